Source: an optimization exercise on an open RTL-to-GDS flow (aim: a short achievable clock period and few clock cycles per item). Production flows keep margins and buffers that such runs may drop.
In this exercise RTL edits were held to simulation tests only and were not proved equivalent to the original.
Runs are listed by start time; runs that overlapped did not see each other's results, and the first one shown may already differ from the original design.
Not every run is shown, and edits may drop behaviour that the tests do not exercise.
No activity file was given, so power comes from the tool's default toggle rates.

**flow/design.v**
```verilog
package rv_int_pkg;
    localparam int REG_ADDR_W = 5;
    localparam int NUM_REGS   = 32;
    localparam int INSTR_W    = 32;
    typedef logic [REG_ADDR_W-1:0] reg_addr_t;
    typedef enum logic [6:0] {
        OPC_REG = 7'b0110011,
        OPC_IMM = 7'b0010011
    } opcode_e;
    typedef enum logic [2:0] {
        ALU_ADD = 3'b000,
        ALU_SUB = 3'b001,
        ALU_AND = 3'b010,
        ALU_OR  = 3'b011,
        ALU_SLT = 3'b101
    } alu_op_e;
    localparam logic [2:0] FUNCT3_ADD = 3'b000;  
    localparam logic [2:0] FUNCT3_SLT = 3'b010;
    localparam logic [2:0] FUNCT3_OR  = 3'b110;
    localparam logic [2:0] FUNCT3_AND = 3'b111;
    localparam int OPC_LSB    = 0;
    localparam int OPC_MSB    = 6;
    localparam int RD_LSB     = 7;
    localparam int RD_MSB     = 11;
    localparam int FUNCT3_LSB = 12;
    localparam int FUNCT3_MSB = 14;
    localparam int RS1_LSB    = 15;
    localparam int RS1_MSB    = 19;
    localparam int RS2_LSB    = 20;
    localparam int RS2_MSB    = 24;
    localparam int FUNCT7_B5  = 30;  
    localparam int IMM_I_LSB  = 20;
    localparam int IMM_I_MSB  = 31;  
endpackage
module register_file #(
    parameter int XLEN = 32
) (
    input  logic                   clk,
    input  logic                   rst,
    input  rv_int_pkg::reg_addr_t  rd_addr1,
    input  rv_int_pkg::reg_addr_t  rd_addr2,
    input  logic                   wr_en,
    input  rv_int_pkg::reg_addr_t  wr_addr,
    input  logic [XLEN-1:0]        wr_data,
    output logic [XLEN-1:0]        rd_data1,
    output logic [XLEN-1:0]        rd_data2
);
    logic [XLEN-1:0] regs [rv_int_pkg::NUM_REGS];
    logic            wr_live;
    logic            hit1;
    logic            hit2;
    assign wr_live = wr_en && (wr_addr != '0);
    always_ff @(posedge clk or posedge rst) begin
        if (rst) begin
            for (int i = 0; i < rv_int_pkg::NUM_REGS; i++) begin
                regs[i] <= '0;
            end
        end else if (wr_live) begin
            regs[wr_addr] <= wr_data;
        end
    end
    assign hit1 = wr_live && (wr_addr == rd_addr1);
    assign hit2 = wr_live && (wr_addr == rd_addr2);
    assign rd_data1 = hit1 ? wr_data : regs[rd_addr1];
    assign rd_data2 = hit2 ? wr_data : regs[rd_addr2];
endmodule
module decode_stage #(
    parameter int XLEN = 32
) (
    input  logic                              clk,
    input  logic                              rst,
    input  logic                              in_valid,
    input  logic [rv_int_pkg::INSTR_W-1:0]    in_instr,
    input  logic                              advance,
    input  logic                              wr_en,
    input  rv_int_pkg::reg_addr_t             wr_addr,
    input  logic [XLEN-1:0]                   wr_data,
    output logic                              issue_valid,
    output rv_int_pkg::alu_op_e               issue_alu_op,
    output logic                              issue_use_imm,
    output rv_int_pkg::reg_addr_t             issue_rs1,
    output rv_int_pkg::reg_addr_t             issue_rs2,
    output rv_int_pkg::reg_addr_t             issue_rd,
    output logic [XLEN-1:0]                   issue_rs1_data,
    output logic [XLEN-1:0]                   issue_rs2_data,
    output logic [XLEN-1:0]                   issue_imm,
    output logic                              issue_write_en,
    output logic                              issue_illegal
);
    localparam int IMM_W = rv_int_pkg::IMM_I_MSB - rv_int_pkg::IMM_I_LSB + 1;
    logic [6:0]             opcode;
    logic [2:0]             funct3;
    rv_int_pkg::reg_addr_t  rs1;
    rv_int_pkg::reg_addr_t  rs2;
    rv_int_pkg::reg_addr_t  rd;
    logic [XLEN-1:0]        imm_ext;
    logic [XLEN-1:0]        rs1_data;
    logic [XLEN-1:0]        rs2_data;
    rv_int_pkg::alu_op_e    alu_op;
    logic                   legal;
    logic                   use_imm;
    assign opcode = in_instr[rv_int_pkg::OPC_MSB:rv_int_pkg::OPC_LSB];
    assign funct3 = in_instr[rv_int_pkg::FUNCT3_MSB:rv_int_pkg::FUNCT3_LSB];
    assign rs1    = in_instr[rv_int_pkg::RS1_MSB:rv_int_pkg::RS1_LSB];
    assign rs2    = in_instr[rv_int_pkg::RS2_MSB:rv_int_pkg::RS2_LSB];
    assign rd     = in_instr[rv_int_pkg::RD_MSB:rv_int_pkg::RD_LSB];
    assign imm_ext = {{(XLEN-IMM_W){in_instr[rv_int_pkg::IMM_I_MSB]}},
                      in_instr[rv_int_pkg::IMM_I_MSB:rv_int_pkg::IMM_I_LSB]};
    always_comb begin
        alu_op  = rv_int_pkg::ALU_ADD;
        legal   = 1'b1;
        use_imm = 1'b0;
        case (opcode)
            rv_int_pkg::OPC_REG: begin
                case (funct3)
                    rv_int_pkg::FUNCT3_ADD: alu_op = in_instr[rv_int_pkg::FUNCT7_B5] ?
                                                     rv_int_pkg::ALU_SUB : rv_int_pkg::ALU_ADD;
                    rv_int_pkg::FUNCT3_SLT: alu_op = rv_int_pkg::ALU_SLT;
                    rv_int_pkg::FUNCT3_OR:  alu_op = rv_int_pkg::ALU_OR;
                    rv_int_pkg::FUNCT3_AND: alu_op = rv_int_pkg::ALU_AND;
                    default:                legal  = 1'b0;
                endcase
            end
            rv_int_pkg::OPC_IMM: begin
                use_imm = 1'b1;
                case (funct3)
                    rv_int_pkg::FUNCT3_ADD: alu_op = rv_int_pkg::ALU_ADD;  
                    rv_int_pkg::FUNCT3_SLT: alu_op = rv_int_pkg::ALU_SLT;
                    rv_int_pkg::FUNCT3_OR:  alu_op = rv_int_pkg::ALU_OR;
                    rv_int_pkg::FUNCT3_AND: alu_op = rv_int_pkg::ALU_AND;
                    default:                legal  = 1'b0;
                endcase
            end
            default: legal = 1'b0;
        endcase
    end
    register_file #(
        .XLEN(XLEN)
    ) u_register_file (
        .clk      (clk),
        .rst      (rst),
        .rd_addr1 (rs1),
        .rd_addr2 (rs2),
        .wr_en    (wr_en),
        .wr_addr  (wr_addr),
        .wr_data  (wr_data),
        .rd_data1 (rs1_data),
        .rd_data2 (rs2_data)
    );
    always_ff @(posedge clk or posedge rst) begin
        if (rst) begin
            issue_valid    <= 1'b0;
            issue_write_en <= 1'b0;
            issue_illegal  <= 1'b0;
        end else if (advance) begin
            issue_valid    <= in_valid;
            issue_write_en <= in_valid && legal;
            issue_illegal  <= in_valid && !legal;
        end
    end
    always_ff @(posedge clk) begin
        if (advance) begin
            issue_alu_op   <= alu_op;
            issue_use_imm  <= use_imm;
            issue_rs1      <= rs1;
            issue_rs2      <= rs2;
            issue_rd       <= rd;
            issue_rs1_data <= rs1_data;
            issue_rs2_data <= rs2_data;
            issue_imm      <= imm_ext;
        end
    end
endmodule
module execute_stage #(
    parameter int XLEN = 32
) (
    input  logic                   clk,
    input  logic                   rst,
    input  logic                   advance,
    input  logic                   issue_valid,
    input  rv_int_pkg::alu_op_e    issue_alu_op,
    input  logic                   issue_use_imm,
    input  rv_int_pkg::reg_addr_t  issue_rs1,
    input  rv_int_pkg::reg_addr_t  issue_rs2,
    input  rv_int_pkg::reg_addr_t  issue_rd,
    input  logic [XLEN-1:0]        issue_rs1_data,
    input  logic [XLEN-1:0]        issue_rs2_data,
    input  logic [XLEN-1:0]        issue_imm,
    input  logic                   issue_write_en,
    input  logic                   issue_illegal,
    output logic                   retire_valid,
    output rv_int_pkg::reg_addr_t  retire_rd,
    output logic [XLEN-1:0]        retire_data,
    output logic                   retire_write_en,
    output logic                   retire_illegal
);
    logic             fwd1;
    logic             fwd2;
    logic [XLEN-1:0]  op_a;
    logic [XLEN-1:0]  op_b_reg;
    logic [XLEN-1:0]  op_b;
    logic [XLEN-1:0]  result;
    logic             less;
    assign fwd1 = retire_write_en && (retire_rd != '0) && (retire_rd == issue_rs1);
    assign fwd2 = retire_write_en && (retire_rd != '0) && (retire_rd == issue_rs2);
    assign op_a     = fwd1 ? retire_data : issue_rs1_data;
    assign op_b_reg = fwd2 ? retire_data : issue_rs2_data;
    assign op_b     = issue_use_imm ? issue_imm : op_b_reg;
    assign less = $signed(op_a) < $signed(op_b);
    always_comb begin
        case (issue_alu_op)
            rv_int_pkg::ALU_ADD: result = op_a + op_b;
            rv_int_pkg::ALU_SUB: result = op_a - op_b;
            rv_int_pkg::ALU_AND: result = op_a & op_b;
            rv_int_pkg::ALU_OR:  result = op_a | op_b;
            rv_int_pkg::ALU_SLT: result = {{(XLEN-1){1'b0}}, less};
            default:             result = '0;
        endcase
    end
    always_ff @(posedge clk or posedge rst) begin
        if (rst) begin
            retire_valid    <= 1'b0;
            retire_write_en <= 1'b0;
            retire_illegal  <= 1'b0;
        end else if (advance) begin
            retire_valid    <= issue_valid;
            retire_write_en <= issue_write_en;
            retire_illegal  <= issue_illegal;
        end
    end
    always_ff @(posedge clk) begin
        if (advance) begin
            retire_rd   <= issue_rd;
            retire_data <= result;
        end
    end
endmodule
module result_stage #(
    parameter int XLEN = 32
) (
    input  logic                   out_ready,
    input  logic                   retire_valid,
    input  rv_int_pkg::reg_addr_t  retire_rd,
    input  logic [XLEN-1:0]        retire_data,
    input  logic                   retire_write_en,
    input  logic                   retire_illegal,
    output logic                   advance,
    output logic                   out_valid,
    output rv_int_pkg::reg_addr_t  out_rd,
    output logic [XLEN-1:0]        out_data,
    output logic                   out_illegal,
    output logic                   wr_en,
    output rv_int_pkg::reg_addr_t  wr_addr,
    output logic [XLEN-1:0]        wr_data
);
    logic take;  
    assign take = retire_valid && out_ready;
    assign advance = !retire_valid || out_ready;
    assign out_valid   = retire_valid;
    assign out_rd      = retire_rd;
    assign out_data    = retire_data;
    assign out_illegal = retire_illegal;
    assign wr_en   = take && retire_write_en;
    assign wr_addr = retire_rd;
    assign wr_data = retire_data;
endmodule
module rv_int_core #(
    parameter int XLEN = 32
) (
    input  logic                            clk,
    input  logic                            rst,
    input  logic                            in_valid,
    output logic                            in_ready,
    input  logic [rv_int_pkg::INSTR_W-1:0]  in_instr,
    output logic                            out_valid,
    input  logic                            out_ready,
    output rv_int_pkg::reg_addr_t           out_rd,
    output logic [XLEN-1:0]                 out_data,
    output logic                            out_illegal
);
    logic                   advance;
    logic                   wr_en;
    rv_int_pkg::reg_addr_t  wr_addr;
    logic [XLEN-1:0]        wr_data;
    logic                   issue_valid;
    rv_int_pkg::alu_op_e    issue_alu_op;
    logic                   issue_use_imm;
    rv_int_pkg::reg_addr_t  issue_rs1;
    rv_int_pkg::reg_addr_t  issue_rs2;
    rv_int_pkg::reg_addr_t  issue_rd;
    logic [XLEN-1:0]        issue_rs1_data;
    logic [XLEN-1:0]        issue_rs2_data;
    logic [XLEN-1:0]        issue_imm;
    logic                   issue_write_en;
    logic                   issue_illegal;
    logic                   retire_valid;
    rv_int_pkg::reg_addr_t  retire_rd;
    logic [XLEN-1:0]        retire_data;
    logic                   retire_write_en;
    logic                   retire_illegal;
    assign in_ready = advance;
    decode_stage #(
        .XLEN(XLEN)
    ) u_decode (
        .clk            (clk),
        .rst            (rst),
        .in_valid       (in_valid),
        .in_instr       (in_instr),
        .advance        (advance),
        .wr_en          (wr_en),
        .wr_addr        (wr_addr),
        .wr_data        (wr_data),
        .issue_valid    (issue_valid),
        .issue_alu_op   (issue_alu_op),
        .issue_use_imm  (issue_use_imm),
        .issue_rs1      (issue_rs1),
        .issue_rs2      (issue_rs2),
        .issue_rd       (issue_rd),
        .issue_rs1_data (issue_rs1_data),
        .issue_rs2_data (issue_rs2_data),
        .issue_imm      (issue_imm),
        .issue_write_en (issue_write_en),
        .issue_illegal  (issue_illegal)
    );
    execute_stage #(
        .XLEN(XLEN)
    ) u_execute (
        .clk             (clk),
        .rst             (rst),
        .advance         (advance),
        .issue_valid     (issue_valid),
        .issue_alu_op    (issue_alu_op),
        .issue_use_imm   (issue_use_imm),
        .issue_rs1       (issue_rs1),
        .issue_rs2       (issue_rs2),
        .issue_rd        (issue_rd),
        .issue_rs1_data  (issue_rs1_data),
        .issue_rs2_data  (issue_rs2_data),
        .issue_imm       (issue_imm),
        .issue_write_en  (issue_write_en),
        .issue_illegal   (issue_illegal),
        .retire_valid    (retire_valid),
        .retire_rd       (retire_rd),
        .retire_data     (retire_data),
        .retire_write_en (retire_write_en),
        .retire_illegal  (retire_illegal)
    );
    result_stage #(
        .XLEN(XLEN)
    ) u_result (
        .out_ready       (out_ready),
        .retire_valid    (retire_valid),
        .retire_rd       (retire_rd),
        .retire_data     (retire_data),
        .retire_write_en (retire_write_en),
        .retire_illegal  (retire_illegal),
        .advance         (advance),
        .out_valid       (out_valid),
        .out_rd          (out_rd),
        .out_data        (out_data),
        .out_illegal     (out_illegal),
        .wr_en           (wr_en),
        .wr_addr         (wr_addr),
        .wr_data         (wr_data)
    );
endmodule
```
**flow/run.sh**
```bash
#!/bin/bash
# synth_recipe.tcl (not shown) runs the flow's synth.tcl, then flattens the netlist and writes it again
# the make line also repeats each setting of config.mk as NAME=value (left out here)
make -C /OpenROAD-flow-scripts/flow DESIGN_CONFIG=/design/flow/config.mk WORK_HOME=/design/flow/orfs CLKGATE_MAP_FILE= SYNTH_SCRIPT=/design/flow/synth_recipe.tcl finish
```
**flow/config.mk**
```make
export PLATFORM = sky130hd
export DESIGN_NAME = rv_int_core
export DESIGN_NICKNAME = rv_int_core
export VERILOG_FILES = /design/flow/design.v
export SDC_FILE = /design/flow/constraint.sdc
export NUM_CORES = 4
export LEC_CHECK = 0
export CAP_MARGIN = 20
export CORE_MARGIN = 2
export CORE_UTILIZATION = 40
export SLEW_MARGIN = 20
```
**flow/constraint.sdc**
```tcl
create_clock -name core_clock -period 5.0 [get_ports {clk}]
set_input_delay 1.0000 -clock core_clock [delete_from_list [all_inputs] [get_ports {clk}]]
set_output_delay 1.0000 -clock core_clock [all_outputs]
set_load 0.01 [all_outputs]
```
==> out/qor.csv, run 1 <==
metric,value,unit
setup.worst_path.start_class,flop,
antenna_found_initial,9,
setup_viol,0,
fp.dieH,392,microns
r2r_start,u_execute.retire_rd[4],
yosysWarningCount,4,
routedWlPerCell,39.3,microns
dp_hpwl,167000,microns
tightest_slew,1260,ps
power,22.9,mW
clk_path_buf_depth,3,
pwr_density_cell,325,nW/um^2
cap_violations,0,
routed_wirelength,286000,microns
root_buffer,clkbuf_16,
reg2reg_depth,16,
final_core_util,47.2,%
p_leak,31.6,nW
drv_slew,0,
synth-seq-cells,1157,
synthesis.area,60100,sq um
postRouteAntennaNets,0,
whs_endpoint,u_decode.u_register_file.regs[0][31],
dieArea,153000,sq um
final_layout_size_suffix_gt1_share,33.0,%
synth_ff_type,dfrtp_1,
synthArstFlopShare,89.0,%
final_common_cell,dfrtp_1,
grt_start_max_net_pins,132,
critPathMaxFanout,4,
ios,76,
hp-start,u_decode.u_register_file.regs[0][31],
initial_core_util,40.2,%
cp_data_required_time,5550,ps
vias,51800,
clkSinkCount,1157,
synth.avg_cell_area,11.8,sq um
min_period,4800,ps
tns,0,ps
numCtsBuffers,120,
critPathKind,flop to flop,
syn_to_final_growth,17.4,%
grt_first_pass_wirelength,397000,microns
ir_worst_vdd,278,uV
synth_area_leader_cell,dfrtp_1,
post-route-period-util,96.0,%
hold_violations,0,
relSlewSlack,15.8,%
yosysTopAreaCellShare,42.9,%
die-width,392,microns
whs_path_depth,0,
rsz0062_at_grt,true,
crit_path_end_kind,flop,
seq_area_frac_synth,49.2,%
h-tree-depth,3,
io_buffers,75,
arrival,5350,ps
first_pass_iters,11,
fin_worst_skew,37.8,ps
synth_edf_count,127,
final_cell_mix,"dfrtp_1 (1030), mux2_2 (1021), a221oi_1 (324)",
placementRows,142,
r2r_end,u_execute.retire_data[27],
clk_latency,800,ps
r2r_slack,200,ps
core,150000,sq um
yosys-top-cells-area,"dfrtp_1 (43%), mux2_2 (19%), edfxtp_1 (6.3%)",
first_global_vias,50100,
place_congestion,0.954,
vias_per_cell,7.11,
cts_tree,done,
status,finished clean,
clk_pin_slew,70,ps
nets,5310,
grt_use_total,36.7,%
drtIter0Drc,9565,
synth_fp_nets,5232,
max_freq,0.208,GHz
netlist_instances,5084,
hp-class,flop to flop,
drc,0,
ys_types,81,
nFillCells,13500,
gr-total-overflow,0,
timing repair:
action / CTS / global route
cloned: 0 / 0
endpoints found under the setup margin: 12 / 12
pin swaps: 1 / 1
setup buffers: 3 / 0
hold buffers: 0 / 0
resized for setup: 1 / 16
critical path: stages (launching register included):
cell      delay [ps]
edfxtp_1         420
buf_4            180
o41ai_4          510
nor4_4           100
buf_4            190
buf_4            150
mux2_2           300
ha_1             310
or2_2            340
or4_1            430
a21oi_2          170
o21ai_1          180
o211ai_1         310
a41o_1           300
a21oi_1          100
or3_1            350
a31o_1           210
Yosys cell counts (3+ instances only):
cell and number:
buf_4 3, a221oi_1 324, a31oi_1 6, nor2b_1 15, mux2_2 1021, nand2b_1 16, xnor2_1 32, nand3_1 82
o21bai_1 19, inv_1 99, nand3b_1 11, a21oi_1 157, a22oi_1 318, edfxtp_1 127, a211oi_1 16, clkbuf_1 383
and3_1 7, o31a_1 3, nor4_2 3, o211ai_1 8, o21ai_0 132, a22o_1 322, o32ai_1 65, nor3_1 17
o22ai_1 15, or3_1 7, or2_2 8, ha_1 110, o31ai_1 11, nand2_1 149, buf_2 100, or4_1 3
xor2_1 14, nor2_1 163, mux2i_1 45, a41oi_1 5, dfrtp_1 1030, nand4_1 136, a21o_1 15, buf_1 22
nor4_1 9, a2111oi_0 3, o211a_1 3
metrics by stage:
| step | hold WS (ps) | worst slack, ps | std cells | instance area [sq um] |
|---|---|---|---|---|
| floorplan | 400 | -10200 | 5084 | 60100 |
| global placement | 389 | -254 | 7051 | 66300 |
| detailed placement | 392 | -258 | 7051 | 66300 |
| CTS | 405 | 51.2 | 7281 | 70500 |
| global route | 411 | -24.8 | 7285 | 70600 |
| finish | 408 | 201 | 7288 | 70600 |
layout make-up:
class / instances / area (sq um) / share of cell area (%)
timing repair buffer: 465 / 5010 / 7.10
multi-input combinational: 3318 / 28900 / 40.9
clock inverter: 50 / 626 / 0.886
sequential: 1157 / 29600 / 41.9
tap: 2016 / 2520 / 3.57
antenna: 5 / 12.5 / 0.0177
clock buffer: 177 / 3530 / 5.00
inverter: 100 / 384 / 0.544
worst max-delay path by stage:
stage                                           end  cells after the start                    from  slack, ps
after global placement    u_execute.retire_data[31]                     17  u_execute.retire_rd[0]       -250
after global routing      u_execute.retire_data[31]                     19  u_execute.retire_rd[3]        -20
after CTS                 u_execute.retire_data[31]                     18  u_execute.retire_rd[0]         50
after floorplan              u_decode.issue_illegal                      1                     rst     -10200
final                     u_execute.retire_data[27]                     16  u_execute.retire_rd[4]        200
after detailed placement  u_execute.retire_data[31]                     17  u_execute.retire_rd[4]       -260
sequential cells by signal, summed over array words and instances, names as in the netlist, 3 cells and up:
register / cells
u_decode.u_register_file.regs: 1024
u_decode.issue_rs1_data: 32
u_decode.issue_rs2_data: 32
u_execute.retire_data: 32
u_decode.issue_imm: 12
u_decode.issue_rd: 5
u_decode.issue_rs1: 5
u_execute.retire_rd: 5
u_decode.issue_alu_op: 3
kinds of logic (layout without fill, tap and decap cells):
kind of cell             after synthesis  count (layout)  share of synthesized area [%]
AO/OA/AOI/OAI                       1455            1455                           18.6
XOR/XNOR                              46              46                          0.670
adder cells (fa/ha/maj)              112             112                           2.36
buffers and inverters                609             792                           4.04
flip-flops                          1157            1157                           49.2
multiplexers                        1068            1068                           19.9
other                                  0               5                              0
AND/OR/NAND/NOR                      637             637                           5.22
per-layer routing:
metal	track usage [%]	up-vias	wire length, microns
met2	51.6	4548	116000
met4	22.8	18	21900
met1	45.6	26000	105000
met3	16.3	1410	43200
li1	-	19800	-
met5	1.72	-	393
power by group:
group / switching [mW] / internal [mW]
Combinational: 2.48 / 0.989
Sequential: 0.129 / 9.73
Clock: 4.14 / 5.47
Total: 6.76 / 16.2
Testbench counts, summed over its fixed seeds: cycles 12,016, items 12,000.
==> inputs of run 2 (changes only) <==
==> flow/design.v (replaced) <==
package rv_int_pkg;
    localparam int REG_ADDR_W = 5;
    localparam int NUM_REGS   = 32;
    localparam int INSTR_W    = 32;
    typedef logic [REG_ADDR_W-1:0] reg_addr_t;
    typedef enum logic [6:0] {
        OPC_REG = 7'b0110011,
        OPC_IMM = 7'b0010011
    } opcode_e;
    typedef enum logic [2:0] {
        ALU_ADD = 3'b000,
        ALU_SUB = 3'b001,
        ALU_AND = 3'b010,
        ALU_OR  = 3'b011,
        ALU_SLT = 3'b101
    } alu_op_e;
    localparam logic [2:0] FUNCT3_ADD = 3'b000;  
    localparam logic [2:0] FUNCT3_SLT = 3'b010;
    localparam logic [2:0] FUNCT3_OR  = 3'b110;
    localparam logic [2:0] FUNCT3_AND = 3'b111;
    localparam int OPC_LSB    = 0;
    localparam int OPC_MSB    = 6;
    localparam int RD_LSB     = 7;
    localparam int RD_MSB     = 11;
    localparam int FUNCT3_LSB = 12;
    localparam int FUNCT3_MSB = 14;
    localparam int RS1_LSB    = 15;
    localparam int RS1_MSB    = 19;
    localparam int RS2_LSB    = 20;
    localparam int RS2_MSB    = 24;
    localparam int FUNCT7_B5  = 30;  
    localparam int IMM_I_LSB  = 20;
    localparam int IMM_I_MSB  = 31;  
endpackage
module register_file #(
    parameter int XLEN = 32
) (
    input  logic                   clk,
    input  logic                   rst,
    input  logic [31:0]            rd_sel1,    
    input  logic [31:0]            rd_sel2,
    input  logic [31:0]            wr_sel,     
    input  logic [XLEN-1:0]        wr_data,
    output logic [XLEN-1:0]        rd_data1,
    output logic [XLEN-1:0]        rd_data2
);
    logic [XLEN-1:0] regs [1:rv_int_pkg::NUM_REGS-1];
    always_ff @(posedge clk or posedge rst) begin
        if (rst) begin
            for (int i = 1; i < rv_int_pkg::NUM_REGS; i++) begin
                regs[i] <= '0;
            end
        end else begin
            for (int i = 1; i < rv_int_pkg::NUM_REGS; i++) begin
                if (wr_sel[i]) regs[i] <= wr_data;
            end
        end
    end
    always_comb begin
        rd_data1 = '0;
        rd_data2 = '0;
        for (int i = 1; i < rv_int_pkg::NUM_REGS; i++) begin
            rd_data1 = rd_data1 | ({XLEN{rd_sel1[i]}} & regs[i]);
            rd_data2 = rd_data2 | ({XLEN{rd_sel2[i]}} & regs[i]);
        end
    end
endmodule
module decode_stage (
    input  logic [31:0] instr,
    output logic        legal,
    output logic        use_imm,
    output logic        op_add,    
    output logic        op_sub,
    output logic        op_slt,
    output logic        op_or,
    output logic        op_and
);
    logic [6:0] opcode;
    logic [2:0] funct3;
    logic       is_reg;
    logic       is_imm;
    assign opcode = instr[rv_int_pkg::OPC_MSB:rv_int_pkg::OPC_LSB];
    assign funct3 = instr[rv_int_pkg::FUNCT3_MSB:rv_int_pkg::FUNCT3_LSB];
    assign is_reg = opcode == rv_int_pkg::OPC_REG;
    assign is_imm = opcode == rv_int_pkg::OPC_IMM;
    assign op_add  = funct3 == rv_int_pkg::FUNCT3_ADD;
    assign op_slt  = funct3 == rv_int_pkg::FUNCT3_SLT;
    assign op_or   = funct3 == rv_int_pkg::FUNCT3_OR;
    assign op_and  = funct3 == rv_int_pkg::FUNCT3_AND;
    assign op_sub  = op_add && is_reg && instr[rv_int_pkg::FUNCT7_B5];
    assign legal   = (is_reg || is_imm) && (op_add || op_slt || op_or || op_and);
    assign use_imm = is_imm;
endmodule
module execute_stage #(
    parameter int W = 16,
    parameter int L = 5             
) (
    input  logic [W-1:0] a,
    input  logic [W-1:0] b,
    input  logic         cin,
    input  logic         inv,
    input  logic         ge,
    input  logic         arith,
    input  logic         s_and,
    input  logic         s_or,
    output logic [W-1:0] s,
    output logic         co,        
    output logic         c_msb,     
    output logic         p_msb      
);
    logic [W-1:0] p;
    logic [W-1:0] x;
    logic [W:0]   gg [L+1];         
    logic [W:0]   pp [L+1];
    logic [W:0]   c;
    assign p = a ^ b;
    always_comb begin
        gg[0] = {(a & (b & {W{ge}})), cin};
        pp[0] = {p, 1'b0};
        for (int l = 1; l <= L; l++) begin
            for (int i = 0; i <= W; i++) begin
                if (i >= (1 << (l - 1))) begin
                    gg[l][i] = gg[l-1][i] | (pp[l-1][i] & gg[l-1][i - (1 << (l - 1))]);
                    pp[l][i] = pp[l-1][i] & pp[l-1][i - (1 << (l - 1))];
                end else begin
                    gg[l][i] = gg[l-1][i];
                    pp[l][i] = pp[l-1][i];
                end
            end
        end
        c = gg[L];                   
    end
    assign x = ({W{arith}} & (p ^ {W{inv}}))
             | (a & (b & {W{s_and}}))
             | ((a & {W{s_or}}) | (b & {W{s_or}}));
    assign s     = x ^ c[W-1:0];
    assign co    = c[W];
    assign c_msb = c[W-1];
    assign p_msb = p[W-1];
endmodule
module result_stage #(
    parameter int XLEN  = 32,
    parameter int DEPTH = 8,
    parameter int PW    = 3      
) (
    input  logic                   clk,
    input  logic                   rst,
    input  logic                   out_ready,
    input  logic                   push,
    input  rv_int_pkg::reg_addr_t  push_rd,
    input  logic [XLEN-1:0]        push_data,
    input  logic                   push_ill,
    output logic                   out_valid,
    output rv_int_pkg::reg_addr_t  out_rd,
    output logic [XLEN-1:0]        out_data,
    output logic                   out_illegal
);
    localparam int EW = XLEN + rv_int_pkg::REG_ADDR_W + 1;
    logic [EW-1:0] fifo [DEPTH];
    logic [PW-1:0] rp;
    logic [PW-1:0] wp;
    logic [PW:0]   cnt;       
    logic          ov;
    logic [EW-1:0] head;
    logic          pop;
    logic          more;      
    logic [EW-1:0] in_ent;
    logic [EW-1:0] second;
    logic [PW-1:0] rp1;
    assign in_ent = {push_ill, push_rd, push_data};
    assign pop    = ov && out_ready;
    assign more   = cnt > 1;
    assign rp1    = rp + 1'b1;
    assign second = more ? fifo[rp1] : in_ent;
    always_ff @(posedge clk or posedge rst) begin
        if (rst) begin
            ov  <= 1'b0;
            rp  <= '0;
            wp  <= '0;
            cnt <= '0;
        end else begin
            if (pop)
                ov <= more || push;
            else if (!ov)
                ov <= push;
            if (pop) rp <= rp1;
            if (push) wp <= wp + 1'b1;
            cnt <= cnt + push - pop;
        end
    end
    always_ff @(posedge clk) begin
        if (!ov)
            head <= in_ent;
        else if (out_ready)
            head <= second;
        if (push) fifo[wp] <= in_ent;
    end
    assign out_valid   = ov;
    assign out_illegal = head[EW-1];
    assign out_rd      = head[EW-2:XLEN];
    assign out_data    = head[XLEN-1:0];
endmodule
module rv_int_core #(
    parameter int XLEN = 32
) (
    input  logic                            clk,
    input  logic                            rst,
    input  logic                            in_valid,
    output logic                            in_ready,
    input  logic [rv_int_pkg::INSTR_W-1:0]  in_instr,
    output logic                            out_valid,
    input  logic                            out_ready,
    output rv_int_pkg::reg_addr_t           out_rd,
    output logic [XLEN-1:0]                 out_data,
    output logic                            out_illegal
);
    localparam int HW  = XLEN / 2;    
    localparam int CAP = 8;           
    logic       rdy_q;
    logic       hold_q;
    logic [3:0] occ;
    logic       acc;
    logic       pop;
    logic       full_nx;
    logic       haz;
    logic        iv;
    logic [31:0] ir;
    logic [31:0] oh1;
    logic [31:0] oh2;
    logic        i_slt_we;      
    assign in_ready = rdy_q;
    assign acc      = in_valid && rdy_q;
    assign pop      = out_valid && out_ready;
    assign haz = iv && i_slt_we &&
                 ((in_instr[rv_int_pkg::RS1_MSB:rv_int_pkg::RS1_LSB] ==
                   ir[rv_int_pkg::RD_MSB:rv_int_pkg::RD_LSB]) ||
                  (in_instr[5] &&
                   in_instr[rv_int_pkg::RS2_MSB:rv_int_pkg::RS2_LSB] ==
                   ir[rv_int_pkg::RD_MSB:rv_int_pkg::RD_LSB]));
    always_comb begin
        if (pop)
            full_nx = 1'b0;
        else if (acc)
            full_nx = occ >= 4'(CAP - 1);
        else
            full_nx = occ >= 4'(CAP);
    end
    always_ff @(posedge clk or posedge rst) begin
        if (rst) begin
            occ    <= '0;
            rdy_q  <= 1'b1;
            hold_q <= 1'b0;
        end else begin
            occ    <= occ + acc - pop;
            hold_q <= acc && haz;
            rdy_q  <= !full_nx && !(acc && haz);
        end
    end
    logic i_legal, i_imm, i_add, i_sub, i_slt, i_or, i_and;
    decode_stage u_idec (
        .instr   (ir),
        .legal   (i_legal),
        .use_imm (i_imm),
        .op_add  (i_add),
        .op_sub  (i_sub),
        .op_slt  (i_slt),
        .op_or   (i_or),
        .op_and  (i_and)
    );
    assign i_slt_we = i_legal && i_slt && (ir[rv_int_pkg::RD_MSB:rv_int_pkg::RD_LSB] != '0);
    logic [31:0] park;
    always_ff @(posedge clk or posedge rst) begin
        if (rst) iv <= 1'b0;
        else     iv <= hold_q || (acc && !haz);
    end
    always_ff @(posedge clk) begin
        if (acc && haz) park <= in_instr;
    end
    logic [31:0]            src;
    rv_int_pkg::reg_addr_t  n_rs1, n_rs2;
    logic                   n_imm;
    logic                   i_we;
    logic                   h1a, h2a, h3a, h4a, h1b, h2b, h3b, h4b;
    logic                   s_fa, s_2a, s_2an, s_3a, s_3ah, s_4a, s_rfa, s_l2a;
    logic                   s_fb, s_2b, s_2bn, s_3b, s_3bh, s_4b, s_rfb, s_l2b, s_imm;
    assign src   = hold_q ? park : in_instr;
    assign n_rs1 = src[rv_int_pkg::RS1_MSB:rv_int_pkg::RS1_LSB];
    assign n_rs2 = src[rv_int_pkg::RS2_MSB:rv_int_pkg::RS2_LSB];
    assign n_imm = src[rv_int_pkg::OPC_MSB:rv_int_pkg::OPC_LSB] == rv_int_pkg::OPC_IMM;
    assign i_we  = iv && i_legal && (ir[rv_int_pkg::RD_MSB:rv_int_pkg::RD_LSB] != '0);
    assign h1a   = i_we && (n_rs1 == ir[rv_int_pkg::RD_MSB:rv_int_pkg::RD_LSB]);
    assign h2a   = x_we && (n_rs1 == x_rd);
    assign h3a   = y_we && (n_rs1 == y_rd);
    assign h4a   = r_we && (n_rs1 == r_rd);
    assign h1b   = !n_imm && i_we && (n_rs2 == ir[rv_int_pkg::RD_MSB:rv_int_pkg::RD_LSB]);
    assign h2b   = !n_imm && x_we && (n_rs2 == x_rd);
    assign h3b   = !n_imm && y_we && (n_rs2 == y_rd);
    assign h4b   = !n_imm && r_we && (n_rs2 == r_rd);
    always_ff @(posedge clk) begin
        s_fa  <= h1a;
        s_2a  <= !h1a && h2a;
        s_2an <= !h1a && h2a && !x_slt;
        s_l2a <= !h1a && h2a && x_slt;
        s_3a  <= !h1a && !h2a && h3a;
        s_3ah <= !h1a && !h2a && h3a && !y_slt;
        s_4a  <= !h1a && !h2a && !h3a && h4a;
        s_rfa <= !h1a && !h2a && !h3a && !h4a;
        s_imm <= n_imm;
        s_fb  <= h1b;
        s_2b  <= !h1b && h2b;
        s_2bn <= !h1b && h2b && !x_slt;
        s_l2b <= !h1b && h2b && x_slt;
        s_3b  <= !h1b && !h2b && h3b;
        s_3bh <= !h1b && !h2b && h3b && !y_slt;
        s_4b  <= !h1b && !h2b && !h3b && h4b;
        s_rfb <= !n_imm && !h1b && !h2b && !h3b && !h4b;
    end
    always_ff @(posedge clk) begin
        ir  <= hold_q ? park : in_instr;
        oh1 <= 32'd1 << (hold_q ? park[rv_int_pkg::RS1_MSB:rv_int_pkg::RS1_LSB]
                                : in_instr[rv_int_pkg::RS1_MSB:rv_int_pkg::RS1_LSB]);
        oh2 <= 32'd1 << (hold_q ? park[rv_int_pkg::RS2_MSB:rv_int_pkg::RS2_LSB]
                                : in_instr[rv_int_pkg::RS2_MSB:rv_int_pkg::RS2_LSB]);
    end
    logic                   xv, x_we, x_ill, x_slt;
    rv_int_pkg::reg_addr_t  x_rd;
    logic                   x_inv, x_or, x_and;
    logic [HW-1:0]          x_a_lo, x_xa_lo, x_b_lo;
    logic [HW-1:0]          x_a_hi, x_xa_hi, x_b_hi;
    logic                   x_fa, x_fb;            
    logic                   x_at, x_an, x_ar;      
    logic                   x_bt, x_br;            
    logic                   x_p2a, x_p2b;          
    logic                   x_l2a, x_l2b;          
    logic                   x_arith;               
    logic                   yv, y_we, y_ill, y_slt;
    rv_int_pkg::reg_addr_t  y_rd;
    logic                   y_inv, y_or, y_and;
    logic [HW-1:0]          y_l, y_ln;             
    logic                   y_co;                  
    logic [HW-1:0]          y_a_hi, y_xa_hi, y_b_hi;
    logic                   y_fa, y_fb;
    logic                   y_at, y_an, y_ar;      
    logic                   y_bt, y_br;            
    logic                   y_arith;
    logic                   rv, r_we, r_ill;
    rv_int_pkg::reg_addr_t  r_rd;
    logic [XLEN-1:0]        rres;
    logic [HW-1:0]          rn_hi;                 
    logic                   wv, wwe, w_ill;
    logic [31:0]            w_sel;                 
    logic                   r_slt;
    rv_int_pkg::reg_addr_t  wrd;
    logic [XLEN-1:0]        wdata;
    logic                   d_legal, d_imm, d_add, d_sub, d_slt, d_or, d_and, d_inv;
    rv_int_pkg::reg_addr_t  d_rs1, d_rs2, d_rd;
    logic [XLEN-1:0]        d_immv;
    logic [XLEN-1:0]        rf1, rf2;
    logic                   d_fa, d_fb;
    logic [XLEN-1:0]        d_a, d_b;
    logic                   d_we;
    decode_stage u_decode (
        .instr   (ir),
        .legal   (d_legal),
        .use_imm (d_imm),
        .op_add  (d_add),
        .op_sub  (d_sub),
        .op_slt  (d_slt),
        .op_or   (d_or),
        .op_and  (d_and)
    );
    assign d_rs1  = ir[rv_int_pkg::RS1_MSB:rv_int_pkg::RS1_LSB];
    assign d_rs2  = ir[rv_int_pkg::RS2_MSB:rv_int_pkg::RS2_LSB];
    assign d_rd   = ir[rv_int_pkg::RD_MSB:rv_int_pkg::RD_LSB];
    assign d_immv = {{(XLEN-12){ir[rv_int_pkg::IMM_I_MSB]}},
                     ir[rv_int_pkg::IMM_I_MSB:rv_int_pkg::IMM_I_LSB]};
    assign d_inv  = d_sub || d_slt;
    assign d_we   = iv && d_legal && (d_rd != '0);
    register_file #(
        .XLEN(XLEN)
    ) u_register_file (
        .clk      (clk),
        .rst      (rst),
        .rd_sel1  (oh1),
        .rd_sel2  (oh2),
        .wr_sel   (w_sel),
        .wr_data  (wdata),
        .rd_data1 (rf1),
        .rd_data2 (rf2)
    );
    assign d_fa = s_fa;
    assign d_fb = s_fb;
    assign d_a = ({XLEN{s_2an}} & {{HW{1'b0}}, y_l})
               | ({XLEN{s_3ah}} & rres)
               | ({XLEN{s_3a}}  & {{HW{1'b0}}, rres[HW-1:0]})
               | ({XLEN{s_4a}}  & wdata)
               | ({XLEN{s_rfa}} & rf1);
    assign d_b = ({XLEN{s_imm}} & d_immv)
               | ({XLEN{s_2bn}} & {{HW{1'b0}}, y_l})
               | ({XLEN{s_3bh}} & rres)
               | ({XLEN{s_3b}}  & {{HW{1'b0}}, rres[HW-1:0]})
               | ({XLEN{s_4b}}  & wdata)
               | ({XLEN{s_rfb}} & rf2);
    always_ff @(posedge clk or posedge rst) begin
        if (rst) begin
            xv    <= 1'b0;
            x_we  <= 1'b0;
            x_ill <= 1'b0;
        end else begin
            xv    <= iv;
            x_we  <= d_we;
            x_ill <= iv && !d_legal;
        end
    end
    always_ff @(posedge clk) begin
        x_rd    <= d_rd;
        x_slt   <= d_slt;
        x_inv   <= d_inv;
        x_or    <= d_or;
        x_and   <= d_and;
        x_a_lo  <= d_a[HW-1:0];
        x_xa_lo <= d_inv ? ~d_a[HW-1:0] : d_a[HW-1:0];
        x_b_lo  <= d_b[HW-1:0];
        x_a_hi  <= d_a[XLEN-1:HW];
        x_xa_hi <= d_inv ? ~d_a[XLEN-1:HW] : d_a[XLEN-1:HW];
        x_b_hi  <= d_b[XLEN-1:HW];
        x_fa    <= d_fa;
        x_fb    <= d_fb;
        x_at    <= d_fa && !d_inv;
        x_an    <= d_fa && d_inv;
        x_ar    <= !d_fa;
        x_bt    <= d_fb;
        x_br    <= !d_fb;
        x_p2a   <= s_2a;
        x_p2b   <= s_2b;
        x_l2a   <= s_l2a;
        x_l2b   <= s_l2b;
        x_arith <= d_add;
    end
    logic [HW-1:0] e1_a, e1_xa, e1_b;
    logic          fix_a, fix_b;
    logic [HW-1:0] e1_opx, e1_opb;
    logic [HW-1:0] e1_l;
    logic          e1_co;
    logic          unused_e1c, unused_e1p;
    assign fix_a = x_l2a && rres[0];
    assign fix_b = x_l2b && rres[0];
    assign e1_a  = {x_a_lo[HW-1:1],  x_a_lo[0] | fix_a};
    assign e1_xa = {x_xa_lo[HW-1:1], x_xa_lo[0] ^ fix_a};
    assign e1_b  = {x_b_lo[HW-1:1],  x_b_lo[0] | fix_b};
    assign e1_opx = ({HW{x_at}} & y_l) | ({HW{x_an}} & y_ln) | ({HW{x_ar}} & e1_xa);
    assign e1_opb = ({HW{x_bt}} & y_l) | ({HW{x_br}} & e1_b);
    execute_stage #(.W(HW), .L(5)) u_lo (
        .a(e1_opx), .b(e1_opb), .cin(1'b0), .inv(x_inv),
        .ge(x_arith || x_slt), .arith(x_arith), .s_and(x_and), .s_or(x_or),
        .s(e1_l), .co(e1_co), .c_msb(unused_e1c), .p_msb(unused_e1p));
    logic [HW-1:0] e1_ahi, e1_bhi;
    assign e1_ahi = x_p2a ? (x_l2a ? '0 : rres[XLEN-1:HW]) : x_a_hi;
    assign e1_bhi = x_p2b ? (x_l2b ? '0 : rres[XLEN-1:HW]) : x_b_hi;
    always_ff @(posedge clk or posedge rst) begin
        if (rst) begin
            yv    <= 1'b0;
            y_we  <= 1'b0;
            y_ill <= 1'b0;
        end else begin
            yv    <= xv;
            y_we  <= x_we;
            y_ill <= x_ill;
        end
    end
    always_ff @(posedge clk) begin
        y_rd     <= x_rd;
        y_slt    <= x_slt;
        y_inv    <= x_inv;
        y_or     <= x_or;
        y_and    <= x_and;
        y_l      <= e1_l;
        y_ln     <= ~e1_l;
        y_co     <= e1_co;
        y_a_hi   <= e1_ahi;
        y_xa_hi  <= x_inv ? ~e1_ahi : e1_ahi;
        y_b_hi   <= e1_bhi;
        y_fa     <= x_fa;
        y_fb     <= x_fb;
        y_at     <= x_fa && !x_inv;
        y_an     <= x_fa && x_inv;
        y_ar     <= !x_fa;
        y_bt     <= x_fb;
        y_br     <= !x_fb;
        y_arith  <= x_arith;
    end
    logic [HW-1:0] r_hi;
    logic [HW-1:0] e2_opx, e2_opb;
    logic [HW-1:0] e2_h;
    logic          unused_e2co;
    logic          e2_cmsb, e2_pmsb;
    logic          sa, sb;           
    logic          less;
    assign r_hi = rres[XLEN-1:HW];
    assign e2_opx = ({HW{y_at}} & r_hi) | ({HW{y_an}} & rn_hi) | ({HW{y_ar}} & y_xa_hi);
    assign e2_opb = ({HW{y_bt}} & r_hi) | ({HW{y_br}} & y_b_hi);
    execute_stage #(.W(HW), .L(5)) u_hi (
        .a(e2_opx), .b(e2_opb), .cin(y_co), .inv(y_inv),
        .ge(y_arith || y_slt), .arith(y_arith), .s_and(y_and), .s_or(y_or),
        .s(e2_h), .co(unused_e2co), .c_msb(e2_cmsb), .p_msb(e2_pmsb));
    assign sa   = y_fa ? r_hi[HW-1] : y_a_hi[HW-1];
    assign sb   = y_fb ? r_hi[HW-1] : y_b_hi[HW-1];
    assign less = (sa ^ sb) ? sa : !(e2_pmsb ^ e2_cmsb);
    always_ff @(posedge clk or posedge rst) begin
        if (rst) begin
            rv    <= 1'b0;
            r_we  <= 1'b0;
            r_ill <= 1'b0;
        end else begin
            rv    <= yv;
            r_we  <= y_we;
            r_ill <= y_ill;
        end
    end
    always_ff @(posedge clk) begin
        r_rd  <= y_rd;
        r_slt <= y_slt;
        rres  <= {e2_h, (y_slt ? {{(HW-1){1'b0}}, less} : y_l)};
        rn_hi <= ~e2_h;
    end
    always_ff @(posedge clk or posedge rst) begin
        if (rst) begin
            wv    <= 1'b0;
            wwe   <= 1'b0;
            w_ill <= 1'b0;
        end else begin
            wv    <= rv;
            wwe   <= r_we;
            w_ill <= r_ill;
        end
    end
    always_ff @(posedge clk) begin
        wrd   <= r_rd;
        wdata <= r_slt ? {{HW{1'b0}}, rres[HW-1:0]} : rres;
        w_sel <= r_we ? (32'd1 << r_rd) : 32'd0;
    end
    result_stage #(
        .XLEN  (XLEN),
        .DEPTH (CAP),
        .PW    (3)
    ) u_result (
        .clk         (clk),
        .rst         (rst),
        .out_ready   (out_ready),
        .push        (wv),
        .push_rd     (wrd),
        .push_data   (wdata),
        .push_ill    (w_ill),
        .out_valid   (out_valid),
        .out_rd      (out_rd),
        .out_data    (out_data),
        .out_illegal (out_illegal)
    );
endmodule
--- a/flow/config.mk
+++ b/flow/config.mk
@@ -9,3 +9,4 @@
 export CORE_MARGIN = 2
 export CORE_UTILIZATION = 40
+export SETUP_SLACK_MARGIN = 2.5
 export SLEW_MARGIN = 20
==> run 2 against run 1 <==
Largest cell class unchanged. Hold slack got worse by 56 ps. Core utilization decreased by 0.68 points. Via count increased by 15%. Critical path type unchanged. Flip-flop and latch count increased by 632. Non-clock buffer count decreased by 42. Design area increased by 27%.
==> out/qor.csv, run 2 <==
metric,value,unit,change
placed_area,81300,sq um,was 66300 sq um
crit_cells,12,,was 16
io_buffers,75,,unchanged
crit_path_end_kind,flop,,unchanged
setup_viol,0,,unchanged
arrival,3660,ps,was 5350 ps
r2r_start,y_at,,was u_execute.retire_rd[4]
dieArea,197000,sq um,was 153000 sq um
fp.dieH,443,microns,was 392 microns
final_layout_size_suffix_gt1_share,33.4,%,was 33.0%
grt_first_pass_wirelength,444000,microns,was 397000 microns
min_period,2950,ps,was 4800 ps
yosysTopAreaCellShare,33.1,%,was 42.9%
yosysMostFrequentCell,dfrtp_1,,unchanged
drc,0,,unchanged
synth_ff_type,dfrtp_1,,unchanged
setup.worst_path.start_class,flop,,unchanged
critPathMaxFanout,7,,was 4
final_cell_mix,"dfrtp_1 (1017), mux2_2 (1016), a221oi_1 (457)",,"was dfrtp_1 (1030), mux2_2 (1021), a221oi_1 (324)"
nFillCells,17000,,was 13500
regArea,44900,sq um,was 29600 sq um
grt_start_max_net_pins,133,,was 132
r2r_slack,2050,ps,was 200 ps
crit_start,y_at,,was u_execute.retire_rd[4]
cp_slowest_stage_delay,410,ps,was 510 ps
seq_area_frac_synth,57.9,%,was 49.2%
regMostFlops,u_register_file.regs,,was u_decode.u_register_file.regs
numCtsBuffers,181,,was 120
post-route-period-util,59.0,%,was 96.0%
clk_path_buf_depth,3,,unchanged
clk_latency,870,ps,was 800 ps
drv_slew,0,,unchanged
antenna_found_initial,17,,was 9
postRouteAntennaNets,0,,unchanged
first_pass_iters,14,,was 11
critPathKind,flop to flop,,unchanged
hold_violations,0,,unchanged
die-width,443,microns,was 392 microns
routed_wirelength,322000,microns,was 286000 microns
placementRows,161,,was 142
clkSinkCount,1789,,was 1157
core,192000,sq um,was 150000 sq um
tns,0,ps,unchanged
fin_worst_skew,53.2,ps,was 37.8 ps
crit_end,rres[0],,was u_execute.retire_data[27]
synthArstFlopShare,57.1,%,was 89.0%
cts_hold_buf,0,,unchanged
synth-seq-cells,1789,,was 1157
cpMaxStageDelayCell,dfxtp_4,,was o41ai_4
netlist_instances,5795,,was 5084
tightest_slew,1290,ps,was 1260 ps
h-tree-depth,4,,was 3
yosysWarningCount,7,,was 4
grt_use_total,31.7,%,was 36.7%
rsz0062_at_grt,true,,unchanged
ir_worst_vdd,287,uV,was 278 uV
drtIter0Drc,11000,,was 9565
synth.avg_cell_area,13.3,sq um,was 11.8 sq um
crit_top_cell,buf_4,,unchanged
multiInputGateArea,31000,sq um,was 28900 sq um
pre_cts_ws,1370,ps,was -258 ps
synthesis.area,77200,sq um,was 60100 sq um
synth_area_leader_cell,dfrtp_1,,unchanged
dp_hpwl,187000,microns,was 167000 microns
initial_core_util,40.2,%,about the same
largest_reg_flops,992,,was 1024
path_cells,buf_2 -> a222oi_1 -> buf_4 -> buf_4 -> or2_2 -> maj3_1 -> o21ai_0 -> nand3_1 -> o31a_1 -> o22a_1 -> xnor2_1 -> o221a_1,,was buf_4 -> o41ai_4 -> nor4_4 -> buf_4 -> buf_4 -> mux2_2 -> ha_1 -> or2_2 -> or4_1 -> a21oi_2 -> o21ai_1 -> o211ai_1 -> a41o_1 -> a21oi_1 -> or3_1 -> a31o_1
ios,76,,unchanged
synth_common_cells,"dfrtp_1 (1020), mux2_2 (1016), a221oi_1 (458)",,"was dfrtp_1 (1030), mux2_2 (1021), clkbuf_1 (383)"
root_buffer,clkbuf_16,,unchanged
hp-class,flop to flop,,unchanged
cp_num_buf_inv,3,,unchanged
clk_pin_slew,60,ps,was 70 ps
final_core_util,46.5,%,was 47.2%
fin_ws,2050,ps,was 201 ps
place_congestion,0.951,,was 0.954
pwr_density_cell,389,nW/um^2,was 325 nW/um^2
r2r_end,rres[0],,was u_execute.retire_data[27]
cts_tree,done,,unchanged
fin_area,89400,sq um,was 70600 sq um
nets,5925,,was 5310
relSlewSlack,13.6,%,was 15.8%
reg2reg_depth,12,,was 16
cp_data_required_time,5710,ps,was 5550 ps
routedWlPerCell,37.6,microns,was 39.3 microns
synth_edf_count,374,,was 127
gr-total-overflow,0,,unchanged
yosys-top-cells-area,"dfrtp_1 (33%), mux2_2 (15%), edfxtp_1 (15%)",,"was dfrtp_1 (43%), mux2_2 (19%), edfxtp_1 (6.3%)"
max_freq,0.339,GHz,was 0.208 GHz
p_leak,37.8,nW,was 31.6 nW
power,34.8,mW,was 22.9 mW
status,finished clean,,unchanged
largestRegisters,"u_register_file.regs x992, u_result.fifo x304, u_result.head x38",,
vias_per_cell,6.95,,was 7.11
first_global_vias,57200,,was 50100
synth_fp_nets,5846,,was 5232
syn_to_final_growth,15.7,%,was 17.4%
final_common_cell,dfrtp_1,,unchanged
ys_types,67,,was 81
path_delay_family,compound AO/OA/AOI/OAI gates,,unchanged
cap_violations,0,,unchanged
vias,59500,,was 51800
run 2: changes by cell type after synthesis, moves of 112 or more:
cell	before	now
dfxtp_1	0	394
a222oi_1	0	150
buf_1	22	137
a221oi_1	324	458
a22o_1	322	434
edfxtp_1	127	374
a22oi_1	318	78
a21oi_1	157	23
run 2: kinds of logic (layout without fill, tap and decap cells):
group / Yosys count / in the layout / share of synthesized area [%]
compound gates: 1343 / 1344 / 14.5
flops: 1789 / 1789 / 57.9
xor+xnor: 195 / 195 / 2.21
other cells: 0 / 8 / 0
mux: 1144 / 1144 / 17.7
fa+ha+maj: 21 / 21 / 0.340
buf+inv: 626 / 855 / 3.07
simple gates: 677 / 680 / 4.35
run 2: worst min-delay path by stage:
stage	startpoint	endpoint	slack, ps	cells past startpoint
after floorplan	s_l2a	x_l2a	310	0
after global placement	xv	yv	340	0
after detailed placement	xv	yv	350	0
after CTS	xv	yv	350	0
after global routing	xv	yv	360	0
final	xv	yv	350	0
run 2: power by group:
group | switching (mW) | internal, mW | total (mW)
Sequential | 0.511 | 15.6 | 16.1
Combinational | 2.56 | 1.97 | 4.53
Clock | 6.03 | 8.10 | 14.1
Total | 9.10 | 25.7 | 34.8
run 2: layer usage:
metal	global-route usage, %	part of all wire [%]
met3	12.7	15
met4	20.6	8.1
met2	43.5	40
met1	41.2	37
met5	0	0.027
run 2: what timing repair did:
| action | in CTS | in global routing |
|---|---|---|
| gates cloned | 3 | 1 |
| gates resized for setup | 232 | 135 |
| endpoints found under the setup margin | 274 | 156 |
| setup buffers | 57 | 70 |
| pin swaps | 39 | 65 |
run 2: worst register-to-register path: cells and delay by family (launching register included):
kind / cells / cell delay (ps)
buf+inv: 3 / 540
compound gates: 5 / 970
xor+xnor: 1 / 150
flops: 1 / 410
fa+ha+maj: 1 / 380
simple gates: 2 / 400
run 2: layout make-up:
cell class / instances / share of cell area (%)
flip-flops and latches: 1789 / 50.2
multi-input cells: 3384 / 34.7
clock buffers: 255 / 5.94
repair buffers: 423 / 4.18
well taps: 2526 / 3.54
clock inverters: 82 / 1.00
inverters: 95 / 0.403
diodes: 8 / 0.0224
run 2: per-stage QoR:
step	std cells	hold WS [ps]
floorplan	5795	310
global placement	8086	340
detailed placement	8086	346
CTS	8483	354
global route	8555	358
finish	8562	351
Testbench counts for the RTL of run 2, summed over its fixed seeds: cycles 12,378, items 12,000.
==> inputs of run 3 (changes only) <==
--- a/flow/design.v
+++ b/flow/design.v
@@ -105,4 +105,5 @@
     input  logic         s_or,
     output logic [W-1:0] s,
+    output logic [W-1:0] sn,        
     output logic         co,        
     output logic         c_msb,     
@@ -135,4 +136,5 @@
              | ((a & {W{s_or}}) | (b & {W{s_or}}));
     assign s     = x ^ c[W-1:0];
+    assign sn    = ~x ^ c[W-1:0];
     assign co    = c[W];
     assign c_msb = c[W-1];
@@ -215,5 +217,6 @@
     output logic                            out_illegal
 );
-    localparam int HW  = XLEN / 2;    
+    localparam int LW  = 16;          
+    localparam int UW  = XLEN - LW;   
     localparam int CAP = 8;           
     logic       rdy_q;
@@ -325,39 +328,34 @@
     logic                   xv, x_we, x_ill, x_slt;
     rv_int_pkg::reg_addr_t  x_rd;
-    logic                   x_inv, x_or, x_and;
-    logic [HW-1:0]          x_a_lo, x_xa_lo, x_b_lo;
-    logic [HW-1:0]          x_a_hi, x_xa_hi, x_b_hi;
-    logic                   x_fa, x_fb;            
-    logic                   x_at, x_an, x_ar;      
-    logic                   x_bt, x_br;            
-    logic                   x_p2a, x_p2b;          
-    logic                   x_l2a, x_l2b;          
-    logic                   x_arith;               
+    logic                   x_inv, x_or, x_and, x_arith;
+    logic [LW-1:0]          x_xa_lo, x_b_lo;       
+    logic [UW-1:0]          x_xa_hi, x_b_hi;
+    logic                   x_fat, x_fan, x_fb;    
     logic                   yv, y_we, y_ill, y_slt;
     rv_int_pkg::reg_addr_t  y_rd;
-    logic                   y_inv, y_or, y_and;
-    logic [HW-1:0]          y_l, y_ln;             
+    logic                   y_inv, y_or, y_and, y_arith;
+    logic [LW-1:0]          y_l;                   
     logic                   y_co;                  
-    logic [HW-1:0]          y_a_hi, y_xa_hi, y_b_hi;
-    logic                   y_fa, y_fb;
-    logic                   y_at, y_an, y_ar;      
-    logic                   y_bt, y_br;            
-    logic                   y_arith;
-    logic                   rv, r_we, r_ill;
+    logic [UW-1:0]          y_xa_hi, y_b_hi;
+    logic                   rv, r_we, r_ill, r_slt;
     rv_int_pkg::reg_addr_t  r_rd;
     logic [XLEN-1:0]        rres;
-    logic [HW-1:0]          rn_hi;                 
     logic                   wv, wwe, w_ill;
     logic [31:0]            w_sel;                 
-    logic                   r_slt;
     rv_int_pkg::reg_addr_t  wrd;
     logic [XLEN-1:0]        wdata;
+    logic [LW-1:0]          e1_s, e1_sn;           
+    logic                   e1_co;
+    logic [UW-1:0]          e2_s, e2_sn;           
+    logic                   less;                  
     logic                   d_legal, d_imm, d_add, d_sub, d_slt, d_or, d_and, d_inv;
-    rv_int_pkg::reg_addr_t  d_rs1, d_rs2, d_rd;
+    rv_int_pkg::reg_addr_t  d_rd;
     logic [XLEN-1:0]        d_immv;
     logic [XLEN-1:0]        rf1, rf2;
-    logic                   d_fa, d_fb;
-    logic [XLEN-1:0]        d_a, d_b;
     logic                   d_we;
+    logic [XLEN-1:0]        ea, eb;                
+    logic                   ea_ok;                 
+    logic [LW-1:0]          n_xa_lo, n_b_lo;
+    logic [UW-1:0]          n_xa_hi, n_b_hi;
     decode_stage u_decode (
         .instr   (ir),
@@ -370,6 +368,4 @@
         .op_and  (d_and)
     );
-    assign d_rs1  = ir[rv_int_pkg::RS1_MSB:rv_int_pkg::RS1_LSB];
-    assign d_rs2  = ir[rv_int_pkg::RS2_MSB:rv_int_pkg::RS2_LSB];
     assign d_rd   = ir[rv_int_pkg::RD_MSB:rv_int_pkg::RD_LSB];
     assign d_immv = {{(XLEN-12){ir[rv_int_pkg::IMM_I_MSB]}},
@@ -389,17 +385,29 @@
         .rd_data2 (rf2)
     );
-    assign d_fa = s_fa;
-    assign d_fb = s_fb;
-    assign d_a = ({XLEN{s_2an}} & {{HW{1'b0}}, y_l})
-               | ({XLEN{s_3ah}} & rres)
-               | ({XLEN{s_3a}}  & {{HW{1'b0}}, rres[HW-1:0]})
-               | ({XLEN{s_4a}}  & wdata)
-               | ({XLEN{s_rfa}} & rf1);
-    assign d_b = ({XLEN{s_imm}} & d_immv)
-               | ({XLEN{s_2bn}} & {{HW{1'b0}}, y_l})
-               | ({XLEN{s_3bh}} & rres)
-               | ({XLEN{s_3b}}  & {{HW{1'b0}}, rres[HW-1:0]})
-               | ({XLEN{s_4b}}  & wdata)
-               | ({XLEN{s_rfb}} & rf2);
+    assign ea = ({XLEN{s_2an}} & {{UW{1'b0}}, y_l})
+              | ({XLEN{s_3ah}} & rres)
+              | ({XLEN{s_3a}}  & {{UW{1'b0}}, rres[LW-1:0]})
+              | ({XLEN{s_4a}}  & wdata)
+              | ({XLEN{s_rfa}} & rf1);
+    assign eb = ({XLEN{s_imm}} & d_immv)
+              | ({XLEN{s_2bn}} & {{UW{1'b0}}, y_l})
+              | ({XLEN{s_3bh}} & rres)
+              | ({XLEN{s_3b}}  & {{UW{1'b0}}, rres[LW-1:0]})
+              | ({XLEN{s_4b}}  & wdata)
+              | ({XLEN{s_rfb}} & rf2);
+    assign ea_ok = !s_fa && !s_l2a;
+    assign n_xa_lo = ({LW{ea_ok}} & (ea[LW-1:0] ^ {LW{d_inv}}))
+                   | ({LW{s_fa && !d_inv}} & e1_s)
+                   | ({LW{s_fa && d_inv}}  & e1_sn)
+                   | ({LW{s_l2a}} & {{(LW-1){d_inv}}, less ^ d_inv});
+    assign n_xa_hi = ({UW{ea_ok && !s_2an}} & (ea[XLEN-1:LW] ^ {UW{d_inv}}))
+                   | ({UW{s_2an && !d_inv}} & e2_s)
+                   | ({UW{s_2an && d_inv}}  & e2_sn)
+                   | ({UW{s_l2a && d_inv}});
+    assign n_b_lo  = eb[LW-1:0]
+                   | ({LW{s_fb}} & e1_s)
+                   | {{(LW-1){1'b0}}, s_l2b && less};
+    assign n_b_hi  = eb[XLEN-1:LW]
+                   | ({UW{s_2bn}} & e2_s);
     always_ff @(posedge clk or posedge rst) begin
         if (rst) begin
@@ -419,43 +427,18 @@
         x_or    <= d_or;
         x_and   <= d_and;
-        x_a_lo  <= d_a[HW-1:0];
-        x_xa_lo <= d_inv ? ~d_a[HW-1:0] : d_a[HW-1:0];
-        x_b_lo  <= d_b[HW-1:0];
-        x_a_hi  <= d_a[XLEN-1:HW];
-        x_xa_hi <= d_inv ? ~d_a[XLEN-1:HW] : d_a[XLEN-1:HW];
-        x_b_hi  <= d_b[XLEN-1:HW];
-        x_fa    <= d_fa;
-        x_fb    <= d_fb;
-        x_at    <= d_fa && !d_inv;
-        x_an    <= d_fa && d_inv;
-        x_ar    <= !d_fa;
-        x_bt    <= d_fb;
-        x_br    <= !d_fb;
-        x_p2a   <= s_2a;
-        x_p2b   <= s_2b;
-        x_l2a   <= s_l2a;
-        x_l2b   <= s_l2b;
         x_arith <= d_add;
-    end
-    logic [HW-1:0] e1_a, e1_xa, e1_b;
-    logic          fix_a, fix_b;
-    logic [HW-1:0] e1_opx, e1_opb;
-    logic [HW-1:0] e1_l;
-    logic          e1_co;
-    logic          unused_e1c, unused_e1p;
-    assign fix_a = x_l2a && rres[0];
-    assign fix_b = x_l2b && rres[0];
-    assign e1_a  = {x_a_lo[HW-1:1],  x_a_lo[0] | fix_a};
-    assign e1_xa = {x_xa_lo[HW-1:1], x_xa_lo[0] ^ fix_a};
-    assign e1_b  = {x_b_lo[HW-1:1],  x_b_lo[0] | fix_b};
-    assign e1_opx = ({HW{x_at}} & y_l) | ({HW{x_an}} & y_ln) | ({HW{x_ar}} & e1_xa);
-    assign e1_opb = ({HW{x_bt}} & y_l) | ({HW{x_br}} & e1_b);
-    execute_stage #(.W(HW), .L(5)) u_lo (
-        .a(e1_opx), .b(e1_opb), .cin(1'b0), .inv(x_inv),
+        x_xa_lo <= n_xa_lo;
+        x_b_lo  <= n_b_lo;
+        x_xa_hi <= n_xa_hi;
+        x_b_hi  <= n_b_hi;
+        x_fat   <= s_fa && !d_inv;
+        x_fan   <= s_fa && d_inv;
+        x_fb    <= s_fb;
+    end
+    logic unused_e1c, unused_e1p;
+    execute_stage #(.W(LW), .L(5)) u_lo (
+        .a(x_xa_lo), .b(x_b_lo), .cin(1'b0), .inv(x_inv),
         .ge(x_arith || x_slt), .arith(x_arith), .s_and(x_and), .s_or(x_or),
-        .s(e1_l), .co(e1_co), .c_msb(unused_e1c), .p_msb(unused_e1p));
-    logic [HW-1:0] e1_ahi, e1_bhi;
-    assign e1_ahi = x_p2a ? (x_l2a ? '0 : rres[XLEN-1:HW]) : x_a_hi;
-    assign e1_bhi = x_p2b ? (x_l2b ? '0 : rres[XLEN-1:HW]) : x_b_hi;
+        .s(e1_s), .sn(e1_sn), .co(e1_co), .c_msb(unused_e1c), .p_msb(unused_e1p));
     always_ff @(posedge clk or posedge rst) begin
         if (rst) begin
@@ -470,40 +453,25 @@
     end
     always_ff @(posedge clk) begin
-        y_rd     <= x_rd;
-        y_slt    <= x_slt;
-        y_inv    <= x_inv;
-        y_or     <= x_or;
-        y_and    <= x_and;
-        y_l      <= e1_l;
-        y_ln     <= ~e1_l;
-        y_co     <= e1_co;
-        y_a_hi   <= e1_ahi;
-        y_xa_hi  <= x_inv ? ~e1_ahi : e1_ahi;
-        y_b_hi   <= e1_bhi;
-        y_fa     <= x_fa;
-        y_fb     <= x_fb;
-        y_at     <= x_fa && !x_inv;
-        y_an     <= x_fa && x_inv;
-        y_ar     <= !x_fa;
-        y_bt     <= x_fb;
-        y_br     <= !x_fb;
-        y_arith  <= x_arith;
-    end
-    logic [HW-1:0] r_hi;
-    logic [HW-1:0] e2_opx, e2_opb;
-    logic [HW-1:0] e2_h;
-    logic          unused_e2co;
-    logic          e2_cmsb, e2_pmsb;
-    logic          sa, sb;           
-    logic          less;
-    assign r_hi = rres[XLEN-1:HW];
-    assign e2_opx = ({HW{y_at}} & r_hi) | ({HW{y_an}} & rn_hi) | ({HW{y_ar}} & y_xa_hi);
-    assign e2_opb = ({HW{y_bt}} & r_hi) | ({HW{y_br}} & y_b_hi);
-    execute_stage #(.W(HW), .L(5)) u_hi (
-        .a(e2_opx), .b(e2_opb), .cin(y_co), .inv(y_inv),
+        y_rd    <= x_rd;
+        y_slt   <= x_slt;
+        y_inv   <= x_inv;
+        y_or    <= x_or;
+        y_and   <= x_and;
+        y_arith <= x_arith;
+        y_l     <= e1_s;
+        y_co    <= e1_co;
+        y_xa_hi <= ({UW{x_fat}} & e2_s) | ({UW{x_fan}} & e2_sn)
+                 | ({UW{!x_fat && !x_fan}} & x_xa_hi);
+        y_b_hi  <= ({UW{x_fb}} & e2_s) | ({UW{!x_fb}} & x_b_hi);
+    end
+    logic unused_e2co;
+    logic e2_cmsb, e2_pmsb;
+    logic sa, sb;                    
+    execute_stage #(.W(UW), .L(5)) u_hi (
+        .a(y_xa_hi), .b(y_b_hi), .cin(y_co), .inv(y_inv),
         .ge(y_arith || y_slt), .arith(y_arith), .s_and(y_and), .s_or(y_or),
-        .s(e2_h), .co(unused_e2co), .c_msb(e2_cmsb), .p_msb(e2_pmsb));
-    assign sa   = y_fa ? r_hi[HW-1] : y_a_hi[HW-1];
-    assign sb   = y_fb ? r_hi[HW-1] : y_b_hi[HW-1];
+        .s(e2_s), .sn(e2_sn), .co(unused_e2co), .c_msb(e2_cmsb), .p_msb(e2_pmsb));
+    assign sa   = !y_xa_hi[UW-1];
+    assign sb   = y_b_hi[UW-1];
     assign less = (sa ^ sb) ? sa : !(e2_pmsb ^ e2_cmsb);
     always_ff @(posedge clk or posedge rst) begin
@@ -521,6 +489,5 @@
         r_rd  <= y_rd;
         r_slt <= y_slt;
-        rres  <= {e2_h, (y_slt ? {{(HW-1){1'b0}}, less} : y_l)};
-        rn_hi <= ~e2_h;
+        rres  <= {e2_s, (y_slt ? {{(LW-1){1'b0}}, less} : y_l)};
     end
     always_ff @(posedge clk or posedge rst) begin
@@ -537,5 +504,5 @@
     always_ff @(posedge clk) begin
         wrd   <= r_rd;
-        wdata <= r_slt ? {{HW{1'b0}}, rres[HW-1:0]} : rres;
+        wdata <= r_slt ? {{UW{1'b0}}, rres[LW-1:0]} : rres;
         w_sel <= r_we ? (32'd1 << r_rd) : 32'd0;
     end
==> run 3 against run 2 <==
Die area down 0.62%. Combinational power about the same. Area after synthesis down 0.62%. Highest routed layer unchanged. Non-clock buffer count up 136.
==> out/qor.csv, run 3 <==
metric,value,unit,change
status,finished clean,,unchanged
dp_hpwl,193000,microns,was 187000 microns
grt_start_max_net_pins,103,,was 133
numCtsBuffers,182,,was 181
seq_area_frac_synth,57.0,%,was 57.9%
first_global_vias,58000,,was 57200
r2r_end,x_xa_lo[0],,was rres[0]
post-route-period-util,55.1,%,was 59.0%
hold_violations,0,,unchanged
pre_cts_ws,1400,ps,was 1370 ps
initial_core_util,40.3,%,was 40.2%
io_buffers,75,,unchanged
placementRows,160,,was 161
synth_edf_count,374,,unchanged
setup.worst_path.start_class,flop,,unchanged
ir_worst_vdd,394,uV,was 287 uV
relSlewSlack,13.2,%,was 13.6%
yosysMostFrequentCell,mux2_2,,was dfrtp_1
critPathMaxFanout,9,,was 7
yosysTopAreaCellShare,33.3,%,was 33.1%
ys_types,84,,was 67
critPathKind,flop to flop,,unchanged
yosys-top-cells-area,"dfrtp_1 (33%), mux2_2 (15%), edfxtp_1 (15%)",,unchanged
netlist_instances,5848,,was 5795
rsz0062_at_grt,true,,unchanged
largestRegisters,"u_register_file.regs x992, u_result.fifo x304, u_result.head x38",,unchanged
clk_path_buf_depth,3,,unchanged
vias_per_cell,7.01,,was 6.95
setup_viol,0,,unchanged
max_freq,0.363,GHz,was 0.339 GHz
p_leak,38.3,nW,was 37.8 nW
yosysWarningCount,7,,unchanged
clk_latency,860,ps,was 870 ps
pwr_density_cell,374,nW/um^2,was 389 nW/um^2
hp-class,flop to flop,,unchanged
reg2reg_depth,9,,was 12
cp_data_required_time,5720,ps,was 5710 ps
arrival,3480,ps,was 3660 ps
final_cell_mix,"mux2_2 (1023), dfrtp_1 (1017), a22o_1 (375)",,"was dfrtp_1 (1017), mux2_2 (1016), a221oi_1 (457)"
nets,6087,,was 5925
final_layout_size_suffix_gt1_share,36.6,%,was 33.4%
dieArea,195000,sq um,was 197000 sq um
h-tree-depth,4,,unchanged
tns,0,ps,unchanged
fin_ws,2240,ps,was 2050 ps
whs_path_depth,0,,unchanged
first_pass_iters,12,,was 14
routedWlPerCell,38.1,microns,was 37.6 microns
clkSinkCount,1741,,was 1789
min_period,2760,ps,was 2950 ps
fin_worst_skew,37.5,ps,was 53.2 ps
fp.dieH,442,microns,was 443 microns
synth_ff_type,dfrtp_1,,unchanged
drc,0,,unchanged
synth_area_leader_cell,dfrtp_1,,unchanged
whs_endpoint,yv,,unchanged
regMostFlops,u_register_file.regs,,unchanged
clk_pin_slew,60,ps,about the same
die-width,442,microns,was 443 microns
gr-total-overflow,0,,unchanged
drv_slew,0,,unchanged
cts_tree,done,,unchanged
hp-start,xv,,unchanged
core,190000,sq um,was 192000 sq um
crit_path_end_kind,flop,,unchanged
antenna_found_initial,20,,was 17
vias,61100,,was 59500
grt_first_pass_wirelength,458000,microns,was 444000 microns
tightest_slew,1300,ps,was 1290 ps
synthesis.area,76700,sq um,was 77200 sq um
grt_use_total,32.7,%,was 31.7%
largest_reg_flops,992,,unchanged
synth_common_cells,"mux2_2 (1025), dfrtp_1 (1020), clkbuf_1 (418)",,"was dfrtp_1 (1020), mux2_2 (1016), a221oi_1 (458)"
root_buffer,clkbuf_16,,unchanged
postRouteAntennaNets,0,,unchanged
r2r_slack,2240,ps,was 2050 ps
place_congestion,0.966,,was 0.951
synth.avg_cell_area,13.1,sq um,was 13.3 sq um
final_common_cell,mux2_2,,was dfrtp_1
synth_fp_nets,5900,,was 5846
drtIter0Drc,10400,,was 11000
synthArstFlopShare,58.6,%,was 57.1%
routed_wirelength,331000,microns,was 322000 microns
ios,76,,unchanged
synth-seq-cells,1741,,was 1789
syn_to_final_growth,18.8,%,was 15.7%
cap_violations,0,,unchanged
r2r_start,oh1[2],,was y_at
run 3: changes by cell type in the layout (fill, tap and decap cells not counted), sizes merged, moves of 40 or more:
cell	change
dfxtp	-48
xor2	-51
buf	+119
a221oi	-57
a22oi	+85
a222oi	-41
nand3	+81
xnor2	+40
a22o	-58
inv	-51
run 3: cells by family (layout without fill, tap and decap cells):
family                   count (synthesis)  after routing  share of synthesized area (%)
buffers and inverters                  602            934                           2.97
multiplexers                          1152           1152                           17.9
AO/OA/AOI/OAI                         1395           1395                           14.7
adder cells (fa/ha/maj)                 27             27                          0.437
AND/OR/NAND/NOR                        747            749                           4.81
XOR/XNOR                               184            184                           2.15
flip-flops                            1741           1741                           57.0
other                                    0             15                              0
run 3: timing repair:
action	CTS	global route
cloned	2	3
setup endpoints to repair	265	147
pin swaps	99	114
setup buffers	168	51
hold buffers	0	0
gates resized for setup	411	213
run 3: through the flow:
step / std cells / power (mW) / instance area, sq um / hold slack, ps / util, %
global route: 8696 / 35.2 / 91100 / 353 / 47.8
global placement: 8137 / 20.2 / 80900 / 335 / 42.5
detailed placement: 8138 / 20.4 / 81000 / 335 / 42.5
CTS: 8639 / 34.2 / 89700 / 348 / 47.1
finish: 8708 / 34.1 / 91100 / 348 / 47.9
floorplan: 5848 / 18.6 / 76800 / 326 / -
run 3: worst max path at each step:
stage	startpoint	endpoint	slack, ps	depth (start not counted)
global route	oh1[16]	x_xa_hi[12]	2190	10
floorplan	rst	hold_q	-10070	1
CTS	oh1[21]	x_xa_hi[0]	2270	9
detailed placement	in_instr[21]	park[7]	1400	8
finish	oh1[2]	x_xa_lo[0]	2240	9
global placement	in_instr[21]	park[11]	1280	8
run 3: routing by layer:
metal / part of all wire, % / track usage (%)
met1: 36 / 40.1
met2: 41 / 46.5
met3: 15 / 14.6
met4: 8.5 / 21.2
met5: 0.094 / 1.51
run 3: report_power, final:
group          internal, mW  leakage, nW  switching [mW]  total, mW
clock                  8.00         2.99            5.90       13.9
combinational          1.94         14.8            2.56       4.50
sequential             15.3         20.6           0.431       15.7
total                  25.2         38.3            8.89       34.1
run 3: cell type report:
type / instances / area, sq um
Tap cell: 2511 / 3140
Multi-Input combinational cell: 3507 / 32200
Antenna cell: 15 / 37.5
Clock inverter: 63 / 661
Timing Repair Buffer: 559 / 5500
Sequential cell: 1741 / 44000
Fill cell: 16400 / 99300
Inverter: 44 / 174
Clock buffer: 268 / 5410
run 3: critical path: stages, from the launching register on:
cell	delay (ps)
dfxtp_4	380
buf_4	250
buf_4	230
a221oi_1	370
nand4_1	160
o21ai_2	580
nand2_1	160
xnor2_1	160
nor3_1	60
a221o_1	280
Testbench counts for the RTL of run 3, summed over its fixed seeds: cycles 12,378, items 12,000.
==> inputs of run 4 (changes only) <==
--- a/flow/design.v
+++ b/flow/design.v
@@ -192,8 +192,10 @@
     end
     always_ff @(posedge clk) begin
-        if (!ov)
-            head <= in_ent;
-        else if (out_ready)
+        if (pop)
             head <= second;
+        else if (ov)
+            head <= fifo[rp];
+        else
+            head <= in_ent;
         if (push) fifo[wp] <= in_ent;
     end
@@ -217,5 +219,5 @@
     output logic                            out_illegal
 );
-    localparam int LW  = 16;          
+    localparam int LW  = 17;          
     localparam int UW  = XLEN - LW;   
     localparam int CAP = 8;           
@@ -229,6 +231,8 @@
     logic        iv;
     logic [31:0] ir;
-    logic [31:0] oh1;
-    logic [31:0] oh2;
+    logic [31:0] sel1;          
+    logic [31:0] sel2;
+    logic [XLEN-1:0] rf1, rf2;      
+    logic [XLEN-1:0] i_rf1, i_rf2;  
     logic        i_slt_we;      
     assign in_ready = rdy_q;
@@ -252,5 +256,5 @@
         if (rst) begin
             occ    <= '0;
-            rdy_q  <= 1'b1;
+            rdy_q  <= 1'b0;
             hold_q <= 1'b0;
         end else begin
@@ -284,8 +288,10 @@
     logic                   n_imm;
     logic                   i_we;
-    logic                   h1a, h2a, h3a, h4a, h1b, h2b, h3b, h4b;
-    logic                   s_fa, s_2a, s_2an, s_3a, s_3ah, s_4a, s_rfa, s_l2a;
-    logic                   s_fb, s_2b, s_2bn, s_3b, s_3bh, s_4b, s_rfb, s_l2b, s_imm;
+    logic                   h1a, h2a, h3a, h4a, h5a, h1b, h2b, h3b, h4b, h5b;
+    logic                   s_fa, s_2a, s_2an, s_3a, s_3ah, s_4a, s_5a, s_rfa, s_l2a;
+    logic                   s_fb, s_2b, s_2bn, s_3b, s_3bh, s_4b, s_5b, s_rfb, s_l2b, s_imm;
     assign src   = hold_q ? park : in_instr;
+    assign sel1  = 32'd1 << n_rs1;
+    assign sel2  = 32'd1 << n_rs2;
     assign n_rs1 = src[rv_int_pkg::RS1_MSB:rv_int_pkg::RS1_LSB];
     assign n_rs2 = src[rv_int_pkg::RS2_MSB:rv_int_pkg::RS2_LSB];
@@ -296,8 +302,10 @@
     assign h3a   = y_we && (n_rs1 == y_rd);
     assign h4a   = r_we && (n_rs1 == r_rd);
+    assign h5a   = wwe && (n_rs1 == wrd);
     assign h1b   = !n_imm && i_we && (n_rs2 == ir[rv_int_pkg::RD_MSB:rv_int_pkg::RD_LSB]);
     assign h2b   = !n_imm && x_we && (n_rs2 == x_rd);
     assign h3b   = !n_imm && y_we && (n_rs2 == y_rd);
     assign h4b   = !n_imm && r_we && (n_rs2 == r_rd);
+    assign h5b   = !n_imm && wwe && (n_rs2 == wrd);
     always_ff @(posedge clk) begin
         s_fa  <= h1a;
@@ -308,5 +316,6 @@
         s_3ah <= !h1a && !h2a && h3a && !y_slt;
         s_4a  <= !h1a && !h2a && !h3a && h4a;
-        s_rfa <= !h1a && !h2a && !h3a && !h4a;
+        s_5a  <= !h1a && !h2a && !h3a && !h4a && h5a;
+        s_rfa <= !h1a && !h2a && !h3a && !h4a && !h5a;
         s_imm <= n_imm;
         s_fb  <= h1b;
@@ -317,12 +326,11 @@
         s_3bh <= !h1b && !h2b && h3b && !y_slt;
         s_4b  <= !h1b && !h2b && !h3b && h4b;
-        s_rfb <= !n_imm && !h1b && !h2b && !h3b && !h4b;
+        s_5b  <= !h1b && !h2b && !h3b && !h4b && h5b;
+        s_rfb <= !n_imm && !h1b && !h2b && !h3b && !h4b && !h5b;
     end
     always_ff @(posedge clk) begin
         ir  <= hold_q ? park : in_instr;
-        oh1 <= 32'd1 << (hold_q ? park[rv_int_pkg::RS1_MSB:rv_int_pkg::RS1_LSB]
-                                : in_instr[rv_int_pkg::RS1_MSB:rv_int_pkg::RS1_LSB]);
-        oh2 <= 32'd1 << (hold_q ? park[rv_int_pkg::RS2_MSB:rv_int_pkg::RS2_LSB]
-                                : in_instr[rv_int_pkg::RS2_MSB:rv_int_pkg::RS2_LSB]);
+        i_rf1 <= rf1;
+        i_rf2 <= rf2;
     end
     logic                   xv, x_we, x_ill, x_slt;
@@ -345,4 +353,5 @@
     rv_int_pkg::reg_addr_t  wrd;
     logic [XLEN-1:0]        wdata;
+    logic [XLEN-1:0]        w2data;
     logic [LW-1:0]          e1_s, e1_sn;           
     logic                   e1_co;
@@ -352,5 +361,4 @@
     rv_int_pkg::reg_addr_t  d_rd;
     logic [XLEN-1:0]        d_immv;
-    logic [XLEN-1:0]        rf1, rf2;
     logic                   d_we;
     logic [XLEN-1:0]        ea, eb;                
@@ -378,6 +386,6 @@
         .clk      (clk),
         .rst      (rst),
-        .rd_sel1  (oh1),
-        .rd_sel2  (oh2),
+        .rd_sel1  (sel1),
+        .rd_sel2  (sel2),
         .wr_sel   (w_sel),
         .wr_data  (wdata),
@@ -389,5 +397,6 @@
               | ({XLEN{s_3a}}  & {{UW{1'b0}}, rres[LW-1:0]})
               | ({XLEN{s_4a}}  & wdata)
-              | ({XLEN{s_rfa}} & rf1);
+              | ({XLEN{s_5a}}  & w2data)
+              | ({XLEN{s_rfa}} & i_rf1);
     assign eb = ({XLEN{s_imm}} & d_immv)
               | ({XLEN{s_2bn}} & {{UW{1'b0}}, y_l})
@@ -395,5 +404,6 @@
               | ({XLEN{s_3b}}  & {{UW{1'b0}}, rres[LW-1:0]})
               | ({XLEN{s_4b}}  & wdata)
-              | ({XLEN{s_rfb}} & rf2);
+              | ({XLEN{s_5b}}  & w2data)
+              | ({XLEN{s_rfb}} & i_rf2);
     assign ea_ok = !s_fa && !s_l2a;
     assign n_xa_lo = ({LW{ea_ok}} & (ea[LW-1:0] ^ {LW{d_inv}}))
@@ -468,5 +478,5 @@
     logic e2_cmsb, e2_pmsb;
     logic sa, sb;                    
-    execute_stage #(.W(UW), .L(5)) u_hi (
+    execute_stage #(.W(UW), .L(4)) u_hi (
         .a(y_xa_hi), .b(y_b_hi), .cin(y_co), .inv(y_inv),
         .ge(y_arith || y_slt), .arith(y_arith), .s_and(y_and), .s_or(y_or),
@@ -474,5 +484,5 @@
     assign sa   = !y_xa_hi[UW-1];
     assign sb   = y_b_hi[UW-1];
-    assign less = (sa ^ sb) ? sa : !(e2_pmsb ^ e2_cmsb);
+    assign less = (sa && !sb) || (sa && e2_cmsb) || (!sb && e2_cmsb);
     always_ff @(posedge clk or posedge rst) begin
         if (rst) begin
@@ -506,4 +516,5 @@
         wdata <= r_slt ? {{UW{1'b0}}, rres[LW-1:0]} : rres;
         w_sel <= r_we ? (32'd1 << r_rd) : 32'd0;
+        w2data <= wdata;
     end
     result_stage #(
==> run 4 against run 3 <==
The flow now stops in 5_1_grt. Area after synthesis increased by 5.2%. Synthesized cell count increased by 7.3%.
==> out/qor.csv, run 4 <==
metric,value,unit,change
yosysTopAreaCellShare,31.7,%,was 33.3%
synth_edf_count,336,,was 374
synth_common_cells,"mux2_2 (1104), dfrtp_1 (1022), a22oi_1 (584)",,"was mux2_2 (1025), dfrtp_1 (1020), clkbuf_1 (418)"
grt_start_max_net_pins,97,,
synth_ff_type,dfrtp_1,,unchanged
yosysMostFrequentCell,mux2_2,,unchanged
yosys-top-cells-area,"dfrtp_1 (32%), mux2_2 (15%), edfxtp_1 (13%)",,"was dfrtp_1 (33%), mux2_2 (15%), edfxtp_1 (15%)"
status,did not finish,,was finished clean
h-tree-depth,4,,unchanged
synthesis.area,80700,sq um,was 76700 sq um
netlist_instances,6277,,was 5848
fp.dieH,453,microns,was 442 microns
ys_types,88,,was 84
stop_stage,5_1_grt,,
error_line,[ERROR GRT-0232] Routing congestion too high. Check the congestion heatmap in the GUI.,,
dp_hpwl,181000,microns,was 193000 microns
initial_core_util,40.3,%,about the same
die-width,453,microns,was 442 microns
numCtsBuffers,182,,unchanged
synth_area_leader_cell,dfrtp_1,,unchanged
synth_fp_nets,6329,,was 5900
yosysWarningCount,10,,was 7
synth.avg_cell_area,12.9,sq um,was 13.1 sq um
placementRows,164,,was 160
io_buffers,75,,unchanged
gr-total-overflow,1,,
ios,76,,unchanged
place_congestion,0.962,,was 0.966
clk_path_buf_depth,3,,unchanged
root_buffer,clkbuf_16,,unchanged
seq_area_frac_synth,54.6,%,was 57.0%
synthArstFlopShare,57.5,%,was 58.6%
clkSinkCount,1777,,was 1741
synth-seq-cells,1777,,was 1741
grt_use_total,35.4,%,
run 4: changes by cell type after synthesis, sizes merged, moves of 38 or more:
| cell | change |
|---|---|
| edfxtp | -38 |
| nand3 | +115 |
| dfxtp | +73 |
| o21ai | -87 |
| a221oi | -199 |
| nor3 | +55 |
| a22o | -180 |
| mux4 | +76 |
| a21oi | +59 |
| nand2 | -46 |
| mux2 | +79 |
| a22oi | +421 |
run 4: worst max path at each step:
stage	startpoint	endpoint	slack [ps]	cells after the start
after global placement	in_instr[18]	i_rf1[21]	680	9
after detailed placement	in_instr[22]	i_rf2[30]	730	10
after floorplan	rst	hold_q	-10090	1
after CTS	hold_q	i_rf1[14]	2210	13
run 4: stage by stage:
step	worst slack [ps]	std cells	util, %	power, mW	cell area [sq um]
2_1_floorplan	-10090	6277	-	20.5	80900
3_3_place_gp	676	8644	42.7	22.5	85400
3_5_place_dp	729	8648	42.7	22.6	85500
4_1_cts	2210	9299	48.9	37.1	97800
run 4: layer usage:
metal  global-route usage (%)  GRT overflow
met1                     40.9             0
met2                     48.5             0
met3                     19.7             0
met4                     25.3             1
met5                     5.04             0
run 4: logic make-up after synthesis:
logic type	count (synthesis)	synth area share, %
buffers and inverters	650	3.11
adders and majority gates	26	0.392
DFF	1777	54.6
AOI/OAI and AO/OA	1454	14.1
and+or+nand+nor	893	5.63
muxes	1288	20.1
xor gates and xnor gates	189	2.10
run 4: repair_timing:
item	4_1_cts
resized for setup	500
endpoints found under the hold margin	0
cloned	54
endpoints found under the setup margin	288
setup buffers	256
pin swaps	126
hold buffers	0
run 4: power by group through the flow:
| stage | Clock [mW] | Sequential, mW | Combinational [mW] |
|---|---|---|---|
| after floorplan | 0 | 16.0 | 4.52 |
| after global placement | 0 | 16.1 | 6.35 |
| after detailed placement | 0 | 16.1 | 6.48 |
| after CTS | 13.9 | 15.8 | 7.38 |
Testbench counts for the RTL of run 4, summed over its fixed seeds: cycles 12,386, items 12,000.
==> inputs of run 5 (changes only) <==
--- a/flow/design.v
+++ b/flow/design.v
@@ -100,5 +100,5 @@
     input  logic         cin,
     input  logic         inv,
-    input  logic         ge,
+    input  logic [W-1:0] bg,
     input  logic         arith,
     input  logic         s_and,
@@ -111,12 +111,14 @@
 );
     logic [W-1:0] p;
+    logic [W-1:0] pg;
     logic [W-1:0] x;
     logic [W:0]   gg [L+1];         
     logic [W:0]   pp [L+1];
     logic [W:0]   c;
-    assign p = a ^ b;
+    assign p  = a ^ b;
+    assign pg = a ^ bg;
     always_comb begin
-        gg[0] = {(a & (b & {W{ge}})), cin};
-        pp[0] = {p, 1'b0};
+        gg[0] = {(a & bg), cin};
+        pp[0] = {pg, 1'b0};
         for (int l = 1; l <= L; l++) begin
             for (int i = 0; i <= W; i++) begin
@@ -153,4 +155,5 @@
     input  logic [XLEN-1:0]        push_data,
     input  logic                   push_ill,
+    output logic                   taken,      
     output logic                   out_valid,
     output rv_int_pkg::reg_addr_t  out_rd,
@@ -159,34 +162,49 @@
 );
     localparam int EW = XLEN + rv_int_pkg::REG_ADDR_W + 1;
-    logic [EW-1:0] fifo [DEPTH];
-    logic [PW-1:0] rp;
-    logic [PW-1:0] wp;
-    logic [PW:0]   cnt;       
-    logic          ov;
-    logic [EW-1:0] head;
-    logic          pop;
-    logic          more;      
-    logic [EW-1:0] in_ent;
-    logic [EW-1:0] second;
-    logic [PW-1:0] rp1;
+    logic [EW-1:0]    fifo [DEPTH];
+    logic [DEPTH-1:0] rp;         
+    logic [DEPTH-1:0] rp1;        
+    logic [DEPTH-1:0] wp;         
+    logic [DEPTH-1:0] cnt;        
+    logic             ov;         
+    logic             nz;
+    logic [EW-1:0]    head;
+    logic             pop;
+    logic             more;       
+    logic [EW-1:0]    in_ent;
+    logic [EW-1:0]    cur;
+    logic [EW-1:0]    nxt;
+    logic [EW-1:0]    second;
     assign in_ent = {push_ill, push_rd, push_data};
-    assign pop    = ov && out_ready;
-    assign more   = cnt > 1;
-    assign rp1    = rp + 1'b1;
-    assign second = more ? fifo[rp1] : in_ent;
+    assign nz     = cnt[0];
+    assign pop    = nz && out_ready;
+    assign more   = cnt[1];
+    always_comb begin
+        cur = '0;
+        nxt = '0;
+        for (int i = 0; i < DEPTH; i++) begin
+            cur = cur | ({EW{rp[i]}}  & fifo[i]);
+            nxt = nxt | ({EW{rp1[i]}} & fifo[i]);
+        end
+    end
+    assign second = more ? nxt : in_ent;
     always_ff @(posedge clk or posedge rst) begin
         if (rst) begin
             ov  <= 1'b0;
-            rp  <= '0;
-            wp  <= '0;
+            rp  <= DEPTH'(1);
+            rp1 <= DEPTH'(2);
+            wp  <= DEPTH'(1);
             cnt <= '0;
         end else begin
-            if (pop)
-                ov <= more || push;
-            else if (!ov)
-                ov <= push;
-            if (pop) rp <= rp1;
-            if (push) wp <= wp + 1'b1;
-            cnt <= cnt + push - pop;
+            ov <= pop ? (more || push) : (nz || push);
+            if (pop) begin
+                rp  <= {rp[DEPTH-2:0], rp[DEPTH-1]};
+                rp1 <= {rp1[DEPTH-2:0], rp1[DEPTH-1]};
+            end
+            if (push) wp <= {wp[DEPTH-2:0], wp[DEPTH-1]};
+            if (push && !pop)
+                cnt <= {cnt[DEPTH-2:0], 1'b1};
+            else if (pop && !push)
+                cnt <= {1'b0, cnt[DEPTH-1:1]};
         end
     end
@@ -194,10 +212,13 @@
         if (pop)
             head <= second;
-        else if (ov)
-            head <= fifo[rp];
+        else if (nz)
+            head <= cur;
         else
             head <= in_ent;
-        if (push) fifo[wp] <= in_ent;
+        for (int i = 0; i < DEPTH; i++) begin
+            if (push && wp[i]) fifo[i] <= in_ent;
+        end
     end
+    assign taken       = pop;
     assign out_valid   = ov;
     assign out_illegal = head[EW-1];
@@ -222,9 +243,11 @@
     localparam int UW  = XLEN - LW;   
     localparam int CAP = 8;           
-    logic       rdy_q;
+    logic       rdy_q;          
+    logic       blk_q;          
     logic       hold_q;
     logic [3:0] occ;
     logic       acc;
     logic       pop;
+    logic       taken;
     logic       full_nx;
     logic       haz;
@@ -237,6 +260,6 @@
     logic        i_slt_we;      
     assign in_ready = rdy_q;
-    assign acc      = in_valid && rdy_q;
-    assign pop      = out_valid && out_ready;
+    assign acc      = in_valid && !blk_q;
+    assign pop      = taken;
     assign haz = iv && i_slt_we &&
                  ((in_instr[rv_int_pkg::RS1_MSB:rv_int_pkg::RS1_LSB] ==
@@ -257,4 +280,5 @@
             occ    <= '0;
             rdy_q  <= 1'b0;
+            blk_q  <= 1'b1;
             hold_q <= 1'b0;
         end else begin
@@ -262,4 +286,5 @@
             hold_q <= acc && haz;
             rdy_q  <= !full_nx && !(acc && haz);
+            blk_q  <= full_nx || (acc && haz);
         end
     end
@@ -282,30 +307,45 @@
     end
     always_ff @(posedge clk) begin
-        if (acc && haz) park <= in_instr;
+        if (!hold_q) park <= in_instr;
     end
-    logic [31:0]            src;
-    rv_int_pkg::reg_addr_t  n_rs1, n_rs2;
     logic                   n_imm;
     logic                   i_we;
-    logic                   h1a, h2a, h3a, h4a, h5a, h1b, h2b, h3b, h4b, h5b;
-    logic                   s_fa, s_2a, s_2an, s_3a, s_3ah, s_4a, s_5a, s_rfa, s_l2a;
-    logic                   s_fb, s_2b, s_2bn, s_3b, s_3bh, s_4b, s_5b, s_rfb, s_l2b, s_imm;
-    assign src   = hold_q ? park : in_instr;
-    assign sel1  = 32'd1 << n_rs1;
-    assign sel2  = 32'd1 << n_rs2;
-    assign n_rs1 = src[rv_int_pkg::RS1_MSB:rv_int_pkg::RS1_LSB];
-    assign n_rs2 = src[rv_int_pkg::RS2_MSB:rv_int_pkg::RS2_LSB];
-    assign n_imm = src[rv_int_pkg::OPC_MSB:rv_int_pkg::OPC_LSB] == rv_int_pkg::OPC_IMM;
-    assign i_we  = iv && i_legal && (ir[rv_int_pkg::RD_MSB:rv_int_pkg::RD_LSB] != '0);
-    assign h1a   = i_we && (n_rs1 == ir[rv_int_pkg::RD_MSB:rv_int_pkg::RD_LSB]);
-    assign h2a   = x_we && (n_rs1 == x_rd);
-    assign h3a   = y_we && (n_rs1 == y_rd);
-    assign h4a   = r_we && (n_rs1 == r_rd);
-    assign h5a   = wwe && (n_rs1 == wrd);
-    assign h1b   = !n_imm && i_we && (n_rs2 == ir[rv_int_pkg::RD_MSB:rv_int_pkg::RD_LSB]);
-    assign h2b   = !n_imm && x_we && (n_rs2 == x_rd);
-    assign h3b   = !n_imm && y_we && (n_rs2 == y_rd);
-    assign h4b   = !n_imm && r_we && (n_rs2 == r_rd);
-    assign h5b   = !n_imm && wwe && (n_rs2 == wrd);
+    logic                   h1a, h2a, h3a, h4a, h5a, h6a, h1b, h2b, h3b, h4b, h5b, h6b;
+    logic                   s_fa, s_2a, s_2an, s_3a, s_3ah, s_4a, s_5a, s_6a, s_rfa, s_l2a;
+    logic                   s_fb, s_2b, s_2bn, s_3b, s_3bh, s_4b, s_5b, s_6b, s_rfb, s_l2b, s_imm;
+    logic [5:0]             ha_o, hb_o, ha_p, hb_p;   
+    logic                   imm_o, imm_p;
+    logic [XLEN-1:0]        pd1, pd2;                
+    assign i_we = iv && i_legal && (ir[rv_int_pkg::RD_MSB:rv_int_pkg::RD_LSB] != '0);
+    rv_int_pkg::reg_addr_t  rs1_o, rs2_o, rs1_p, rs2_p;
+    rv_int_pkg::reg_addr_t  i_rd;
+    assign i_rd  = ir[rv_int_pkg::RD_MSB:rv_int_pkg::RD_LSB];
+    assign rs1_o = in_instr[rv_int_pkg::RS1_MSB:rv_int_pkg::RS1_LSB];
+    assign rs2_o = in_instr[rv_int_pkg::RS2_MSB:rv_int_pkg::RS2_LSB];
+    assign rs1_p = park[rv_int_pkg::RS1_MSB:rv_int_pkg::RS1_LSB];
+    assign rs2_p = park[rv_int_pkg::RS2_MSB:rv_int_pkg::RS2_LSB];
+    assign imm_o = in_instr[rv_int_pkg::OPC_MSB:rv_int_pkg::OPC_LSB] == rv_int_pkg::OPC_IMM;
+    assign imm_p = park[rv_int_pkg::OPC_MSB:rv_int_pkg::OPC_LSB] == rv_int_pkg::OPC_IMM;
+    assign ha_o  = {1'b0, wwe && (rs1_o == wrd), r_we && (rs1_o == r_rd), y_we && (rs1_o == y_rd),
+                    x_we && (rs1_o == x_rd), i_we && (rs1_o == i_rd)};
+    assign hb_o  = {6{!imm_o}} &
+                   {1'b0, wwe && (rs2_o == wrd), r_we && (rs2_o == r_rd), y_we && (rs2_o == y_rd),
+                    x_we && (rs2_o == x_rd), i_we && (rs2_o == i_rd)};
+    assign ha_p  = {w2we && (rs1_p == w2rd), wwe && (rs1_p == wrd), r_we && (rs1_p == r_rd), y_we && (rs1_p == y_rd),
+                    x_we && (rs1_p == x_rd), i_we && (rs1_p == i_rd)};
+    assign hb_p  = {6{!imm_p}} &
+                   {w2we && (rs2_p == w2rd), wwe && (rs2_p == wrd), r_we && (rs2_p == r_rd), y_we && (rs2_p == y_rd),
+                    x_we && (rs2_p == x_rd), i_we && (rs2_p == i_rd)};
+    assign n_imm = hold_q ? imm_p : imm_o;
+    assign {h6a, h5a, h4a, h3a, h2a, h1a} = hold_q ? ha_p : ha_o;
+    assign {h6b, h5b, h4b, h3b, h2b, h1b} = hold_q ? hb_p : hb_o;
+    assign sel1 = 32'd1 << in_instr[rv_int_pkg::RS1_MSB:rv_int_pkg::RS1_LSB];
+    assign sel2 = 32'd1 << in_instr[rv_int_pkg::RS2_MSB:rv_int_pkg::RS2_LSB];
+    always_ff @(posedge clk) begin
+        if (!hold_q) begin
+            pd1 <= rf1;
+            pd2 <= rf2;
+        end
+    end
     always_ff @(posedge clk) begin
         s_fa  <= h1a;
@@ -317,5 +357,6 @@
         s_4a  <= !h1a && !h2a && !h3a && h4a;
         s_5a  <= !h1a && !h2a && !h3a && !h4a && h5a;
-        s_rfa <= !h1a && !h2a && !h3a && !h4a && !h5a;
+        s_6a  <= !h1a && !h2a && !h3a && !h4a && !h5a && h6a;
+        s_rfa <= !h1a && !h2a && !h3a && !h4a && !h5a && !h6a;
         s_imm <= n_imm;
         s_fb  <= h1b;
@@ -327,10 +368,11 @@
         s_4b  <= !h1b && !h2b && !h3b && h4b;
         s_5b  <= !h1b && !h2b && !h3b && !h4b && h5b;
-        s_rfb <= !n_imm && !h1b && !h2b && !h3b && !h4b && !h5b;
+        s_6b  <= !h1b && !h2b && !h3b && !h4b && !h5b && h6b;
+        s_rfb <= !n_imm && !h1b && !h2b && !h3b && !h4b && !h5b && !h6b;
     end
     always_ff @(posedge clk) begin
         ir  <= hold_q ? park : in_instr;
-        i_rf1 <= rf1;
-        i_rf2 <= rf2;
+        i_rf1 <= hold_q ? pd1 : rf1;
+        i_rf2 <= hold_q ? pd2 : rf2;
     end
     logic                   xv, x_we, x_ill, x_slt;
@@ -339,5 +381,10 @@
     logic [LW-1:0]          x_xa_lo, x_b_lo;       
     logic [UW-1:0]          x_xa_hi, x_b_hi;
+    logic [LW-1:0]          x_bg_lo;               
+    logic [UW-1:0]          x_bg_hi;
+    logic                   x_ge;
     logic                   x_fat, x_fan, x_fb;    
+    logic                   x_p2at, x_p2an;        
+    logic                   x_p2b, x_p2bg;         
     logic                   yv, y_we, y_ill, y_slt;
     rv_int_pkg::reg_addr_t  y_rd;
@@ -346,4 +393,5 @@
     logic                   y_co;                  
     logic [UW-1:0]          y_xa_hi, y_b_hi;
+    logic [UW-1:0]          y_bg_hi;
     logic                   rv, r_we, r_ill, r_slt;
     rv_int_pkg::reg_addr_t  r_rd;
@@ -354,4 +402,7 @@
     logic [XLEN-1:0]        wdata;
     logic [XLEN-1:0]        w2data;
+    logic                   w2we;
+    rv_int_pkg::reg_addr_t  w2rd;
+    logic [XLEN-1:0]        w3data;
     logic [LW-1:0]          e1_s, e1_sn;           
     logic                   e1_co;
@@ -366,4 +417,5 @@
     logic [LW-1:0]          n_xa_lo, n_b_lo;
     logic [UW-1:0]          n_xa_hi, n_b_hi;
+    logic                   d_ge;
     decode_stage u_decode (
         .instr   (ir),
@@ -380,4 +432,5 @@
                      ir[rv_int_pkg::IMM_I_MSB:rv_int_pkg::IMM_I_LSB]};
     assign d_inv  = d_sub || d_slt;
+    assign d_ge   = d_add || d_slt;    
     assign d_we   = iv && d_legal && (d_rd != '0);
     register_file #(
@@ -398,4 +451,5 @@
               | ({XLEN{s_4a}}  & wdata)
               | ({XLEN{s_5a}}  & w2data)
+              | ({XLEN{s_6a}}  & w3data)
               | ({XLEN{s_rfa}} & i_rf1);
     assign eb = ({XLEN{s_imm}} & d_immv)
@@ -405,4 +459,5 @@
               | ({XLEN{s_4b}}  & wdata)
               | ({XLEN{s_5b}}  & w2data)
+              | ({XLEN{s_6b}}  & w3data)
               | ({XLEN{s_rfb}} & i_rf2);
     assign ea_ok = !s_fa && !s_l2a;
@@ -412,12 +467,9 @@
                    | ({LW{s_l2a}} & {{(LW-1){d_inv}}, less ^ d_inv});
     assign n_xa_hi = ({UW{ea_ok && !s_2an}} & (ea[XLEN-1:LW] ^ {UW{d_inv}}))
-                   | ({UW{s_2an && !d_inv}} & e2_s)
-                   | ({UW{s_2an && d_inv}}  & e2_sn)
                    | ({UW{s_l2a && d_inv}});
     assign n_b_lo  = eb[LW-1:0]
                    | ({LW{s_fb}} & e1_s)
                    | {{(LW-1){1'b0}}, s_l2b && less};
-    assign n_b_hi  = eb[XLEN-1:LW]
-                   | ({UW{s_2bn}} & e2_s);
+    assign n_b_hi  = eb[XLEN-1:LW];
     always_ff @(posedge clk or posedge rst) begin
         if (rst) begin
@@ -440,4 +492,7 @@
         x_xa_lo <= n_xa_lo;
         x_b_lo  <= n_b_lo;
+        x_bg_lo <= {LW{d_ge}} & n_b_lo;
+        x_bg_hi <= {UW{d_ge}} & n_b_hi;
+        x_ge    <= d_ge;
         x_xa_hi <= n_xa_hi;
         x_b_hi  <= n_b_hi;
@@ -445,9 +500,13 @@
         x_fan   <= s_fa && d_inv;
         x_fb    <= s_fb;
+        x_p2at  <= s_2an && !d_inv;
+        x_p2an  <= s_2an && d_inv;
+        x_p2b   <= s_2bn;
+        x_p2bg  <= s_2bn && d_ge;
     end
     logic unused_e1c, unused_e1p;
     execute_stage #(.W(LW), .L(5)) u_lo (
-        .a(x_xa_lo), .b(x_b_lo), .cin(1'b0), .inv(x_inv),
-        .ge(x_arith || x_slt), .arith(x_arith), .s_and(x_and), .s_or(x_or),
+        .a(x_xa_lo), .b(x_b_lo), .bg(x_bg_lo), .cin(1'b0), .inv(x_inv),
+        .arith(x_arith), .s_and(x_and), .s_or(x_or),
         .s(e1_s), .sn(e1_sn), .co(e1_co), .c_msb(unused_e1c), .p_msb(unused_e1p));
     always_ff @(posedge clk or posedge rst) begin
@@ -462,4 +521,6 @@
         end
     end
+    logic [UW-1:0] r_hi;
+    assign r_hi = rres[XLEN-1:LW];
     always_ff @(posedge clk) begin
         y_rd    <= x_rd;
@@ -472,6 +533,10 @@
         y_co    <= e1_co;
         y_xa_hi <= ({UW{x_fat}} & e2_s) | ({UW{x_fan}} & e2_sn)
-                 | ({UW{!x_fat && !x_fan}} & x_xa_hi);
-        y_b_hi  <= ({UW{x_fb}} & e2_s) | ({UW{!x_fb}} & x_b_hi);
+                 | ({UW{x_p2at}} & r_hi) | ({UW{x_p2an}} & ~r_hi)
+                 | ({UW{!x_fat && !x_fan && !x_p2at && !x_p2an}} & x_xa_hi);
+        y_b_hi  <= ({UW{x_fb}} & e2_s) | ({UW{x_p2b}} & r_hi)
+                 | ({UW{!x_fb && !x_p2b}} & x_b_hi);
+        y_bg_hi <= ({UW{x_fb && x_ge}} & e2_s) | ({UW{x_p2bg}} & r_hi)
+                 | ({UW{!x_fb && !x_p2b}} & x_bg_hi);
     end
     logic unused_e2co;
@@ -479,6 +544,6 @@
     logic sa, sb;                    
     execute_stage #(.W(UW), .L(4)) u_hi (
-        .a(y_xa_hi), .b(y_b_hi), .cin(y_co), .inv(y_inv),
-        .ge(y_arith || y_slt), .arith(y_arith), .s_and(y_and), .s_or(y_or),
+        .a(y_xa_hi), .b(y_b_hi), .bg(y_bg_hi), .cin(y_co), .inv(y_inv),
+        .arith(y_arith), .s_and(y_and), .s_or(y_or),
         .s(e2_s), .sn(e2_sn), .co(unused_e2co), .c_msb(e2_cmsb), .p_msb(e2_pmsb));
     assign sa   = !y_xa_hi[UW-1];
@@ -506,8 +571,10 @@
             wwe   <= 1'b0;
             w_ill <= 1'b0;
+            w2we  <= 1'b0;
         end else begin
             wv    <= rv;
             wwe   <= r_we;
             w_ill <= r_ill;
+            w2we  <= wwe;
         end
     end
@@ -517,4 +584,6 @@
         w_sel <= r_we ? (32'd1 << r_rd) : 32'd0;
         w2data <= wdata;
+        w2rd   <= wrd;
+        w3data <= w2data;
     end
     result_stage #(
@@ -526,4 +595,5 @@
         .rst         (rst),
         .out_ready   (out_ready),
+        .taken       (taken),
         .push        (wv),
         .push_rd     (wrd),
==> run 5 against run 4 <==
Now clean on timing, DRC and antenna. Area after synthesis is 2.2% higher. Synthesized cell count is 5.4% higher.
==> out/qor.csv, run 5 <==
metric,value,unit,change
pwr_density_cell,346,nW/um^2,
antenna_found_initial,18,,
routedWlPerCell,38.0,microns,
reg2reg_depth,6,,
path_cells,buf_4 -> nand3b_1 -> buf_4 -> buf_4 -> nor2_4 -> buf_4 -> a22o_1 -> a221oi_1 -> nand4_1 -> or3_1,,
clk_pin_slew,60,ps,
synth_area_leader_cell,dfrtp_1,,unchanged
nFillCells,18100,,
cap_violations,0,,
synth_ff_type,dfrtp_1,,unchanged
p_int,25.3,mW,
min_period,2620,ps,
synthArstFlopShare,56.1,%,was 57.5%
largest_reg_flops,992,,
setup.worst_path.start_class,primary input,,
fin_area,96300,sq um,
netlist_instances,6618,,was 6277
crit_top_cell,buf_4,,
seq_power_share,48.0,%,
switchingPower,8.01,mW,
synth_fp_nets,6693,,was 6329
critPathKind,primary input to flop,,
yosysWarningCount,11,,was 10
clkSinkCount,1863,,was 1777
vias,67300,,
grt_start_max_net_pins,102,,
drv_slew,0,,
whs_path_depth,0,,
p_leak,40.5,nW,
initial_core_util,40.3,%,about the same
holdWs,320,ps,
setup_viol,0,,
r2r_start,u_result.rp[6],,
tns,0,ps,
synth.avg_cell_area,12.5,sq um,was 12.9 sq um
vias_per_cell,7.05,,
ir_worst_vdd,380,uV,
cp_slowest_stage_delay,740,ps,
placed_area,87600,sq um,was 85500 sq um
arrival,3350,ps,
cts_hold_buf,0,,unchanged
ios,76,,unchanged
die-width,458,microns,was 453 microns
rsz0062_at_grt,true,,
first_pass_iters,14,,
critPathMaxFanout,16,,
regMostFlops,u_register_file.regs,,
cp_data_required_time,5740,ps,
cts_tree,done,,
io_buffers,75,,unchanged
yosys-top-cells-area,"dfrtp_1 (32%), edfxtp_1 (15%), mux2_2 (14%)",,"was dfrtp_1 (32%), mux2_2 (15%), edfxtp_1 (13%)"
syn_to_final_growth,16.8,%,
tightest_slew,1280,ps,
ys_types,73,,was 88
postRouteAntennaNets,0,,
synthesis.area,82400,sq um,was 80700 sq um
nets,6759,,
whs_endpoint,w3data[30],,
clk_path_buf_depth,3,,unchanged
post-route-period-util,52.3,%,
r2r_slack,2500,ps,
final_cell_mix,"dfrtp_1 (1040), mux2_2 (1017), a22oi_1 (578)",,
clk_latency,910,ps,
drc,0,,
fp.dieH,458,microns,was 453 microns
numCtsBuffers,193,,was 182
dieArea,210000,sq um,
yosysMostFrequentCell,dfrtp_1,,was mux2_2
fin_worst_skew,77.5,ps,
synth_common_cells,"dfrtp_1 (1042), mux2_2 (1018), a22oi_1 (578)",,"was mux2_2 (1104), dfrtp_1 (1022), a22oi_1 (584)"
placementRows,166,,was 164
cpMaxStageDelayCell,nor2_4,,
hold_violations,0,,
place_congestion,0.983,,was 0.962
relSlewSlack,14.3,%,
largestRegisters,"u_register_file.regs x992, u_result.fifo x304, u_result.head x38",,
p_clk_share,46.6,%,
final_common_cell,dfrtp_1,,
drtIter0Drc,12900,,
power.share.switching,24.1,%,
yosysTopAreaCellShare,31.6,%,was 31.7%
r2r_end,u_result.head[12],,
max_freq,0.382,GHz,
core,205000,sq um,
dp_hpwl,210000,microns,was 181000 microns
synth_edf_count,400,,was 336
synth-seq-cells,1863,,was 1777
crit_path_end_kind,flop,,
grt_use_total,33.5,%,
grt_first_pass_wirelength,501000,microns,
status,finished clean,,was did not finish
h-tree-depth,4,,unchanged
first_global_vias,64600,,
p_comb_share,5.5,%,
hp-start,w2data[30],,
hp-class,flop to flop,,
gr-total-overflow,0,,
seq_area_frac_synth,56.5,%,was 54.6%
root_buffer,clkbuf_16,,unchanged
routed_wirelength,363000,microns,
final_layout_size_suffix_gt1_share,28.9,%,
[run 5: changes by cell type after synthesis, sizes merged, moves of 64 or more]
cell | previous run | this run
a221oi | 202 | 365
mux4 | 152 | 0
a22o | 196 | 298
mux2 | 1104 | 1018
nand2 | 143 | 210
edfxtp | 336 | 400
[run 5: cells by family (layout without fill, tap and decap cells)]
| kind of cell | Yosys count | count (layout) | synth area share [%] |
|---|---|---|---|
| other cells | 0 | 19 | 0 |
| compound gates | 1742 | 1742 | 16.7 |
| fa+ha+maj | 39 | 39 | 0.601 |
| mux | 1056 | 1056 | 14.4 |
| simple gates | 1051 | 1053 | 6.48 |
| xor+xnor | 209 | 209 | 2.25 |
| buf+inv | 658 | 884 | 3.10 |
| flops | 1863 | 1863 | 56.5 |
[run 5: per-stage QoR]
step	instances	worst slack, ps	power (mW)	util (%)
after global routing	9534	2440	34.1	47.0
after detailed placement	9057	510	18.0	42.8
after CTS	9490	2480	33.3	46.6
after floorplan	6618	-10420	17.1	-
after global placement	9054	546	18.0	42.8
final	9553	2380	33.3	47.0
[run 5: worst max path at each step]
stage	from	to	slack, ps	cells after the start
final	in_instr[22]	i_rf2[21]	2380	10
after detailed placement	in_instr[17]	i_rf1[7]	510	8
after global placement	in_instr[17]	i_rf1[7]	550	8
after floorplan	rst	hold_q	-10420	1
after global routing	ir[3]	s_rfa	2440	9
after CTS	in_instr[16]	i_rf1[7]	2480	9
[run 5: per-layer routing]
metal | track usage [%] | share of wire, %
met5 | 1.33 | 0.11
met4 | 20.9 | 8.2
met3 | 14.2 | 14
met2 | 49.2 | 42
met1 | 40.6 | 36
[run 5: cell type report]
type                       count  area (sq um)  share of cell area [%]
antenna                       19          47.5                  0.0494
inverter                      40           161                   0.168
clock buffer                 276          5630                    5.85
clock inverter                81          1250                    1.30
multi-input combinational   4099         34200                    35.5
sequential                  1863         46600                    48.4
timing repair buffer         487          4990                    5.18
tap                         2688          3360                    3.49
[run 5: worst max-delay path: cells and delay by family]
| kind | cells | cell delay (ps) |
|---|---|---|
| AO/OA/AOI/OAI | 2 | 260 |
| buffers and inverters | 4 | 870 |
| AND/OR/NAND/NOR | 4 | 1180 |
[run 5: power by group through the flow]
stage               clock network, mW  registers [mW]  logic [mW]
floorplan                           0            16.2       0.901
global placement                    0            16.2        1.73
detailed placement                  0            16.2        1.75
CTS                              15.6            16.0        1.75
global route                     16.2            16.0        1.93
finish                           15.5            16.0        1.82
[run 5: repair_timing]
action,in CTS,in global routing
cloned,3,1
setup endpoints to repair,186,104
resized for setup,207,86
pin swaps,25,28
setup buffers,73,42
hold endpoints to repair,0,0
Testbench counts for the RTL of run 5, summed over its fixed seeds: cycles 12,386, items 12,000.
==> inputs of run 6 (changes only) <==
--- a/flow/config.mk
+++ b/flow/config.mk
@@ -9,4 +9,4 @@
 export CORE_MARGIN = 2
 export CORE_UTILIZATION = 40
-export SETUP_SLACK_MARGIN = 2.5
+export SETUP_SLACK_MARGIN = 3.0
 export SLEW_MARGIN = 20
==> run 6 against run 5 <==
Core utilization is 4.4 points higher. Power is 1.5% higher. Hold slack worse by 0.98 ps. Wire length is 9.5% higher. Cell count is 5.1% higher. Setup slack better by 220 ps. Die area stayed put. Flip-flop and latch count stayed put. Fmax is 9.2% higher. Combinational power is 25% higher. Sequential share of layout area is 4.0 points lower. Sequential power hardly changed.
==> out/qor.csv, run 6 <==
metric,value,unit,change
die-width,458,microns,unchanged
synth_area_leader_cell,dfrtp_1,,unchanged
synthesis.area,82400,sq um,unchanged
dieArea,210000,sq um,unchanged
initial_core_util,40.3,%,unchanged
tns,0,ps,unchanged
vias,71900,,was 67300
synth_common_cells,"dfrtp_1 (1042), mux2_2 (1018), a22oi_1 (578)",,unchanged
cap_violations,0,,unchanged
synth.avg_cell_area,12.5,sq um,unchanged
cpMaxStageDelayCell,or4_4,,was nor2_4
seq_area_frac_synth,56.5,%,unchanged
syn_to_final_growth,27.7,%,was 16.8%
clkSinkCount,1863,,unchanged
path_cells,buf_12 -> buf_6 -> or2_4 -> buf_4 -> nor2_4 -> buf_6 -> a222oi_1 -> nand3_1 -> or4_4,,was buf_4 -> nand3b_1 -> buf_4 -> buf_4 -> nor2_4 -> buf_4 -> a22o_1 -> a221oi_1 -> nand4_1 -> or3_1
yosysTopAreaCellShare,31.6,%,unchanged
root_buffer,clkbuf_16,,unchanged
setup.worst_path.start_class,primary input,,unchanged
nets,7229,,was 6759
grt_use_total,36.4,%,was 33.5%
h-tree-depth,4,,unchanged
vias_per_cell,7.16,,was 7.05
cts_tree,done,,unchanged
synth_fp_nets,6693,,unchanged
largest_reg_flops,992,,unchanged
postRouteAntennaNets,0,,unchanged
final_core_util,51.4,%,was 47.0%
p_leak,44.5,nW,was 40.5 nW
routed_wirelength,397000,microns,was 363000 microns
synthArstFlopShare,56.1,%,unchanged
clk_pin_slew,60,ps,about the same
r2r_slack,2620,ps,was 2500 ps
clk_latency,900,ps,was 910 ps
dp_hpwl,210000,microns,unchanged
core,205000,sq um,unchanged
hp-start,w2data[30],,unchanged
gr-total-overflow,0,,unchanged
cts_hold_buf,0,,unchanged
ys_types,73,,unchanged
hold_violations,0,,unchanged
antenna_found_initial,26,,was 18
synth_ff_type,dfrtp_1,,unchanged
layoutNonFillerInstCount,10000,,was 9553
holdWs,319,ps,was 320 ps
clk_path_buf_depth,3,,unchanged
regArea,46700,sq um,was 46600 sq um
dp.cells,9057,,unchanged
fp.dieH,458,microns,unchanged
crit_top_cell,buf_6,,was buf_4
yosysWarningCount,11,,unchanged
final_layout_size_suffix_gt1_share,39.0,%,was 28.9%
regMostFlops,u_register_file.regs,,unchanged
netlist_instances,6618,,unchanged
largestRegisters,"u_register_file.regs x992, u_result.fifo x304, u_result.head x38",,unchanged
placed_area,87600,sq um,unchanged
reg2reg_depth,11,,was 6
numCtsBuffers,193,,unchanged
nFillCells,17100,,was 18100
rsz0062_at_grt,true,,unchanged
drtIter0Drc,14200,,was 12900
r2r_start,ir[1],,was u_result.rp[6]
yosys-top-cells-area,"dfrtp_1 (32%), edfxtp_1 (15%), mux2_2 (14%)",,unchanged
multiInputGateArea,36600,sq um,was 34200 sq um
yosysMostFrequentCell,dfrtp_1,,unchanged
tightest_slew,1270,ps,was 1280 ps
grt_first_pass_wirelength,540000,microns,was 501000 microns
ios,76,,unchanged
synth-seq-cells,1863,,unchanged
status,finished clean,,unchanged
first_pass_iters,13,,was 14
pwr_density_cell,321,nW/um^2,was 346 nW/um^2
fin_area,105000,sq um,was 96300 sq um
crit_path_end_kind,flop,,unchanged
io_buffers,75,,unchanged
arrival,2960,ps,was 3350 ps
synth_edf_count,400,,unchanged
place_congestion,0.983,,unchanged
cp_data_required_time,5560,ps,was 5740 ps
critPathKind,primary input to flop,,unchanged
fin_worst_skew,78.0,ps,was 77.5 ps
drc,0,,unchanged
relSlewSlack,15.2,%,was 14.3%
crit_start,in_instr[15],,was in_instr[22]
hp-class,flop to flop,,unchanged
critPathMaxFanout,15,,was 16
routedWlPerCell,39.6,microns,was 38.0 microns
ir_worst_vdd,371,uV,was 380 uV
setup_viol,0,,unchanged
first_global_vias,67900,,was 64600
min_period,2400,ps,was 2620 ps
final_common_cell,dfrtp_1,,unchanged
cp_slowest_stage_delay,530,ps,was 740 ps
whs_path_depth,0,,unchanged
max_freq,0.417,GHz,was 0.382 GHz
drv_slew,0,,unchanged
grt_start_max_net_pins,102,,unchanged
post-route-period-util,47.9,%,was 52.3%
final_cell_mix,"dfrtp_1 (1033), mux2_2 (1017), a22oi_1 (521)",,"was dfrtp_1 (1040), mux2_2 (1017), a22oi_1 (578)"
placementRows,166,,unchanged
-- run 6: cell types whose count changed in the layout (fill, tap and decap cells not counted), sizes merged, moves of 5 or more --
cell	change
buf	+494
clkdlybuf4s15	-21
diode	+15
bufbuf	+7
dlygate4sd2	-7
clkdlybuf4s50	-5
-- run 6: final cells by class --
| cell class | instances | share of cell area (%) |
|---|---|---|
| Tap cell | 2688 | 3.20 |
| Clock buffer | 276 | 5.35 |
| Clock inverter | 81 | 1.19 |
| Antenna cell | 34 | 0.0808 |
| Timing Repair Buffer | 954 | 10.9 |
| Sequential cell | 1863 | 44.4 |
| Multi-Input combinational cell | 4101 | 34.7 |
| Inverter | 40 | 0.159 |
| Timing Repair inverter | 1 | 0.00476 |
-- run 6: stage by stage --
| step | setup slack [ps] | power, mW |
|---|---|---|
| finish | 2600 | 33.8 |
| global route | 2530 | 34.6 |
| detailed placement | 510 | 18.0 |
| CTS | 2570 | 33.7 |
| floorplan | -10420 | 17.1 |
| global placement | 546 | 18.0 |
-- run 6: power breakdown --
group | internal (mW) | switching (mW) | leakage [nW]
registers | 15.7 | 0.249 | 21.4
clock network | 8.96 | 6.60 | 3.34
logic | 0.873 | 1.40 | 19.7
total | 25.5 | 8.26 | 44.5
-- run 6: kinds of logic after synthesis --
logic type,after synthesis,synth area share [%]
flip-flops,1863,56.5
AND/OR/NAND/NOR,1051,6.48
buffers and inverters,658,3.10
AO/OA/AOI/OAI,1742,16.7
adder cells (fa/ha/maj),39,0.601
XOR/XNOR,209,2.25
multiplexers,1056,14.4
-- run 6: path summary, 6_finish.rpt --
kind,endpoint
max,i_rf1[24]
min,w3data[30]
max reg2reg,s_3b
min reg2reg,w3data[30]
max in group asynchronous,u_register_file.regs[29][13]
min in group asynchronous,u_register_file.regs[13][16]
-- run 6: what timing repair did --
item	4_1_cts	5_1_grt
setup buffers	438	104
gates resized for setup	989	221
pin swaps	328	209
endpoints found under the setup margin	739	235
cloned	44	4
-- run 6: layer usage --
metal / wire length, microns / GRT usage [%]
met3: 61200 / 18.5
met2: 161000 / 51.6
met1: 136000 / 42.1
met5: 738 / 1.35
met4: 38800 / 26.4
-- run 6: critical path: cells and delay by family --
kind	cells	cell delay, ps
AO/OA/AOI/OAI	1	470
AND/OR/NAND/NOR	4	880
buffers and inverters	4	540
==> inputs of run 7 (changes only) <==
--- a/flow/config.mk
+++ b/flow/config.mk
@@ -8,5 +8,5 @@
 export CAP_MARGIN = 20
 export CORE_MARGIN = 2
-export CORE_UTILIZATION = 40
+export CORE_UTILIZATION = 35
 export SETUP_SLACK_MARGIN = 3.0
 export SLEW_MARGIN = 20
==> run 7 against run 6 <==
Global-route usage is 3.6 points lower. Register-to-register slack worse by 40 ps. Clock skew is 28 ps lower. Cell count is 5.2% higher. Power is 0.27% higher. Critical path depth is 3 higher. Critical endpoint is now i_rf1[4].
==> out/qor.csv, run 7 <==
metric,value,unit,change
status,finished clean,,unchanged
seq_power_share,47.1,%,was 47.2%
cts_tree,done,,unchanged
yosysWarningCount,11,,unchanged
fin_worst_skew,49.9,ps,was 78.0 ps
antenna_found_initial,44,,was 26
numCtsBuffers,190,,was 193
synthesis.area,82400,sq um,unchanged
final_core_util,45.6,%,was 51.4%
synthArstFlopShare,56.1,%,unchanged
setup.worst_path.start_class,primary input,,unchanged
grt_start_max_net_pins,175,,was 102
path_delay_family,simple AND/OR/NAND/NOR gates,,unchanged
die-width,489,microns,was 458 microns
yosysMostFrequentCell,dfrtp_1,,unchanged
routed_wirelength,408000,microns,was 397000 microns
drtIter0Drc,14300,,was 14200
yosysTopAreaCellShare,31.6,%,unchanged
p_clk_share,45.6,%,was 46.1%
drc,0,,unchanged
first_pass_iters,17,,was 13
synth-seq-cells,1863,,unchanged
crit_path_end_kind,flop,,unchanged
fp.dieH,489,microns,was 458 microns
syn_to_final_growth,29.7,%,was 27.7%
critPathKind,primary input to flop,,unchanged
cts_hold_buf,0,,unchanged
clkSinkCount,1863,,unchanged
grtUsageMet3,16.0,%,was 18.5%
regMostFlops,u_register_file.regs,,unchanged
synth_area_leader_cell,dfrtp_1,,unchanged
ios,76,,unchanged
largestRegisters,"u_register_file.regs x992, u_result.fifo x304, u_result.head x38",,unchanged
final_layout_size_suffix_gt1_share,40.6,%,was 39.0%
synth_common_cells,"dfrtp_1 (1042), mux2_2 (1018), a22oi_1 (578)",,unchanged
root_buffer,clkbuf_16,,unchanged
power.share.switching,24.3,%,was 24.4%
crit_top_cell,buf_12,,was buf_6
grt_first_pass_wirelength,554000,microns,was 540000 microns
vias_per_cell,6.90,,was 7.16
cp_slowest_stage_delay,460,ps,was 530 ps
max_freq,0.410,GHz,was 0.417 GHz
hold_violations,0,,unchanged
placementRows,178,,was 166
min_period,2440,ps,was 2400 ps
routedWlPerCell,38.7,microns,was 39.6 microns
synth_ff_type,dfrtp_1,,unchanged
dieArea,239000,sq um,was 210000 sq um
clk_pin_slew,60,ps,about the same
cap_violations,0,,unchanged
place_congestion,1.00,,was 0.983
p_int,25.6,mW,was 25.5 mW
dp_hpwl,222000,microns,was 210000 microns
met2_usage,45.8,%,was 51.6%
drv_slew,0,,unchanged
h-tree-depth,4,,unchanged
clk_path_buf_depth,3,,unchanged
final_cell_mix,"dfrtp_1 (1033), mux2_2 (1017), a22oi_1 (516)",,"was dfrtp_1 (1033), mux2_2 (1017), a22oi_1 (521)"
p_leak,45.0,nW,was 44.5 nW
busiest_layer,met2,,unchanged
gr-total-overflow,0,,unchanged
nets,7291,,was 7229
relSlewSlack,20.2,%,was 15.2%
p_comb_share,7.3,%,was 6.7%
cp_num_buf_inv,6,,was 4
setup_viol,0,,unchanged
ir_worst_vdd,364,uV,was 371 uV
netlist_instances,6618,,unchanged
largest_reg_flops,992,,unchanged
switchingPower,8.24,mW,was 8.26 mW
yosys-top-cells-area,"dfrtp_1 (32%), edfxtp_1 (15%), mux2_2 (14%)",,unchanged
final_common_cell,dfrtp_1,,unchanged
core,235000,sq um,was 205000 sq um
postRouteAntennaNets,0,,unchanged
post-route-period-util,48.8,%,was 47.9%
initial_core_util,35.1,%,was 40.3%
seq_area_frac_synth,56.5,%,unchanged
synth_edf_count,400,,unchanged
critPathMaxFanout,8,,was 15
cpMaxStageDelayCell,or3_4,,was or4_4
arrival,3040,ps,was 2960 ps
tightest_slew,1200,ps,was 1270 ps
synth.avg_cell_area,12.5,sq um,unchanged
first_global_vias,68800,,was 67900
pwr_density_cell,317,nW/um^2,was 321 nW/um^2
use_met1,39.2,%,was 42.1%
grt_use_total,32.8,%,was 36.4%
cp_data_required_time,5600,ps,was 5560 ps
vias,72900,,was 71900
hp-class,primary input to flop,,was flop to flop
io_buffers,75,,unchanged
clk_latency,880,ps,was 900 ps
tns,0,ps,unchanged
synth_fp_nets,6693,,unchanged
rsz0062_at_grt,true,,unchanged
ys_types,73,,unchanged
path_cells,buf_12 -> buf_12 -> buf_12 -> nand2_8 -> buf_12 -> buf_12 -> nor2_4 -> buf_12 -> a22o_1 -> a221oi_2 -> nand4_1 -> or3_4,,was buf_12 -> buf_6 -> or2_4 -> buf_4 -> nor2_4 -> buf_6 -> a222oi_1 -> nand3_1 -> or4_4
run 7: changes by cell type in the layout (fill, tap and decap cells not counted), sizes merged, moves of 2 or more:
cell / change
buf: +64
clkbuf: +6
dlygate4sd2: -4
nor2: +2
clkinvlp: -6
clkinv: +2
run 7: path summary, 6_finish.rpt:
path	endpoint	slack, ps	startpoint	depth (start not counted)
max	i_rf1[4]	2560	in_instr[15]	12
min	ir[6]	340	in_instr[6]	1
max reg2reg	s_3bh	2580	ir[1]	11
min reg2reg	y_ill	350	x_ill	0
max in group asynchronous	u_register_file.regs[13][24]	2950	rst	3
min in group asynchronous	u_register_file.regs[30][22]	680	rst	2
run 7: final cells by class:
type / instances / area (sq um)
Sequential cell: 1863 / 46700
Tap cell: 3150 / 3940
Timing Repair Buffer: 1017 / 12300
Fill cell: 20700 / 128000
Inverter: 40 / 161
Multi-Input combinational cell: 4103 / 37000
Clock inverter: 76 / 993
Clock buffer: 280 / 5720
Antenna cell: 33 / 82.6
Timing Repair inverter: 1 / 7.51
run 7: through the flow:
step | cells | power, mW | cell area, sq um | hold WS (ps) | worst slack [ps]
after global routing | 10500 | 34.6 | 107000 | 309 | 2510
final | 10600 | 33.9 | 107000 | 343 | 2560
after detailed placement | 9524 | 18.0 | 88000 | 335 | 460
after floorplan | 6618 | 17.1 | 82500 | 329 | -10420
after CTS | 10400 | 33.6 | 105000 | 294 | 2590
after global placement | 9523 | 18.0 | 88000 | 333 | 461
run 7: logic make-up (layout without fill, tap and decap cells):
kind of cell / after synthesis / in the layout / synth area share [%]
mux: 1056 / 1056 / 14.4
xor+xnor: 209 / 209 / 2.25
simple gates: 1051 / 1057 / 6.48
other cells: 0 / 33 / 0
fa+ha+maj: 39 / 39 / 0.601
flops: 1863 / 1863 / 56.5
compound gates: 1742 / 1742 / 16.7
buf+inv: 658 / 1414 / 3.10
run 7: what timing repair did:
item | in CTS | in global routing
setup buffers | 492 | 101
endpoints found under the setup margin | 823 | 546
resized for setup | 1167 | 249
cloned | 51 | 6
pin swaps | 392 | 233
run 7: power groups by stage:
stage / Combinational (mW) / Clock [mW] / Sequential [mW]
after floorplan: 0.901 / 0 / 16.2
after global placement: 1.77 / 0 / 16.2
after detailed placement: 1.79 / 0 / 16.2
after CTS: 2.25 / 15.4 / 15.9
after global routing: 2.57 / 16.1 / 16.0
final: 2.48 / 15.4 / 16.0
run 7: layer usage:
layer / vias to the layer above / wire, microns
li1: 27100 / -
met1: 36200 / 143000
met2: 7013 / 163000
met3: 2507 / 63700
met4: 42 / 37800
met5: - / 1150
run 7: worst reg2reg max path, cell delays in order, from the launching register on:
cell	delay, ps
edfxtp_1	380
nor4bb_4	170
buf_6	140
buf_6	120
buf_6	120
a31o_4	240
buf_12	130
buf_4	140
nor4_2	300
o21ai_2	150
buf_4	180
nor4_2	240
==> inputs of run 8 (changes only) <==
--- a/flow/config.mk
+++ b/flow/config.mk
@@ -8,5 +8,5 @@
 export CAP_MARGIN = 20
 export CORE_MARGIN = 2
-export CORE_UTILIZATION = 35
-export SETUP_SLACK_MARGIN = 3.0
+export CORE_UTILIZATION = 40
+export SETUP_SLACK_MARGIN = 3.5
 export SLEW_MARGIN = 20
==> run 8 against run 7 <==
Still clean. Area after synthesis unchanged. Clock-buffer cell count down 4. Combinational power up 6%. Sequential power about the same. Clock skew up 28 ps. Synthesized cell count unchanged. Non-clock buffer count up 110. Power up 0.89%. First-iteration DRC count up 4.2%. Largest cell class unchanged.
==> out/qor.csv, run 8 <==
metric,value,unit,change
ios,76,,unchanged
fin_worst_skew,77.8,ps,was 49.9 ps
pre_cts_ws,510,ps,was 460 ps
place_congestion,0.983,,was 1.00
grt_start_max_net_pins,102,,was 175
fin_ws,2380,ps,was 2560 ps
regMostFlops,u_register_file.regs,,unchanged
cp_slowest_stage_delay,840,ps,was 460 ps
first_pass_iters,15,,was 17
nets,7404,,was 7291
final_core_util,53.4,%,was 45.6%
r2r_end,i_rf2[26],,was s_3bh
gr-total-overflow,0,,unchanged
min_period,2620,ps,was 2440 ps
ir_worst_vdd,377,uV,was 364 uV
synth_fp_nets,6693,,unchanged
r2r_start,u_register_file.regs[19][26],,was ir[1]
first_global_vias,69100,,was 68800
post-route-period-util,52.5,%,was 48.8%
arrival,3400,ps,was 3040 ps
clk_latency,910,ps,was 880 ps
tns,0,ps,unchanged
synth_ff_type,dfrtp_1,,unchanged
vias_per_cell,7.19,,was 6.90
synth.avg_cell_area,12.5,sq um,unchanged
yosysMostFrequentCell,dfrtp_1,,unchanged
critPathKind,primary input to flop,,unchanged
drc,0,,unchanged
rsz0062_at_grt,true,,unchanged
grt_use_total,37.6,%,was 32.8%
yosysWarningCount,11,,unchanged
largestRegisters,"u_register_file.regs x992, u_result.fifo x304, u_result.head x38",,unchanged
core,205000,sq um,was 235000 sq um
status,finished clean,,unchanged
critPathMaxFanout,10,,was 8
cap_violations,0,,unchanged
synth_edf_count,400,,unchanged
fp.dieH,458,microns,was 489 microns
numCtsBuffers,193,,was 190
power,34.2,mW,was 33.9 mW
p_leak,46.2,nW,was 45.0 nW
setup_viol,0,,unchanged
io_buffers,75,,unchanged
clkSinkCount,1863,,unchanged
largest_reg_flops,992,,unchanged
yosys-top-cells-area,"dfrtp_1 (32%), edfxtp_1 (15%), mux2_2 (14%)",,unchanged
final_layout_size_suffix_gt1_share,42.8,%,was 40.6%
crit_start,in_instr[24],,was in_instr[15]
dieArea,210000,sq um,was 239000 sq um
syn_to_final_growth,32.7,%,was 29.7%
die-width,458,microns,was 489 microns
crit_end,i_rf2[29],,was i_rf1[4]
netlist_instances,6618,,unchanged
crit_path_end_kind,flop,,unchanged
placementRows,166,,was 178
clk_pin_slew,70,ps,was 60 ps
antenna_found_initial,32,,was 44
root_buffer,clkbuf_16,,unchanged
cp_data_required_time,5770,ps,was 5600 ps
routedWlPerCell,40.8,microns,was 38.7 microns
pwr_density_cell,313,nW/um^2,was 317 nW/um^2
seq_area_frac_synth,56.5,%,unchanged
synthesis.area,82400,sq um,unchanged
cts_tree,done,,unchanged
crit_top_cell,buf_6,,was buf_12
synth-seq-cells,1863,,unchanged
cpMaxStageDelayCell,nor2_4,,was or3_4
cts_hold_buf,0,,unchanged
yosysTopAreaCellShare,31.6,%,unchanged
r2r_slack,2400,ps,was 2580 ps
reg2reg_depth,6,,was 11
max_freq,0.381,GHz,was 0.410 GHz
dp_hpwl,210000,microns,was 222000 microns
drv_slew,0,,unchanged
h-tree-depth,4,,unchanged
initial_core_util,40.3,%,was 35.1%
ys_types,73,,unchanged
path_cells,buf_12 -> buf_6 -> or3_4 -> nor2_4 -> buf_6 -> buf_16 -> buf_4 -> a22oi_2 -> nand3_1 -> or3_1,,was buf_12 -> buf_12 -> buf_12 -> nand2_8 -> buf_12 -> buf_12 -> nor2_4 -> buf_12 -> a22o_1 -> a221oi_2 -> nand4_1 -> or3_4
setup.worst_path.start_class,primary input,,unchanged
relSlewSlack,3.19,%,was 20.2%
synth_common_cells,"dfrtp_1 (1042), mux2_2 (1018), a22oi_1 (578)",,unchanged
drtIter0Drc,14900,,was 14300
vias,73200,,was 72900
hold_violations,0,,unchanged
hp-class,primary input to flop,,unchanged
synthArstFlopShare,56.1,%,unchanged
final_common_cell,dfrtp_1,,unchanged
final_cell_mix,"dfrtp_1 (1030), mux2_2 (1016), a22oi_1 (526)",,"was dfrtp_1 (1033), mux2_2 (1017), a22oi_1 (516)"
postRouteAntennaNets,0,,unchanged
synth_area_leader_cell,dfrtp_1,,unchanged
grt_first_pass_wirelength,555000,microns,was 554000 microns
routed_wirelength,415000,microns,was 408000 microns
clk_path_buf_depth,3,,unchanged
tightest_slew,1450,ps,was 1200 ps
## run 8: cell counts after synthesis
No cell type changed its count.
## run 8: cell families after synthesis
family	count (synthesis)	synth area share (%)
AND/OR/NAND/NOR	1051	6.48
multiplexers	1056	14.4
adder cells (fa/ha/maj)	39	0.601
XOR/XNOR	209	2.25
AO/OA/AOI/OAI	1742	16.7
buffers and inverters	658	3.10
flip-flops	1863	56.5
## run 8: metal layers
| layer | GRT usage (%) | routed length (microns) | up-vias |
|---|---|---|---|
| met5 | 2.37 | 1430 | - |
| met4 | 29.2 | 43700 | 58 |
| met3 | 18.9 | 66500 | 2668 |
| met2 | 53.0 | 166000 | 7130 |
| met1 | 43.0 | 137000 | 36000 |
| li1 | - | - | 27300 |
## run 8: worst min-delay path by stage
stage | startpoint | to | slack (ps) | depth (start not counted)
detailed placement | r_ill | w_ill | 340 | 0
CTS | in_instr[6] | ir[6] | 270 | 1
finish | in_instr[6] | ir[6] | 310 | 1
floorplan | r_rd[3] | wrd[3] | 330 | 0
global placement | rv | wv | 340 | 0
global route | in_instr[6] | ir[6] | 280 | 1
## run 8: final cells by class
type,count,area [sq um]
fillers,16600,95400
flip-flops and latches,1863,46800
multi-input cells,4103,37700
repair buffers,1127,14400
clock buffers,276,5630
well taps,2688,3360
clock inverters,81,1250
inverters,40,168
diodes,10,25.0
repair inverters,1,5.00
## run 8: repair_timing
item,4_1_cts,5_1_grt
cloned,67,14
resized for setup,1365,329
setup buffers,545,139
pin swaps,528,284
setup endpoints to repair,2648,513
## run 8: critical path, delay by kind of cell
kind            cells  cell delay (ps)
simple gates        4             1480
buf+inv             5              820
compound gates      1               70
## run 8: through the flow
step,hold slack (ps),std cells,area [sq um]
final,309,10200,109000
after global routing,278,10200,109000
after CTS,267,10000,106000
after detailed placement,336,9057,87600
after global placement,335,9054,87500
after floorplan,329,6618,82500
## run 8: where the power goes
part	leakage (nW)	switching (mW)	total (mW)	internal, mW
sequential	21.5	0.248	15.9	15.7
combinational	21.4	1.57	2.63	1.06
clock	3.34	6.65	15.6	8.96
total	46.2	8.47	34.2	25.7

-- static timing again, ports no longer ideal --
How much do the figures lean on ideal ports? The routed layouts below were timed once more, with nothing changed but the port constraints. Step 1 (the two cells are an assumption about what drives the block):
set clk [get_ports {clk}]
set_driving_cell -lib_cell sky130_fd_sc_hd__clkbuf_16 $clk
set_driving_cell -lib_cell sky130_fd_sc_hd__buf_2 [delete_from_list [all_inputs] $clk]
Step 2 times the ports against the registers' clock, not the clock port: input delays grow and output delays shrink by t, the midpoint of the rising clock arrivals with the driver on. Three values: ideal, step 1, step 2; two values: the first two.
| run | shift t [ns] | setup WS [ns] | hold WS [ns] | worst setup path at the end | worst slew at a driven data input, ns |
|---|---|---|---|---|---|
| run 1 | 0.870 | 0.201 / 0.201 / 0.167 | 0.408 / 0.408 / 0.408 | input to register | 0.12 |
| run 2 | 0.926 | 2.050 / 2.050 / 1.676 | 0.351 / 0.351 / 0.351 | input to register | 0.06 |
| run 3 | 0.929 | 2.243 / 2.243 / 1.764 | 0.348 / 0.348 / 0.348 | input to register | 0.04 |
| run 5 | 0.960 | 2.383 / 2.445 / 1.490 | 0.320 / 0.320 / 0.320 | input to register | 0.06 |
| run 6 | 0.956 | 2.604 / 2.532 / 1.639 | 0.319 / 0.319 / 0.319 | input to register | 0.21 |
| run 7 | 0.958 | 2.562 / 2.504 / 1.546 | 0.343 / 0.327 / 0.347 | input to register | 0.25 |
| run 8 | 0.958 | 2.376 / 2.366 / 1.409 | 0.309 / 0.246 / 0.314 | input to register | 0.30 |
After both steps setup and hold are still met in every run listed. For run 7, which loses most, drivers alone change the setup slack by -0.058 ns; drivers and shift together by -1.016 ns.
